From an optimization exercise on the open Yosys and OpenROAD flow, aimed at a short achievable clock period and few clock cycles; shortcuts taken in it are not production practice. Where RTL was checked, it was by simulation tests only, not by an equivalence proof against the original. Order is by start time. A run may have started before the one above it ended, and the first run may already hold edits. Not every run is shown, and edits may drop behaviour that the tests do not exercise. For run 2, only the layout was checked, not whether the RTL still works.

`design/flow/config.mk`:
```
export PLATFORM = sky130hd
export DESIGN_NAME = nc_cpu_top
export DESIGN_NICKNAME = nc_cpu_top
export VERILOG_FILES = /design/flow/design.v
export SDC_FILE = /design/flow/constraint.sdc
export NUM_CORES = 4
export LEC_CHECK = 0
export CAP_MARGIN = 20
export CORE_MARGIN = 2
export CORE_UTILIZATION = 40
export PLACE_DENSITY = 0.6
export SLEW_MARGIN = 20
```
`design/flow/constraint.sdc`:
```
create_clock -name core_clock -period 11.0 [get_ports {clk}]
set_input_delay 2.2000 -clock core_clock [delete_from_list [all_inputs] [get_ports {clk}]]
set_output_delay 2.2000 -clock core_clock [all_outputs]
set_load 0.01 [all_outputs]
```
`design/flow/design.v`:
```
package cpu_pkg;
    typedef logic [15:0] word_t;
    typedef logic [7:0]  bank_t;
    typedef logic [23:0] addr_t;    
    typedef logic [2:0]  reg_idx_t;
    typedef enum logic [3:0] {
        OP_NOP     = 4'h0,
        OP_MOV     = 4'h1,
        OP_ADD     = 4'h2,
        OP_SUB     = 4'h3,
        OP_AND     = 4'h4,
        OP_OR      = 4'h5,
        OP_XOR     = 4'h6,
        OP_CMP     = 4'h7,
        OP_MOVI    = 4'h8,
        OP_MUL     = 4'h9,
        OP_JMPI    = 4'hA,
        OP_JMP     = 4'hB,
        OP_BRANCH  = 4'hC,
        OP_LOAD    = 4'hD,
        OP_STORE   = 4'hE,
        OP_SPECIAL = 4'hF
    } opcode_t;
    typedef struct packed {
        opcode_t    opcode;
        reg_idx_t   rd;
        reg_idx_t   rs;
        reg_idx_t   rt;
        logic [2:0] func;    
    } instr_r_t;
    typedef struct packed {
        opcode_t    opcode;
        logic [2:0] sel;     
        logic [8:0] imm;
    } instr_i_t;
    typedef union packed {
        instr_r_t r;
        instr_i_t i;
    } instr_u;
    typedef enum logic [2:0] {
        ALU_ADD, ALU_SUB, ALU_AND, ALU_OR, ALU_XOR, ALU_MUL, ALU_PASS
    } alu_op_t;
    localparam int FLAG_Z = 0;
    localparam int FLAG_N = 1;
    localparam int FLAG_C = 2;
    localparam int FLAG_V = 3;
    localparam logic [2:0] COND_EQ = 3'd0;
    localparam logic [2:0] COND_NE = 3'd1;
    localparam logic [2:0] COND_CS = 3'd2;
    localparam logic [2:0] COND_CC = 3'd3;
    localparam logic [2:0] COND_MI = 3'd4;
    localparam logic [2:0] COND_PL = 3'd5;
    localparam logic [2:0] COND_VS = 3'd6;
    localparam logic [2:0] COND_VC = 3'd7;
    localparam logic [2:0] FUNC_MOV_RR       = 3'd0;    
    localparam logic [2:0] FUNC_MOV_TO_DBR   = 3'd2;    
    localparam logic [2:0] FUNC_MOV_FROM_DBR = 3'd3;    
    localparam logic [2:0] FUNC_HALT         = 3'd6;
endpackage
`timescale 1ns/1ps
module alu (
    input  cpu_pkg::alu_op_t op,
    input  cpu_pkg::word_t   a,
    input  cpu_pkg::word_t   b,
    output cpu_pkg::word_t   result,
    output logic             carry,
    output logic             overflow
);
    always_comb begin
        result   = '0;
        carry    = 1'b0;
        overflow = 1'b0;
        case (op)
            cpu_pkg::ALU_ADD: begin
                {carry, result} = {1'b0, a} + {1'b0, b};
                overflow = (a[15] == b[15]) && (result[15] != a[15]);
            end
            cpu_pkg::ALU_SUB: begin
                {carry, result} = {1'b0, a} - {1'b0, b};    
                overflow = (a[15] != b[15]) && (result[15] != a[15]);
            end
            cpu_pkg::ALU_AND:  result = a & b;
            cpu_pkg::ALU_OR:   result = a | b;
            cpu_pkg::ALU_XOR:  result = a ^ b;
            cpu_pkg::ALU_MUL:  result = a * b;      
            cpu_pkg::ALU_PASS: result = b;
            default:           result = b;
        endcase
    end
endmodule
`timescale 1ns/1ps
module fetch_unit #(
    parameter cpu_pkg::bank_t RESET_BANK   = 8'h01,
    parameter cpu_pkg::word_t RESET_OFFSET = 16'h8000
) (
    input  logic            clk,
    input  logic            reset_n,
    output logic            f_valid,
    output cpu_pkg::addr_t  f_addr,
    input  logic            f_ready,
    input  cpu_pkg::word_t  f_rdata,
    output logic            instr_valid,
    output cpu_pkg::instr_u instr,
    output cpu_pkg::word_t  instr_pc,
    input  logic            instr_ready,
    input  logic            redirect,
    input  cpu_pkg::word_t  redirect_offset
);
    logic            busy, stale, buf_valid;
    cpu_pkg::word_t  req_offset, fetch_pc, buf_pc, issue_offset;
    cpu_pkg::instr_u fetched, buf_instr;
    logic            accept, done, room, keep, fetched_halt, issue;
    assign fetched      = f_rdata;
    assign accept       = buf_valid && instr_ready;
    assign done         = busy && f_ready;
    assign room         = !buf_valid || accept;    
    assign keep         = done && !stale && !redirect && room;
    assign fetched_halt = (fetched.r.opcode == cpu_pkg::OP_SPECIAL) &&
                          (fetched.r.func == cpu_pkg::FUNC_HALT);
    assign issue        = (!busy || done) && room && !(keep && fetched_halt);
    assign issue_offset = redirect ? redirect_offset : fetch_pc;
    assign f_valid     = busy;
    assign f_addr      = {RESET_BANK, req_offset};
    assign instr_valid = buf_valid;
    assign instr       = buf_instr;
    assign instr_pc    = buf_pc;
    always_ff @(posedge clk or negedge reset_n) begin
        if (!reset_n) begin
            busy       <= 1'b0;
            stale      <= 1'b0;
            buf_valid  <= 1'b0;
            req_offset <= RESET_OFFSET;
            fetch_pc   <= RESET_OFFSET;
        end else begin
            if (issue) begin
                busy       <= 1'b1;
                req_offset <= issue_offset;
                fetch_pc   <= issue_offset + 16'd2;
            end else begin
                if (done)
                    busy <= 1'b0;
                if (redirect)
                    fetch_pc <= redirect_offset;
                else if (done && !stale && !room)
                    fetch_pc <= req_offset;    
            end
            if (redirect && busy && !done)
                stale <= 1'b1;                 
            else if (done)
                stale <= 1'b0;
            if (keep)
                buf_valid <= 1'b1;
            else if (accept || redirect)
                buf_valid <= 1'b0;
        end
    end
    always_ff @(posedge clk) begin
        if (keep) begin
            buf_instr <= fetched;
            buf_pc    <= req_offset;
        end
    end
endmodule
`timescale 1ns/1ps
module load_store_unit (
    input  logic           clk,
    input  logic           reset_n,
    input  logic           ls_valid,
    input  logic           ls_we,
    input  cpu_pkg::addr_t ls_addr,
    input  cpu_pkg::word_t ls_wdata,
    output logic           ls_ready,
    output logic           ls_done,
    output cpu_pkg::word_t ls_rdata,
    output logic           d_valid,
    output logic           d_we,
    output cpu_pkg::addr_t d_addr,
    output cpu_pkg::word_t d_wdata,
    input  logic           d_ready,
    input  cpu_pkg::word_t d_rdata
);
    logic busy;
    assign ls_ready = !busy;
    assign d_valid  = busy;
    always_ff @(posedge clk or negedge reset_n) begin
        if (!reset_n) begin
            busy    <= 1'b0;
            ls_done <= 1'b0;
        end else begin
            ls_done <= busy && d_ready;        
            if (ls_valid && ls_ready)
                busy <= 1'b1;
            else if (d_ready)
                busy <= 1'b0;
        end
    end
    always_ff @(posedge clk) begin
        if (ls_valid && ls_ready) begin
            d_we    <= ls_we;
            d_addr  <= ls_addr;
            d_wdata <= ls_wdata;
        end
        if (busy && d_ready && !d_we)
            ls_rdata <= d_rdata;
    end
endmodule
`timescale 1ns/1ps
module mem_arbiter (
    input  logic           clk,
    input  logic           reset_n,
    input  logic           f_valid,
    input  cpu_pkg::addr_t f_addr,
    output logic           f_ready,
    output cpu_pkg::word_t f_rdata,
    input  logic           d_valid,
    input  logic           d_we,
    input  cpu_pkg::addr_t d_addr,
    input  cpu_pkg::word_t d_wdata,
    output logic           d_ready,
    output cpu_pkg::word_t d_rdata,
    output logic           mem_valid,
    output logic           mem_we,
    output cpu_pkg::addr_t mem_addr,
    output cpu_pkg::word_t mem_wdata,
    input  logic           mem_ready,
    input  cpu_pkg::word_t mem_rdata
);
    logic lock_valid, lock_data;
    logic owner_data;    
    assign owner_data = lock_valid ? lock_data : d_valid;
    assign mem_valid = owner_data ? d_valid : f_valid;
    assign mem_we    = owner_data && d_we;    
    assign mem_addr  = owner_data ? d_addr : f_addr;
    assign mem_wdata = d_wdata;
    assign f_ready = !owner_data && mem_ready;
    assign d_ready = owner_data && mem_ready;
    assign f_rdata = owner_data ? '0 : mem_rdata;
    assign d_rdata = owner_data ? mem_rdata : '0;
    always_ff @(posedge clk or negedge reset_n) begin
        if (!reset_n) begin
            lock_valid <= 1'b0;
            lock_data  <= 1'b0;
        end else begin
            lock_valid <= mem_valid && !mem_ready;    
            if (mem_valid && !mem_ready)
                lock_data <= owner_data;
        end
    end
endmodule
`timescale 1ns/1ps
module exec_core #(
    parameter cpu_pkg::bank_t RESET_DATA_BANK = 8'h00
) (
    input  logic            clk,
    input  logic            reset_n,
    input  logic            instr_valid,
    input  cpu_pkg::instr_u instr,
    input  cpu_pkg::word_t  instr_pc,
    output logic            instr_ready,
    output logic            redirect,
    output cpu_pkg::word_t  redirect_offset,
    output logic            ls_valid,
    output logic            ls_we,
    output cpu_pkg::addr_t  ls_addr,
    output cpu_pkg::word_t  ls_wdata,
    input  logic            ls_ready,
    input  logic            ls_done,
    input  cpu_pkg::word_t  ls_rdata,
    output logic            halted
);
    cpu_pkg::word_t    regs [8];
    logic [3:0]        flags;
    cpu_pkg::bank_t    dbr;
    logic              ls_wait;    
    cpu_pkg::opcode_t  op;
    cpu_pkg::word_t    rs_val, rt_val, rd_val, imm_se;
    cpu_pkg::word_t    alu_b, alu_result;
    cpu_pkg::alu_op_t  alu_op;
    cpu_pkg::reg_idx_t wr_idx;
    logic              alu_carry, alu_overflow, cond_true, is_halt, mem_op, fire;
    logic              wr_en, set_zn, set_cv, dbr_wr, jump;
    assign op     = instr.r.opcode;
    assign rs_val = regs[instr.r.rs];
    assign rt_val = regs[instr.r.rt];
    assign rd_val = regs[instr.r.rd];
    assign imm_se = {{7{instr.i.imm[8]}}, instr.i.imm};
    assign wr_idx = (op == cpu_pkg::OP_MOVI) ? instr.i.sel : instr.r.rd;
    assign is_halt = (op == cpu_pkg::OP_SPECIAL) && (instr.r.func == cpu_pkg::FUNC_HALT);
    assign mem_op  = (op == cpu_pkg::OP_LOAD) || (op == cpu_pkg::OP_STORE);
    assign instr_ready = !halted && (mem_op ? ls_done : !is_halt);
    assign fire        = instr_valid && instr_ready;
    assign redirect    = fire && jump;
    assign ls_valid = instr_valid && mem_op && !ls_wait;
    assign ls_we    = (op == cpu_pkg::OP_STORE);
    assign ls_addr  = {dbr, rs_val};
    assign ls_wdata = rd_val;
    always_comb begin
        cond_true = 1'b0;
        case (instr.i.sel)
            cpu_pkg::COND_EQ: cond_true =  flags[cpu_pkg::FLAG_Z];
            cpu_pkg::COND_NE: cond_true = !flags[cpu_pkg::FLAG_Z];
            cpu_pkg::COND_CS: cond_true =  flags[cpu_pkg::FLAG_C];
            cpu_pkg::COND_CC: cond_true = !flags[cpu_pkg::FLAG_C];
            cpu_pkg::COND_MI: cond_true =  flags[cpu_pkg::FLAG_N];
            cpu_pkg::COND_PL: cond_true = !flags[cpu_pkg::FLAG_N];
            cpu_pkg::COND_VS: cond_true =  flags[cpu_pkg::FLAG_V];
            cpu_pkg::COND_VC: cond_true = !flags[cpu_pkg::FLAG_V];
            default: cond_true = 1'b0;
        endcase
    end
    always_comb begin
        alu_op          = cpu_pkg::ALU_PASS;
        alu_b           = rt_val;
        wr_en           = 1'b0;
        set_zn          = 1'b0;
        set_cv          = 1'b0;
        dbr_wr          = 1'b0;
        jump            = 1'b0;
        redirect_offset = instr_pc + 16'd2;
        case (op)
            cpu_pkg::OP_ADD: begin alu_op = cpu_pkg::ALU_ADD; wr_en = 1'b1; set_cv = 1'b1; end
            cpu_pkg::OP_SUB: begin alu_op = cpu_pkg::ALU_SUB; wr_en = 1'b1; set_cv = 1'b1; end
            cpu_pkg::OP_CMP: begin alu_op = cpu_pkg::ALU_SUB; set_zn = 1'b1; set_cv = 1'b1; end
            cpu_pkg::OP_AND: begin alu_op = cpu_pkg::ALU_AND; wr_en = 1'b1; end
            cpu_pkg::OP_OR:  begin alu_op = cpu_pkg::ALU_OR;  wr_en = 1'b1; end
            cpu_pkg::OP_XOR: begin alu_op = cpu_pkg::ALU_XOR; wr_en = 1'b1; end
            cpu_pkg::OP_MUL: begin alu_op = cpu_pkg::ALU_MUL; wr_en = 1'b1; end
            cpu_pkg::OP_MOVI: begin alu_b = imm_se; wr_en = 1'b1; end
            cpu_pkg::OP_LOAD: begin alu_b = ls_rdata; wr_en = 1'b1; end
            cpu_pkg::OP_MOV: begin
                case (instr.r.func)
                    cpu_pkg::FUNC_MOV_RR:       begin alu_b = rs_val; wr_en = 1'b1; end
                    cpu_pkg::FUNC_MOV_FROM_DBR: begin alu_b = {8'h00, dbr}; wr_en = 1'b1; end
                    cpu_pkg::FUNC_MOV_TO_DBR:   dbr_wr = 1'b1;
                    default: ;                   
                endcase
            end
            cpu_pkg::OP_JMPI: begin
                jump            = 1'b1;
                redirect_offset = {instr_pc[15:9], instr.i.imm};    
            end
            cpu_pkg::OP_JMP: begin
                jump            = 1'b1;
                redirect_offset = rs_val;
            end
            cpu_pkg::OP_BRANCH: begin
                jump            = cond_true;
                redirect_offset = instr_pc + 16'd2 + imm_se;
            end
            default: ;                           
        endcase
        if (wr_en)
            set_zn = 1'b1;
    end
    alu i_alu (
        .op       (alu_op),
        .a        (rs_val),
        .b        (alu_b),
        .result   (alu_result),
        .carry    (alu_carry),
        .overflow (alu_overflow)
    );
    always_ff @(posedge clk or negedge reset_n) begin
        if (!reset_n) begin
            for (int i = 0; i < 8; i++)
                regs[i] <= '0;
            flags   <= '0;
            dbr     <= RESET_DATA_BANK;
            ls_wait <= 1'b0;
            halted  <= 1'b0;
        end else begin
            if (ls_valid && ls_ready)
                ls_wait <= 1'b1;
            else if (ls_done)
                ls_wait <= 1'b0;
            if (instr_valid && is_halt)
                halted <= 1'b1;
            if (fire) begin
                if (wr_en)
                    regs[wr_idx] <= alu_result;
                if (set_zn) begin
                    flags[cpu_pkg::FLAG_Z] <= (alu_result == 16'd0);
                    flags[cpu_pkg::FLAG_N] <= alu_result[15];
                end
                if (set_cv) begin
                    flags[cpu_pkg::FLAG_C] <= alu_carry;
                    flags[cpu_pkg::FLAG_V] <= alu_overflow;
                end
                if (dbr_wr)
                    dbr <= rs_val[7:0];
            end
        end
    end
endmodule
`timescale 1ns/1ps
module nc_cpu_top #(
    parameter cpu_pkg::bank_t RESET_BANK      = 8'h01,
    parameter cpu_pkg::word_t RESET_OFFSET    = 16'h8000,
    parameter cpu_pkg::bank_t RESET_DATA_BANK = 8'h00
) (
    input  logic           clk,
    input  logic           reset_n,
    output logic           mem_valid,
    output logic           mem_we,
    output cpu_pkg::addr_t mem_addr,
    output cpu_pkg::word_t mem_wdata,
    input  logic           mem_ready,
    input  cpu_pkg::word_t mem_rdata,
    output logic           halted
);
    logic           f_valid, f_ready;
    cpu_pkg::addr_t f_addr;
    cpu_pkg::word_t f_rdata;
    logic           d_valid, d_we, d_ready;
    cpu_pkg::addr_t d_addr;
    cpu_pkg::word_t d_wdata, d_rdata;
    logic            instr_valid, instr_ready;
    cpu_pkg::instr_u instr;
    cpu_pkg::word_t  instr_pc;
    logic            redirect;
    cpu_pkg::word_t  redirect_offset;
    logic           ls_valid, ls_we, ls_ready, ls_done;
    cpu_pkg::addr_t ls_addr;
    cpu_pkg::word_t ls_wdata, ls_rdata;
    fetch_unit #(
        .RESET_BANK   (RESET_BANK),
        .RESET_OFFSET (RESET_OFFSET)
    ) i_fetch (.*);
    exec_core #(
        .RESET_DATA_BANK (RESET_DATA_BANK)
    ) i_exec (.*);
    load_store_unit i_lsu (.*);
    mem_arbiter i_arb (.*);
endmodule
```
`design/flow/run.sh`:
```
#!/bin/bash
# synth_recipe.tcl (not shown) runs the flow's synth.tcl, then flattens the netlist and writes it again
# the make line also repeats each setting of config.mk as NAME=value (left out here)
make -C /OpenROAD-flow-scripts/flow DESIGN_CONFIG=/design/flow/config.mk WORK_HOME=/design/flow/orfs CLKGATE_MAP_FILE= SYNTH_SCRIPT=/design/flow/synth_recipe.tcl finish
```
==> results of run 1 <==
## logic make-up (layout without fill, tap and decap cells)
kind of cell	after synthesis	in the layout	share of synthesized area, %
muxes	236	236	12.6
adders and majority gates	198	198	14.0
AOI/OAI and AO/OA	541	541	16.8
buffers and inverters	336	385	6.35
xor gates and xnor gates	74	74	3.25
and+or+nand+nor	689	689	14.4
DFF	270	270	32.6
## layout by cell type, fill, tap and decap left out, types with 9 or more instances in the layout
cell,n
dfrtp_1,179
ha_1,115
o22ai_1,18
o21ai_0,112
or3_1,11
clkbuf_16,33
a31oi_1,14
clkdlybuf4s50_1,60
a22oi_1,24
a22o_1,13
nand2_1,210
a221oi_1,42
o211ai_1,10
xor2_1,17
o21a_1,9
a21oi_1,132
nor3_1,24
nor2_1,231
mux2i_1,59
fa_1,83
and3_1,19
o31ai_1,10
nor2b_1,55
a21o_1,11
inv_1,197
edfxtp_1,89
o221ai_1,15
a221o_1,14
nand2b_1,28
a211oi_1,20
buf_4,61
mux4_2,17
and2_1,24
xnor2_1,52
nand3_1,34
mux2_2,158
## cell type report
type / instances / share of cell area, %
Clock inverter: 13 / 0.707
Multi-Input combinational cell: 1738 / 55.1
Sequential cell: 270 / 29.3
Clock buffer: 42 / 3.58
Tap cell: 704 / 3.58
Timing Repair Buffer: 126 / 4.61
Inverter: 204 / 3.14
## per-stage QoR
stage | util (%) | instances | hold WS [ns] | area, um2
3_5_place_dp | 42.8 | 3039 | 0.478 | 23500
6_report | 44.8 | 3097 | 0.492 | 24600
5_1_grt | 44.8 | 3097 | 0.518 | 24600
4_1_cts | 44.7 | 3094 | 0.488 | 24500
2_1_floorplan | - | 2344 | 0.441 | 22100
3_3_place_gp | 42.8 | 3038 | 0.472 | 23500
## registers in the layout, summed over array words and instances (netlist names)
name and flops:
i_fetch.req_offset 16, i_lsu.ls_done 1, i_fetch.busy 1, i_lsu.d_wdata 16, i_lsu.busy 1, i_exec.regs 128, i_exec.flags 4, i_exec.ls_wait 1
i_lsu.d_we 1, i_fetch.fetch_pc 16, i_fetch.buf_instr 16, i_fetch.buf_valid 1, i_arb.lock_valid 1, i_fetch.stale 1, i_exec.dbr 8, i_lsu.d_addr 24
i_lsu.ls_rdata 16, i_fetch.buf_pc 16, i_arb.lock_data 1, i_exec.halted 1
## routing by layer
layer | share of wire, % | vias up | track usage, %
met1 | 42 | 9359 | 37.9
met2 | 44 | 1013 | 42.0
met4 | 4.5 | 2 | 10.4
met5 | 0.015 | - | 0
li1 | - | 8382 | -
met3 | 9.3 | 200 | 4.94
## critical path: cells and delay by family, from the launching register on
family,cells,cell delay (ns)
AO/OA/AOI/OAI,8,2.37
adder cells (fa/ha/maj),8,3.51
buffers and inverters,7,1.13
flip-flops,1,0.64
AND/OR/NAND/NOR,4,1.76
## synthesized netlist by cell type, types with 7 or more instances
master,instances,share of area [%]
mux2i_1,60,2.7
edfxtp_1,89,12
nor3b_1,8,0.27
buf_6,8,0.41
buf_2,26,0.59
ha_1,115,6.5
o21a_1,9,0.31
a211oi_1,20,0.68
buf_1,10,0.17
fa_1,83,7.5
mux4_2,17,1.7
o2bb2ai_1,8,0.32
o21ai_0,112,2.5
or4_1,7,0.24
dfrtp_1,179,20
o21bai_1,8,0.27
nand2b_1,28,0.79
or3_1,11,0.31
nand3_1,34,0.77
o22a_1,7,0.28
o22ai_1,18,0.51
a2111oi_0,8,0.32
nand2_1,212,3.6
inv_1,197,3.3
o211ai_1,10,0.34
o221ai_1,15,0.59
a22o_1,13,0.52
nor2_1,232,3.9
a21o_1,11,0.37
o31ai_1,10,0.34
xor2_1,17,0.67
and3_1,19,0.54
nor2b_1,56,1.6
clkbuf_1,82,1.4
a221o_1,14,0.63
mux2_2,158,8.0
a221oi_1,42,1.7
a31oi_1,14,0.40
and2_1,24,0.68
a21oi_1,133,3.0
a22oi_1,24,0.82
nor3_1,25,0.57
xnor2_1,52,2.1
## worst paths after layout
kind | start | to | slack (ns) | depth (start not counted)
worst max-delay path | i_fetch.buf_instr[8]$_SDFFCE_PP0P_ | i_exec.flags[0]$_DFFE_PN0P_ | 1.41 | 27
max in group asynchronous | reset_n | i_exec.regs[1][11]$_DFFE_PN0P_ | 7.94 | 2
worst min-delay path | i_fetch.req_offset[15]$_DFFE_PN1P_ | i_fetch.req_offset[15]$_DFFE_PN1P_ | 0.49 | 2
min in group asynchronous | reset_n | i_exec.dbr[6]$_DFFE_PN0P_ | 1.73 | 1
worst min register to register | i_fetch.req_offset[15]$_DFFE_PN1P_ | i_fetch.req_offset[15]$_DFFE_PN1P_ | 0.49 | 2
worst max register to register | i_fetch.buf_instr[8]$_SDFFCE_PP0P_ | i_exec.flags[0]$_DFFE_PN0P_ | 1.41 | 27
==> flow_summary.toml, run 1 <==
[outcome]
outcome = "no timing/DRC/antenna violations"

[place]
port_buffers = 61
gp_congestion = 1.02
dpl.hpwl_um = 57200
pre_cts_ws_ns = 1.60

[worst_setup_path]
critPathKind = "reg2reg"
crit_required_ns = 11.44
critPathArrivalTime_ns = 10.02
crit_slowest_cell = "nor2b_1"
critPathMostFrequentCell = "fa_1"
crit_fanout = 18
worstSetupStartpointType = "flop"
cpPeakStageDelay_ns = 0.76
cp-end-kind = "flop"

[routing]
dr.pass1.iters = 6
wl_um = 78300
drt_iter0_drc = 2446
drc = 0
antenna_left = 0
via_count = 19000
wire_per_inst_um = 25.3
viasPerCell = 6.12

[floorplan]
start_util_pct = 40.3
fp.dieH_um = 239
ios = 62
core_mm2 = 0.0549
die_x_um = 239
rows = 86
dieArea_mm2 = 0.0572

[cts]
holdBufCountCts = 0
ctsHtreeMaxLevel = 1
cts_inserted_buffers = 30
cts_setup_buffers = 0
cts_buffer_depth = 3
cts_resized = 0
clock-sinks = 270
cts_tree = "built"
cts_root_buf = "clkbuf_16"
clkTransAtPathRegs_ns = 0.07
clk_latency_ns = 0.60

[hold_path]
hp-class = "reg2reg"

[timing]
period_share_pct = 87.2
fin_skew_ns = 0.0288
timing.fmax_ghz = 0.104
final.setup.tns_ns = 0
final.setup.worst_slack_ns = 1.41
slew_viol_final = 0
rsz0062_at_grt = "false"
setup_viol = 0
finalHoldViolCount = 0
post-route-min-period_ns = 9.59
timing.slew.headroom_pct = 23.7
worstMarginPinSlew_ns = 1.14

[yosys]
syn_inst = 2344
ys_seq_elements = 270
synthFlopType = "dfrtp_1"
async_flop_share_pct = 67.0
ys_warn_count = 6
ys_types = 101
avgSynthCellArea_um2 = 9.43
yosysSeqAreaShare_pct = 32.6
synth_area_mm2 = 0.0221
synth_edf_count = 89
synthesis.nets = 2561

[cells_and_area]
multi_input_area_mm2 = 0.0136
num-fill-cells = 5258
fin_nets = 2587
drive_gt1_share_pct = 13.7
seq_area_mm2 = 0.00720
areaGrowthSynthToFinish_pct = 11.3
antenna_cells = 0

[global_route]
grt_pass1_vias = 18700
grt.overflow.total = 0
grt_max_degree = 103
antenna_found_initial = 4
grt_first_pass_wirelength_um = 118000
grt_use_total_pct = 27.2

[flow_run]
cap_violations = 0
Testbench counts, summed over its fixed seeds: cycles 108,901.
Power of run 1 is left out: the tool's default activity adds up to more than one toggle a clock period on the data nets, which glitch-free logic cannot reach.
==> run 2: changes to the inputs <==
==> design/flow/design.v (replaced) <==
package cpu_pkg;
    typedef logic [15:0] word_t;
    typedef logic [7:0]  bank_t;
    typedef logic [23:0] addr_t;    
    typedef logic [2:0]  reg_idx_t;
    typedef enum logic [3:0] {
        OP_NOP     = 4'h0,
        OP_MOV     = 4'h1,
        OP_ADD     = 4'h2,
        OP_SUB     = 4'h3,
        OP_AND     = 4'h4,
        OP_OR      = 4'h5,
        OP_XOR     = 4'h6,
        OP_CMP     = 4'h7,
        OP_MOVI    = 4'h8,
        OP_MUL     = 4'h9,
        OP_JMPI    = 4'hA,
        OP_JMP     = 4'hB,
        OP_BRANCH  = 4'hC,
        OP_LOAD    = 4'hD,
        OP_STORE   = 4'hE,
        OP_SPECIAL = 4'hF
    } opcode_t;
    typedef struct packed {
        opcode_t    opcode;
        reg_idx_t   rd;
        reg_idx_t   rs;
        reg_idx_t   rt;
        logic [2:0] func;    
    } instr_r_t;
    typedef struct packed {
        opcode_t    opcode;
        logic [2:0] sel;     
        logic [8:0] imm;
    } instr_i_t;
    typedef union packed {
        instr_r_t r;
        instr_i_t i;
    } instr_u;
    typedef enum logic [2:0] {
        ALU_ADD, ALU_SUB, ALU_AND, ALU_OR, ALU_XOR, ALU_MUL, ALU_PASS
    } alu_op_t;
    localparam int FLAG_Z = 0;
    localparam int FLAG_N = 1;
    localparam int FLAG_C = 2;
    localparam int FLAG_V = 3;
    localparam logic [2:0] COND_EQ = 3'd0;
    localparam logic [2:0] COND_NE = 3'd1;
    localparam logic [2:0] COND_CS = 3'd2;
    localparam logic [2:0] COND_CC = 3'd3;
    localparam logic [2:0] COND_MI = 3'd4;
    localparam logic [2:0] COND_PL = 3'd5;
    localparam logic [2:0] COND_VS = 3'd6;
    localparam logic [2:0] COND_VC = 3'd7;
    localparam logic [2:0] FUNC_MOV_RR       = 3'd0;    
    localparam logic [2:0] FUNC_MOV_TO_DBR   = 3'd2;    
    localparam logic [2:0] FUNC_MOV_FROM_DBR = 3'd3;    
    localparam logic [2:0] FUNC_HALT         = 3'd6;
endpackage
`timescale 1ns/1ps
module nc_cpu_top #(
    parameter cpu_pkg::bank_t RESET_BANK      = 8'h01,
    parameter cpu_pkg::word_t RESET_OFFSET    = 16'h8000,
    parameter cpu_pkg::bank_t RESET_DATA_BANK = 8'h00
) (
    input  logic           clk,
    input  logic           reset_n,
    output logic           mem_valid,
    output logic           mem_we,
    output cpu_pkg::addr_t mem_addr,
    output cpu_pkg::word_t mem_wdata,
    input  logic           mem_ready,
    input  cpu_pkg::word_t mem_rdata,
    output logic           halted
);
    localparam int IC_N = 16;    
    localparam int DC_N = 4;     
    localparam int MUL_CYC = 3;  
    logic        bv, bwe, bfetch, bstale;
    logic [23:0] baddr;
    logic [15:0] bwdata;
    assign mem_valid = bv;
    assign mem_we    = bwe;
    assign mem_addr  = baddr;
    assign mem_wdata = bwdata;
    logic bus_done, bus_free;
    assign bus_done = bv && mem_ready;
    assign bus_free = !bv || mem_ready;
    logic [15:0] regs [8];
    logic [3:0]  flags;
    logic [7:0]  dbr;
    logic [15:0] fpc;       
    logic        fstop;     
    logic        fhit;      
    logic [15:0] cw;
    logic [IC_N-1:0] ic_v;
    logic [10:0]     ic_tag [IC_N];
    logic [15:0]     ic_d   [IC_N];
    logic        qv0, qv1;
    logic [15:0] qi0, qi1, qp0, qp1;
    logic        dpend, dpwe;
    logic [23:0] dpaddr;
    logic [15:0] dpwdata;
    logic        ld_wait;   
    logic [DC_N-1:0] dc_v;
    logic [23:0]     dc_a [DC_N];
    logic [15:0]     dc_d [DC_N];
    logic [1:0]      dc_ptr;
    logic [3:0]  op;
    logic [2:0]  f_rd, f_rs, f_rt, f_fn, f_sel;
    logic [15:0] rs_val, rt_val, rd_val, imm_se;
    assign op     = qi0[15:12];
    assign f_rd   = qi0[11:9];
    assign f_rs   = qi0[8:6];
    assign f_rt   = qi0[5:3];
    assign f_fn   = qi0[2:0];
    assign f_sel  = qi0[11:9];
    assign rs_val = regs[f_rs];
    assign rt_val = regs[f_rt];
    assign rd_val = regs[f_rd];
    assign imm_se = {{7{qi0[8]}}, qi0[8:0]};
    logic is_load, is_store, is_mem, is_halt, is_branch, is_jmp;
    assign is_load   = (op == cpu_pkg::OP_LOAD);
    assign is_store  = (op == cpu_pkg::OP_STORE);
    assign is_mem    = is_load || is_store;
    assign is_halt   = (op == cpu_pkg::OP_SPECIAL) && (f_fn == cpu_pkg::FUNC_HALT);
    assign is_branch = (op == cpu_pkg::OP_BRANCH);
    assign is_jmp    = (op == cpu_pkg::OP_JMP);
    logic cond_true;
    always_comb begin
        case (f_sel)
            cpu_pkg::COND_EQ: cond_true =  flags[cpu_pkg::FLAG_Z];
            cpu_pkg::COND_NE: cond_true = !flags[cpu_pkg::FLAG_Z];
            cpu_pkg::COND_CS: cond_true =  flags[cpu_pkg::FLAG_C];
            cpu_pkg::COND_CC: cond_true = !flags[cpu_pkg::FLAG_C];
            cpu_pkg::COND_MI: cond_true =  flags[cpu_pkg::FLAG_N];
            cpu_pkg::COND_PL: cond_true = !flags[cpu_pkg::FLAG_N];
            cpu_pkg::COND_VS: cond_true =  flags[cpu_pkg::FLAG_V];
            default:          cond_true = !flags[cpu_pkg::FLAG_V];
        endcase
    end
    logic        redir;
    logic [15:0] redir_pc;
    assign redir    = qv0 && ((is_branch && cond_true) || is_jmp);
    assign redir_pc = is_jmp ? rs_val : (qp0 + 16'd2 + imm_se);
    logic [1:0]  mcnt;
    logic        is_mul, mul_last;
    logic [15:0] ma, mb, mp, mul_res;
    assign is_mul   = (op == cpu_pkg::OP_MUL);
    assign mul_last = (mcnt == 2'(MUL_CYC - 1));
    assign mul_res  = (MUL_CYC == 2) ? 16'(ma * mb) : mp;
    always_ff @(posedge clk or negedge reset_n) begin
        if (!reset_n)
            mcnt <= 2'd0;
        else if (qv0 && is_mul && !mul_last)
            mcnt <= mcnt + 2'd1;
        else
            mcnt <= 2'd0;
    end
    always_ff @(posedge clk) begin
        if (mcnt == 2'd0) begin
            ma <= rs_val;
            mb <= rt_val;
        end
        mp <= ma * mb;
    end
    logic        wr_en, set_zn, set_cv, dbr_wr;
    logic [15:0] res;
    logic        c_out, v_out;
    logic [16:0] sum, dif;
    assign sum = {1'b0, rs_val} + {1'b0, rt_val};
    assign dif = {1'b0, rs_val} - {1'b0, rt_val};
    always_comb begin
        wr_en  = 1'b0;
        set_zn = 1'b0;
        set_cv = 1'b0;
        dbr_wr = 1'b0;
        res    = rs_val;
        c_out  = 1'b0;
        v_out  = 1'b0;
        case (op)
            cpu_pkg::OP_MOV: begin
                case (f_fn)
                    cpu_pkg::FUNC_MOV_RR:       begin res = rs_val; wr_en = 1'b1; end
                    cpu_pkg::FUNC_MOV_FROM_DBR: begin res = {8'h00, dbr}; wr_en = 1'b1; end
                    cpu_pkg::FUNC_MOV_TO_DBR:   dbr_wr = 1'b1;
                    default: ;
                endcase
            end
            cpu_pkg::OP_ADD: begin
                res = sum[15:0]; c_out = sum[16]; wr_en = 1'b1; set_cv = 1'b1;
                v_out = (rs_val[15] == rt_val[15]) && (sum[15] != rs_val[15]);
            end
            cpu_pkg::OP_SUB, cpu_pkg::OP_CMP: begin
                res = dif[15:0]; c_out = dif[16]; set_cv = 1'b1;
                wr_en = (op == cpu_pkg::OP_SUB);
                set_zn = 1'b1;
                v_out = (rs_val[15] != rt_val[15]) && (dif[15] != rs_val[15]);
            end
            cpu_pkg::OP_AND:  begin res = rs_val & rt_val; wr_en = 1'b1; end
            cpu_pkg::OP_OR:   begin res = rs_val | rt_val; wr_en = 1'b1; end
            cpu_pkg::OP_XOR:  begin res = rs_val ^ rt_val; wr_en = 1'b1; end
            cpu_pkg::OP_MUL:  begin res = mul_res; wr_en = mul_last; end
            cpu_pkg::OP_MOVI: begin res = imm_se; wr_en = 1'b1; end
            default: ;
        endcase
        if (wr_en)
            set_zn = 1'b1;
    end
    logic [2:0] wr_idx;
    assign wr_idx = (op == cpu_pkg::OP_MOVI) ? f_sel : f_rd;
    logic [23:0] ls_addr;
    assign ls_addr = {dbr, rs_val};
    logic [DC_N-1:0] dc_hv;
    logic            dc_hit;
    logic [15:0]     dc_rd;
    always_comb begin
        dc_rd = '0;
        for (int i = 0; i < DC_N; i++) begin
            dc_hv[i] = dc_v[i] && (dc_a[i] == ls_addr);
            if (dc_hv[i])
                dc_rd = dc_rd | dc_d[i];
        end
        dc_hit = |dc_hv;
    end
    logic post_ok, ld_hit, post, ld_done, halt_now;
    assign post_ok  = !dpend || bus_free;
    assign ld_hit   = qv0 && is_load && !ld_wait && dc_hit;
    assign post     = qv0 && is_mem && !ld_wait && !(is_load && dc_hit) && post_ok;
    assign ld_done  = bus_done && !bfetch && !bwe;
    assign halt_now = qv0 && is_halt && !dpend && bus_free && !halted;
    logic pop;
    always_comb begin
        pop = 1'b0;
        if (qv0) begin
            if (is_load)       pop = ld_hit || (ld_wait && ld_done);
            else if (is_store) pop = post;
            else if (is_halt)  pop = 1'b0;
            else if (is_mul)   pop = mul_last;
            else               pop = 1'b1;
        end
    end
    function automatic logic ic_lk(input logic [15:0] a);
        ic_lk = ic_v[a[4:1]] && (ic_tag[a[4:1]] == a[15:5]);
    endfunction
    logic real_fetch;    
    assign real_fetch = bv && bfetch && !bstale;
    logic        f_arrive, c_arrive, arrive;
    logic [15:0] w;
    assign f_arrive = bus_done && bfetch && !bstale && !redir;
    assign c_arrive = fhit && !real_fetch && !fstop && !qv1 && !redir && !halted;
    assign arrive   = f_arrive || c_arrive;
    assign w        = f_arrive ? mem_rdata : cw;
    logic w_jmpi, w_stop;
    assign w_jmpi = (w[15:12] == cpu_pkg::OP_JMPI);
    assign w_stop = (w[15:12] == cpu_pkg::OP_JMP) ||
                    ((w[15:12] == cpu_pkg::OP_SPECIAL) && (w[2:0] == cpu_pkg::FUNC_HALT));
    logic [15:0] fpc_inc, cw_jt;
    assign fpc_inc = fpc + 16'd2;
    assign cw_jt   = {fpc[15:9], cw[8:0]};
    logic cw_jmpi;
    assign cw_jmpi = (cw[15:12] == cpu_pkg::OP_JMPI);
    logic [15:0] fpc_n;
    logic        fstop_n, hit_n;
    logic [15:0] cw_n;
    always_comb begin
        fpc_n   = fpc;
        fstop_n = fstop;
        if (redir) begin
            fpc_n   = redir_pc;
            fstop_n = 1'b0;
        end else if (arrive) begin
            fpc_n   = w_jmpi ? {fpc[15:9], w[8:0]} : fpc_inc;
            fstop_n = w_stop;
        end
        if (redir)
            hit_n = ic_lk(redir_pc);
        else if (c_arrive)
            hit_n = cw_jmpi ? ic_lk(cw_jt) : ic_lk(fpc_inc);
        else if (f_arrive)
            hit_n = !w_jmpi && ic_lk(fpc_inc);
        else
            hit_n = ic_lk(fpc);
        cw_n = ic_d[fpc_n[4:1]];
    end
    logic [1:0] occ, occ_n;
    assign occ   = {1'b0, qv0} + {1'b0, qv1};
    assign occ_n = redir ? 2'd0 : (occ + {1'b0, arrive} - {1'b0, pop});
    logic fetch_ok;
    assign fetch_ok = !fstop_n && !hit_n && (occ_n != 2'd2) && !halted && !halt_now;
    always_ff @(posedge clk or negedge reset_n) begin
        if (!reset_n) begin
            bv      <= 1'b0;
            bwe     <= 1'b0;
            bfetch  <= 1'b0;
            bstale  <= 1'b0;
            dpend   <= 1'b0;
            ld_wait <= 1'b0;
            fpc     <= RESET_OFFSET;
            fstop   <= 1'b0;
            fhit    <= 1'b0;
            ic_v    <= '0;
            dc_v    <= '0;
            dc_ptr  <= '0;
            qv0     <= 1'b0;
            qv1     <= 1'b0;
            halted  <= 1'b0;
            for (int i = 0; i < 8; i++)
                regs[i] <= '0;
            flags   <= '0;
            dbr     <= RESET_DATA_BANK;
        end else begin
            fpc   <= fpc_n;
            fstop <= fstop_n;
            fhit  <= hit_n;
            if (redir && bv && bfetch && !mem_ready)
                bstale <= 1'b1;
            else if (bus_done)
                bstale <= 1'b0;
            if (bus_done && bfetch)
                ic_v[baddr[4:1]] <= 1'b1;
            if (bus_free) begin
                if (halted || halt_now) begin
                    bv <= 1'b0;
                end else if (dpend) begin
                    bv     <= 1'b1;
                    bwe    <= dpwe;
                    bfetch <= 1'b0;
                end else if (post) begin
                    bv     <= 1'b1;
                    bwe    <= is_store;
                    bfetch <= 1'b0;
                end else if (fetch_ok) begin
                    bv     <= 1'b1;
                    bwe    <= 1'b0;
                    bfetch <= 1'b1;
                end else begin
                    bv     <= 1'b0;
                end
            end
            if (post && (dpend || !bus_free))
                dpend <= 1'b1;
            else if (bus_free)
                dpend <= 1'b0;
            if (post && is_load)
                ld_wait <= 1'b1;
            else if (ld_done)
                ld_wait <= 1'b0;
            if (halt_now)
                halted <= 1'b1;
            if (post && is_store) begin
                if (dc_hit) begin
                    for (int i = 0; i < DC_N; i++)
                        if (dc_hv[i])
                            dc_v[i] <= 1'b1;
                end else begin
                    dc_v[dc_ptr] <= 1'b1;
                    dc_ptr       <= dc_ptr + 2'd1;
                end
            end else if (qv0 && is_load && ld_wait && ld_done) begin
                dc_v[dc_ptr] <= 1'b1;
                dc_ptr       <= dc_ptr + 2'd1;
            end
            if (redir) begin
                qv0 <= 1'b0;
                qv1 <= 1'b0;
            end else begin
                case ({pop, arrive})
                    2'b10: begin
                        qv0 <= qv1;
                        qv1 <= 1'b0;
                    end
                    2'b11: begin
                        qv0 <= 1'b1;
                        qv1 <= qv1;
                    end
                    2'b01: begin
                        if (qv0) qv1 <= 1'b1;
                        else     qv0 <= 1'b1;
                    end
                    default: ;
                endcase
            end
            if (qv0 && !is_mem) begin
                if (wr_en)
                    regs[wr_idx] <= res;
                if (set_zn) begin
                    flags[cpu_pkg::FLAG_Z] <= (res == 16'd0);
                    flags[cpu_pkg::FLAG_N] <= res[15];
                end
                if (set_cv) begin
                    flags[cpu_pkg::FLAG_C] <= c_out;
                    flags[cpu_pkg::FLAG_V] <= v_out;
                end
                if (dbr_wr)
                    dbr <= rs_val[7:0];
            end
            if (ld_hit) begin
                regs[f_rd]             <= dc_rd;
                flags[cpu_pkg::FLAG_Z] <= (dc_rd == 16'd0);
                flags[cpu_pkg::FLAG_N] <= dc_rd[15];
            end else if (qv0 && is_load && ld_wait && ld_done) begin
                regs[f_rd]             <= mem_rdata;
                flags[cpu_pkg::FLAG_Z] <= (mem_rdata == 16'd0);
                flags[cpu_pkg::FLAG_N] <= mem_rdata[15];
            end
        end
    end
    always_ff @(posedge clk) begin
        cw <= cw_n;
        if (bus_done && bfetch) begin
            ic_tag[baddr[4:1]] <= baddr[15:5];
            ic_d[baddr[4:1]]   <= mem_rdata;
        end
        if (bus_free && !(halted || halt_now)) begin
            if (dpend) begin
                baddr  <= dpaddr;
                bwdata <= dpwdata;
            end else if (post) begin
                baddr  <= ls_addr;
                bwdata <= rd_val;
            end else if (fetch_ok) begin
                baddr  <= {RESET_BANK, fpc_n};
            end
        end
        if (post && (dpend || !bus_free)) begin
            dpwe    <= is_store;
            dpaddr  <= ls_addr;
            dpwdata <= rd_val;
        end
        if (post && is_store) begin
            if (dc_hit) begin
                for (int i = 0; i < DC_N; i++)
                    if (dc_hv[i])
                        dc_d[i] <= rd_val;
            end else begin
                dc_a[dc_ptr] <= ls_addr;
                dc_d[dc_ptr] <= rd_val;
            end
        end else if (qv0 && is_load && ld_wait && ld_done) begin
            dc_a[dc_ptr] <= baddr;
            dc_d[dc_ptr] <= mem_rdata;
        end
        case ({pop, arrive})
            2'b10: begin
                qi0 <= qi1;
                qp0 <= qp1;
            end
            2'b11: begin
                if (qv1) begin
                    qi0 <= qi1;
                    qp0 <= qp1;
                    qi1 <= w;
                    qp1 <= fpc;
                end else begin
                    qi0 <= w;
                    qp0 <= fpc;
                end
            end
            2'b01: begin
                if (qv0) begin
                    qi1 <= w;
                    qp1 <= fpc;
                end else begin
                    qi0 <= w;
                    qp0 <= fpc;
                end
            end
            default: ;
        endcase
    end
endmodule
--- a/design/flow/config.mk
+++ b/design/flow/config.mk
@@ -5,8 +5,10 @@
 export SDC_FILE = /design/flow/constraint.sdc
 export NUM_CORES = 4
 export LEC_CHECK = 0
+export ABC_CLOCK_PERIOD_IN_PS = 3000
 export CAP_MARGIN = 20
 export CORE_MARGIN = 2
 export CORE_UTILIZATION = 40
 export PLACE_DENSITY = 0.6
+export SETUP_SLACK_MARGIN = 5
 export SLEW_MARGIN = 20
==> flow_summary.toml, run 2 <==
[outcome]
outcome = "no timing/DRC/antenna violations"

[global_route]
busiest_layer = "met2"
met3_usage_pct = 6.33
grtUsageMet1_pct = 38.8
grt_use_total_pct = 28.4
grt_first_pass_wirelength_um = 319000
grtUsageMet2_pct = 43.2
grt_max_degree = 81
antenna_found_initial = 3
grt_pass1_vias = 44800
grt.overflow.total = 0

[yosys]
synth_area_mm2 = 0.0599
async_flop_share_pct = 19.3
avgSynthCellArea_um2 = 11.0
yosysSeqAreaShare_pct = 47.6
synth.top_cell.area_share_pct = 38.6
yosysMostFrequentCell = "edfxtp_1"
synthFlopType = "edfxtp_1"
synth_largest_area_cell = "edfxtp_1"
synth_common_cells = "edfxtp_1, nand2_1, nor2_1, a21oi_1, o21ai_0"
synth_edf_count = 769
ys_types = 103
ys_top_cells_by_area = "edfxtp_1, dfrtp_1, mux4_2, mux2i_1, nand2_1"
synthesis.nets = 5663
ys_seq_elements = 992
ys_warn_count = 2
syn_inst = 5420

[timing]
final.setup.worst_slack_ns = 5.13
final.setup.tns_ns = 0
slew_viol_final = 0
period_share_pct = 53.4
setup_viol = 0
hold_slack_ns = 0.430
timing.slew.headroom_pct = 17.0
fin_skew_ns = 0.0458
rsz0062_at_grt = "true"
post-route-min-period_ns = 5.87
timing.fmax_ghz = 0.170
worstMarginPinSlew_ns = 1.24
finalHoldViolCount = 0

[cts]
clock-sinks = 992
clkTransAtPathRegs_ns = 0.06
cts_inserted_buffers = 105
ctsHtreeMaxLevel = 3
clk_latency_ns = 0.77
cts_buffer_depth = 3
cts_tree = "built"
holdBufCountCts = 0
cts_root_buf = "clkbuf_16"

[routing]
drt_iter0_drc = 6718
via_count = 47600
drc = 0
dr.pass1.iters = 6
antenna_left = 0
viasPerCell = 6.42
wire_per_inst_um = 29.7
wl_um = 220000

[place]
port_buffers = 61
pre_cts_ws_ns = 3.06
place_area_mm2 = 0.0627
dpl.hpwl_um = 147000
gp_congestion = 1.01

[worst_setup_path]
crit_required_ns = 11.64
cp-end-kind = "flop"
critPathKind = "reg2reg"
rr_startpoint = "qi0[13]$_DFFE_PP_"
rr_endpoint = "bwe$_DFFE_PN0P_"
crit_chain = "and4b_1 > o221a_2 > or2_2 > a2111oi_0 > a2111o_1 > a31oi_1 > o2111ai_1 > nor4_1 > and4_1 > o31ai_4 > buf_12 > mux2_1"
worstSetupStartpointType = "flop"
crit_fanout = 28
reg2reg_setup_slack_ns = 5.13
cpPeakStageDelay_ns = 1.01
critPathArrivalTime_ns = 6.51
rr_worst_depth = 12
crit_slowest_cell = "edfxtp_1"

[hold_path]
holdPathStages = 1
min_to = "mcnt[0]$_DFF_PN0_"
hold_path.startpoint = "mcnt[0]$_DFF_PN0_"
hp-class = "reg2reg"

[floorplan]
fp.dieH_um = 391
start_util_pct = 40.4
rows = 141
core_mm2 = 0.148
dieArea_mm2 = 0.153
ios = 62
die_x_um = 391

[cells_and_area]
antenna_cells = 0
num-fill-cells = 13500
fin_nets = 5639
seq_area_mm2 = 0.0285
drive_gt1_share_pct = 14.2
multi_input_area_mm2 = 0.0294
final_cell_mix = "edfxtp_1, nand2_1, nor2_1, a21oi_1, o21ai_0"
largest_reg_flops = 256
stdcell_area_mm2 = 0.0670
layout_commonest_cell = "edfxtp_1"
areaGrowthSynthToFinish_pct = 11.8

[flow_run]
cap_violations = 0
[run 2: changes by cell type in the layout (fill, tap and decap cells not counted), moves of 105 or more]
cell	change
mux4_2	+159
o21ai_0	+165
mux2i_1	+185
nand3_1	+117
buf_4	+110
a21oi_1	+191
edfxtp_1	+680
nand2_1	+349
mux2_2	-105
a211oi_1	+137
[run 2: worst max path at each step]
stage / from / endpoint / slack [ns]
after floorplan: qi0[8]$_DFFE_PP_ / bwe$_DFFE_PN0P_ / 5.03
after global placement: qi0[6]$_DFFE_PP_ / bwe$_DFFE_PN0P_ / 3.24
after detailed placement: qi0[6]$_DFFE_PP_ / bwe$_DFFE_PN0P_ / 3.06
after CTS: qi0[8]$_DFFE_PP_ / bwe$_DFFE_PN0P_ / 4.91
after global routing: qi0[6]$_DFFE_PP_ / regs[5][12]$_DFF_PN0_ / 4.98
final: qi0[13]$_DFFE_PP_ / bwe$_DFFE_PN0P_ / 5.13
[run 2: cell type report]
class | instances | area share, %
clock buffers | 138 | 4.29
clock inverters | 58 | 0.966
inverters | 236 | 1.36
multi-input cells | 3809 | 43.9
flip-flops and latches | 992 | 42.6
well taps | 1930 | 3.61
repair buffers | 251 | 3.22
repair inverters | 1 | 0.0131
[run 2: routing by layer]
metal / vias to the layer above / wire length [um] / part of all wire, %
li1: 20300 / - / -
met1: 23700 / 87400 / 40
met2: 2946 / 97500 / 44
met3: 562 / 24400 / 11
met4: 6 / 11000 / 5.0
met5: - / 108 / 0.049
[run 2: kinds of logic after synthesis]
group / count (synthesis) / share of synthesized area, %
flops: 992 / 47.6
compound gates: 1356 / 15.1
mux: 500 / 12.4
xor+xnor: 206 / 3.01
buf+inv: 619 / 4.24
fa+ha+maj: 224 / 5.73
simple gates: 1523 / 11.9
[run 2: through the flow]
step / utilization [%] / cells
after floorplan: - / 5420
after global placement: 42.3 / 7183
after detailed placement: 42.3 / 7183
after CTS: 44.9 / 7396
after global routing: 45.2 / 7415
final: 45.2 / 7415
[run 2: what timing repair did]
action,in CTS,in global routing
pin swaps,3,10
setup endpoints to repair,518,98
gates resized for setup,53,50
setup buffers,16,16
gates cloned,1,0
[run 2: critical path, delay by kind of cell, from the launching register on]
kind | cells | cell delay (ns)
and+or+nand+nor | 4 | 2.45
DFF | 1 | 1.01
buffers and inverters | 1 | 0.18
AOI/OAI and AO/OA | 6 | 1.75
muxes | 1 | 0.32
Power of run 2 is left out for the same reason.
==> run 3: changes to the inputs <==
--- a/design/flow/design.v
+++ b/design/flow/design.v
@@ -73,9 +73,12 @@
     input  cpu_pkg::word_t mem_rdata,
     output logic           halted
 );
-    localparam int IC_N = 16;    
+    localparam int IC_N = 32;    
+    localparam int IB   = 5;            
     localparam int DC_N = 4;     
     localparam int MUL_CYC = 3;  
+    localparam int PF_W = 15;     
+    localparam int BMAX = IC_N - 1 - PF_W;    
     logic        bv, bwe, bfetch, bstale;
     logic [23:0] baddr;
     logic [15:0] bwdata;
@@ -90,14 +93,18 @@
     logic [3:0]  flags;
     logic [7:0]  dbr;
     logic [15:0] fpc;       
-    logic        fstop;     
+    logic        pstop;     
+    logic [15:0] ppc;       
+    logic [5:0]  ahead;     
+    logic [5:0]  back;      
     logic        fhit;      
     logic [15:0] cw;
     logic [IC_N-1:0] ic_v;
-    logic [10:0]     ic_tag [IC_N];
+    logic [15-IB:0]  ic_tag [IC_N];    
     logic [15:0]     ic_d   [IC_N];
     logic        qv0, qv1;
     logic [15:0] qi0, qi1, qp0, qp1;
+    logic [7:0]  qs0, qs1, qt0, qt1, qd0, qd1;    
     logic        dpend, dpwe;
     logic [23:0] dpaddr;
     logic [15:0] dpwdata;
@@ -115,17 +122,25 @@
     assign f_rt   = qi0[5:3];
     assign f_fn   = qi0[2:0];
     assign f_sel  = qi0[11:9];
-    assign rs_val = regs[f_rs];
-    assign rt_val = regs[f_rt];
-    assign rd_val = regs[f_rd];
+    always_comb begin
+        rs_val = '0;
+        rt_val = '0;
+        rd_val = '0;
+        for (int i = 0; i < 8; i++) begin
+            rs_val = rs_val | (regs[i] & {16{qs0[i]}});
+            rt_val = rt_val | (regs[i] & {16{qt0[i]}});
+            rd_val = rd_val | (regs[i] & {16{qd0[i]}});
+        end
+    end
     assign imm_se = {{7{qi0[8]}}, qi0[8:0]};
-    logic is_load, is_store, is_mem, is_halt, is_branch, is_jmp;
+    logic is_load, is_store, is_mem, is_halt, is_branch, is_jmp, is_jmpi;
     assign is_load   = (op == cpu_pkg::OP_LOAD);
     assign is_store  = (op == cpu_pkg::OP_STORE);
     assign is_mem    = is_load || is_store;
     assign is_halt   = (op == cpu_pkg::OP_SPECIAL) && (f_fn == cpu_pkg::FUNC_HALT);
     assign is_branch = (op == cpu_pkg::OP_BRANCH);
     assign is_jmp    = (op == cpu_pkg::OP_JMP);
+    assign is_jmpi   = (op == cpu_pkg::OP_JMPI);
     logic cond_true;
     always_comb begin
         case (f_sel)
@@ -141,14 +156,45 @@
     end
     logic        redir;
     logic [15:0] redir_pc;
-    assign redir    = qv0 && ((is_branch && cond_true) || is_jmp);
-    assign redir_pc = is_jmp ? rs_val : (qp0 + 16'd2 + imm_se);
+    assign redir    = qv0 && ((is_branch && cond_true) || is_jmp || is_jmpi);
+    assign redir_pc = is_jmp  ? rs_val :
+                      is_jmpi ? {qp0[15:9], qi0[8:0]} : (qp0 + 16'd2 + imm_se);
     logic [1:0]  mcnt;
     logic        is_mul, mul_last;
-    logic [15:0] ma, mb, mp, mul_res;
+    logic [15:0] ma, mb, ms, mc, mul_res;
     assign is_mul   = (op == cpu_pkg::OP_MUL);
     assign mul_last = (mcnt == 2'(MUL_CYC - 1));
-    assign mul_res  = (MUL_CYC == 2) ? 16'(ma * mb) : mp;
+    assign mul_res  = ms + mc;
+    function automatic logic [31:0] csa(input logic [15:0] x, y, z);
+        csa = {x ^ y ^ z, ((x & y) | (x & z) | (y & z)) << 1};
+    endfunction
+    logic [15:0] pp [16];
+    logic [15:0] l1 [11];
+    logic [15:0] l2 [8];
+    logic [15:0] l3 [6];
+    logic [15:0] l4 [4];
+    logic [15:0] l5 [3];
+    logic [15:0] mt_s, mt_c;
+    always_comb begin
+        for (int i = 0; i < 16; i++)
+            pp[i] = mb[i] ? (ma << i) : 16'd0;
+        for (int i = 0; i < 5; i++)
+            {l1[2*i], l1[2*i+1]} = csa(pp[3*i], pp[3*i+1], pp[3*i+2]);
+        l1[10] = pp[15];
+        for (int i = 0; i < 3; i++)
+            {l2[2*i], l2[2*i+1]} = csa(l1[3*i], l1[3*i+1], l1[3*i+2]);
+        l2[6] = l1[9];
+        l2[7] = l1[10];
+        for (int i = 0; i < 2; i++)
+            {l3[2*i], l3[2*i+1]} = csa(l2[3*i], l2[3*i+1], l2[3*i+2]);
+        l3[4] = l2[6];
+        l3[5] = l2[7];
+        for (int i = 0; i < 2; i++)
+            {l4[2*i], l4[2*i+1]} = csa(l3[3*i], l3[3*i+1], l3[3*i+2]);
+        {l5[0], l5[1]} = csa(l4[0], l4[1], l4[2]);
+        l5[2] = l4[3];
+        {mt_s, mt_c} = csa(l5[0], l5[1], l5[2]);
+    end
     always_ff @(posedge clk or negedge reset_n) begin
         if (!reset_n)
             mcnt <= 2'd0;
@@ -162,7 +208,8 @@
             ma <= rs_val;
             mb <= rt_val;
         end
-        mp <= ma * mb;
+        ms <= mt_s;
+        mc <= mt_c;
     end
     logic        wr_en, set_zn, set_cv, dbr_wr;
     logic [15:0] res;
@@ -223,10 +270,11 @@
         end
         dc_hit = |dc_hv;
     end
-    logic post_ok, ld_hit, post, ld_done, halt_now;
+    logic post_ok, ld_hit, post_raw, post, ld_done, halt_now;
     assign post_ok  = !dpend || bus_free;
     assign ld_hit   = qv0 && is_load && !ld_wait && dc_hit;
-    assign post     = qv0 && is_mem && !ld_wait && !(is_load && dc_hit) && post_ok;
+    assign post_raw = qv0 && is_mem && !ld_wait && post_ok;
+    assign post     = post_raw && !(is_load && dc_hit);
     assign ld_done  = bus_done && !bfetch && !bwe;
     assign halt_now = qv0 && is_halt && !dpend && bus_free && !halted;
     logic pop;
@@ -241,64 +289,137 @@
         end
     end
     function automatic logic ic_lk(input logic [15:0] a);
-        ic_lk = ic_v[a[4:1]] && (ic_tag[a[4:1]] == a[15:5]);
+        ic_lk = ic_v[a[IB:1]] && (ic_tag[a[IB:1]] == {a[15:IB+1], a[0]});
     endfunction
-    logic real_fetch;    
-    assign real_fetch = bv && bfetch && !bstale;
-    logic        f_arrive, c_arrive, arrive;
+    logic fill, in_fpc;
+    assign fill   = bus_done && bfetch;
+    assign in_fpc = bv && bfetch && (baddr[15:0] == fpc);
+    logic        rdq, rdok;
+    logic [9:0]  rdw;           
+    logic        fhit_e;
+    logic [15:0] cw_e;
+    assign fhit_e = rdq ? ic_lk(fpc) : fhit;
+    assign cw_e   = rdq ? ic_d[fpc[IB:1]] : cw;
+    logic        c_arrive, f_arrive, arrive;
     logic [15:0] w;
-    assign f_arrive = bus_done && bfetch && !bstale && !redir;
-    assign c_arrive = fhit && !real_fetch && !fstop && !qv1 && !redir && !halted;
-    assign arrive   = f_arrive || c_arrive;
-    assign w        = f_arrive ? mem_rdata : cw;
-    logic w_jmpi, w_stop;
-    assign w_jmpi = (w[15:12] == cpu_pkg::OP_JMPI);
-    assign w_stop = (w[15:12] == cpu_pkg::OP_JMP) ||
-                    ((w[15:12] == cpu_pkg::OP_SPECIAL) && (w[2:0] == cpu_pkg::FUNC_HALT));
-    logic [15:0] fpc_inc, cw_jt;
+    assign c_arrive = fhit_e && !qv1 && !redir && !halted && !pstop;
+    assign f_arrive = !fhit_e && mem_ready && in_fpc && !qv1 && !redir && !halted && !pstop;
+    assign arrive   = c_arrive || f_arrive;
+    assign w        = fhit_e ? cw_e : mem_rdata;
+    logic [7:0] w_rs, w_rt, w_rd;
+    assign w_rs = 8'd1 << w[8:6];
+    assign w_rt = 8'd1 << w[5:3];
+    assign w_rd = 8'd1 << w[11:9];
+    logic w_halt;
+    assign w_halt = (w[15:12] == cpu_pkg::OP_SPECIAL) && (w[2:0] == cpu_pkg::FUNC_HALT);
+    logic [15:0] fpc_inc;
     assign fpc_inc = fpc + 16'd2;
-    assign cw_jt   = {fpc[15:9], cw[8:0]};
-    logic cw_jmpi;
-    assign cw_jmpi = (cw[15:12] == cpu_pkg::OP_JMPI);
-    logic [15:0] fpc_n;
-    logic        fstop_n, hit_n;
-    logic [15:0] cw_n;
+    logic        hit_inc, hit_cur;
+    logic [15:0] cw_inc, cw_cur;
+    always_comb begin
+        if (fill && (baddr[15:0] == fpc_inc)) begin
+            hit_inc = 1'b1;
+            cw_inc  = mem_rdata;
+        end else begin
+            hit_inc = ic_lk(fpc_inc);
+            cw_inc  = ic_d[fpc_inc[IB:1]];
+        end
+        if (fill && (baddr[15:0] == fpc)) begin
+            hit_cur = 1'b1;
+            cw_cur  = mem_rdata;
+        end else begin
+            hit_cur = ic_lk(fpc);
+            cw_cur  = ic_d[fpc[IB:1]];
+        end
+    end
+    logic [15:0] fpc_n, cw_n;
+    logic        pstop_n, hit_n;
     always_comb begin
         fpc_n   = fpc;
-        fstop_n = fstop;
+        pstop_n = pstop;
+        hit_n   = hit_cur;
+        cw_n    = cw_cur;
         if (redir) begin
             fpc_n   = redir_pc;
-            fstop_n = 1'b0;
+            pstop_n = 1'b0;
+            hit_n   = 1'b0;
         end else if (arrive) begin
-            fpc_n   = w_jmpi ? {fpc[15:9], w[8:0]} : fpc_inc;
-            fstop_n = w_stop;
+            fpc_n   = fpc_inc;
+            pstop_n = w_halt;
+            hit_n   = hit_inc;
+            cw_n    = cw_inc;
         end
-        if (redir)
-            hit_n = ic_lk(redir_pc);
-        else if (c_arrive)
-            hit_n = cw_jmpi ? ic_lk(cw_jt) : ic_lk(fpc_inc);
-        else if (f_arrive)
-            hit_n = !w_jmpi && ic_lk(fpc_inc);
+    end
+    logic signed [10:0] rd_db;
+    always_comb begin
+        if (is_jmpi)
+            rd_db = 11'(signed'({2'b00, qi0[8:0]})) - 11'(signed'({2'b00, qp0[8:0]}));
         else
-            hit_n = ic_lk(fpc);
-        cw_n = ic_d[fpc_n[4:1]];
+            rd_db = 11'(signed'({{2{qi0[8]}}, qi0[8:0]})) + 11'sd2;
+        rd_db = rd_db - (qv1 ? 11'sd4 : 11'sd2);
+    end
+    logic signed [10:0] rd_ahead, rd_back;
+    logic               rd_in;
+    assign rd_ahead = 11'(signed'({5'b0, ahead})) - 11'(signed'(rdw));
+    assign rd_back  = 11'(signed'({5'b0, back}))  + 11'(signed'(rdw));
+    assign rd_in    = rdok && !rd_ahead[10] && !rd_back[10];
+    logic [5:0]  ahead_e, back_e;
+    logic [15:0] ppc_e;
+    assign ahead_e = !rdq ? ahead : (rd_in ? rd_ahead[5:0] : 6'd0);
+    assign back_e  = !rdq ? back  : (rd_in ? rd_back[5:0]  : 6'd0);
+    assign ppc_e   = (rdq && !rd_in) ? fpc : ppc;
+    logic missing, pf_ok;
+    assign missing = !rdq && (ahead != 6'd0) && !fhit && !in_fpc;
+    assign pf_ok   = !rdq && !pstop && !halted && !redir && !halt_now && !missing &&
+                     (ahead < 6'(PF_W)) && !((ahead == 6'd0) && fhit);
+    logic iss;
+    assign iss = bus_free && !dpend && !post && pf_ok;
+    logic [15:0] ppc_inc;
+    logic [5:0]  ahead_inc, ahead_dec, back_inc;
+    assign ppc_inc   = ppc + 16'd2;
+    assign ahead_inc = ahead + 6'd1;
+    assign ahead_dec = ahead_e - 6'd1;
+    assign back_inc  = (back_e == 6'(BMAX)) ? back_e : back_e + 6'd1;
+    logic [15:0] ppc_n;
+    logic [5:0]  ahead_n, back_n;
+    always_comb begin
+        ppc_n   = ppc_e;
+        ahead_n = ahead_e;
+        back_n  = back_e;
+        if (missing) begin
+            ppc_n   = fpc;
+            ahead_n = 6'd0;
+            back_n  = 6'd0;
+        end else if (!redir) begin
+            if (iss)
+                ppc_n = ppc_inc;
+            else if (arrive && (ahead_e == 6'd0))
+                ppc_n = fpc_inc;
+            if (arrive) begin
+                back_n = back_inc;
+                if (ahead_e != 6'd0)
+                    ahead_n = iss ? ahead : ahead_dec;
+                else
+                    ahead_n = iss ? ahead_inc : ahead_e;
+            end else if (iss) begin
+                ahead_n = ahead_inc;
+            end
+        end
     end
-    logic [1:0] occ, occ_n;
-    assign occ   = {1'b0, qv0} + {1'b0, qv1};
-    assign occ_n = redir ? 2'd0 : (occ + {1'b0, arrive} - {1'b0, pop});
-    logic fetch_ok;
-    assign fetch_ok = !fstop_n && !hit_n && (occ_n != 2'd2) && !halted && !halt_now;
     always_ff @(posedge clk or negedge reset_n) begin
         if (!reset_n) begin
             bv      <= 1'b0;
             bwe     <= 1'b0;
             bfetch  <= 1'b0;
-            bstale  <= 1'b0;
             dpend   <= 1'b0;
             ld_wait <= 1'b0;
             fpc     <= RESET_OFFSET;
-            fstop   <= 1'b0;
+            ppc     <= RESET_OFFSET;
+            ahead   <= 6'd0;
+            back    <= 6'd0;
+            pstop   <= 1'b0;
             fhit    <= 1'b0;
+            rdq     <= 1'b0;
             ic_v    <= '0;
             dc_v    <= '0;
             dc_ptr  <= '0;
@@ -311,14 +432,14 @@
             dbr     <= RESET_DATA_BANK;
         end else begin
             fpc   <= fpc_n;
-            fstop <= fstop_n;
+            pstop <= pstop_n;
             fhit  <= hit_n;
-            if (redir && bv && bfetch && !mem_ready)
-                bstale <= 1'b1;
-            else if (bus_done)
-                bstale <= 1'b0;
-            if (bus_done && bfetch)
-                ic_v[baddr[4:1]] <= 1'b1;
+            rdq   <= redir;
+            ppc   <= ppc_n;
+            ahead <= ahead_n;
+            back  <= back_n;
+            if (fill)
+                ic_v[baddr[IB:1]] <= 1'b1;
             if (bus_free) begin
                 if (halted || halt_now) begin
                     bv <= 1'b0;
@@ -330,7 +451,7 @@
                     bv     <= 1'b1;
                     bwe    <= is_store;
                     bfetch <= 1'b0;
-                end else if (fetch_ok) begin
+                end else if (iss) begin
                     bv     <= 1'b1;
                     bwe    <= 1'b0;
                     bfetch <= 1'b1;
@@ -382,8 +503,9 @@
                 endcase
             end
             if (qv0 && !is_mem) begin
-                if (wr_en)
-                    regs[wr_idx] <= res;
+                for (int i = 0; i < 8; i++)
+                    if (wr_en && qd0[i])
+                        regs[i] <= res;
                 if (set_zn) begin
                     flags[cpu_pkg::FLAG_Z] <= (res == 16'd0);
                     flags[cpu_pkg::FLAG_N] <= res[15];
@@ -396,11 +518,15 @@
                     dbr <= rs_val[7:0];
             end
             if (ld_hit) begin
-                regs[f_rd]             <= dc_rd;
+                for (int i = 0; i < 8; i++)
+                    if (qd0[i])
+                        regs[i] <= dc_rd;
                 flags[cpu_pkg::FLAG_Z] <= (dc_rd == 16'd0);
                 flags[cpu_pkg::FLAG_N] <= dc_rd[15];
             end else if (qv0 && is_load && ld_wait && ld_done) begin
-                regs[f_rd]             <= mem_rdata;
+                for (int i = 0; i < 8; i++)
+                    if (qd0[i])
+                        regs[i] <= mem_rdata;
                 flags[cpu_pkg::FLAG_Z] <= (mem_rdata == 16'd0);
                 flags[cpu_pkg::FLAG_N] <= mem_rdata[15];
             end
@@ -408,9 +534,13 @@
     end
     always_ff @(posedge clk) begin
         cw <= cw_n;
+        if (redir) begin
+            rdw  <= rd_db[10:1];
+            rdok <= !is_jmp && !rd_db[0];
+        end
         if (bus_done && bfetch) begin
-            ic_tag[baddr[4:1]] <= baddr[15:5];
-            ic_d[baddr[4:1]]   <= mem_rdata;
+            ic_tag[baddr[IB:1]] <= {baddr[15:IB+1], baddr[0]};
+            ic_d[baddr[IB:1]]   <= mem_rdata;
         end
         if (bus_free && !(halted || halt_now)) begin
             if (dpend) begin
@@ -419,8 +549,8 @@
             end else if (post) begin
                 baddr  <= ls_addr;
                 bwdata <= rd_val;
-            end else if (fetch_ok) begin
-                baddr  <= {RESET_BANK, fpc_n};
+            end else if (iss) begin
+                baddr  <= {RESET_BANK, ppc};
             end
         end
         if (post && (dpend || !bus_free)) begin
@@ -445,25 +575,43 @@
             2'b10: begin
                 qi0 <= qi1;
                 qp0 <= qp1;
+                qs0 <= qs1;
+                qt0 <= qt1;
+                qd0 <= qd1;
             end
             2'b11: begin
                 if (qv1) begin
                     qi0 <= qi1;
                     qp0 <= qp1;
+                    qs0 <= qs1;
+                    qt0 <= qt1;
+                    qd0 <= qd1;
                     qi1 <= w;
                     qp1 <= fpc;
+                    qs1 <= w_rs;
+                    qt1 <= w_rt;
+                    qd1 <= w_rd;
                 end else begin
                     qi0 <= w;
                     qp0 <= fpc;
+                    qs0 <= w_rs;
+                    qt0 <= w_rt;
+                    qd0 <= w_rd;
                 end
             end
             2'b01: begin
                 if (qv0) begin
                     qi1 <= w;
                     qp1 <= fpc;
+                    qs1 <= w_rs;
+                    qt1 <= w_rt;
+                    qd1 <= w_rd;
                 end else begin
                     qi0 <= w;
                     qp0 <= fpc;
+                    qs0 <= w_rs;
+                    qt0 <= w_rt;
+                    qd0 <= w_rd;
                 end
             end
             default: ;
==> design/flow/flow/run.sh (new file) <==
#!/bin/bash
set -euo pipefail
bash standard.sh SETUP_SLACK_MARGIN=7 finish > standard.log 2>&1
==> design/flow/standard.sh (new file) <==
#!/bin/bash
# synth_recipe.tcl (not shown) runs the flow's synth.tcl, then flattens the netlist and writes it again
# the make line also repeats each setting of config.mk as NAME=value (left out here)
make -C /OpenROAD-flow-scripts/flow DESIGN_CONFIG=/design/flow/config.mk WORK_HOME=/design/flow/orfs CLKGATE_MAP_FILE= SYNTH_SCRIPT=/design/flow/synth_recipe.tcl "${@:-finish}"
--- a/design/flow/config.mk
+++ b/design/flow/config.mk
@@ -8,7 +8,7 @@
 export ABC_CLOCK_PERIOD_IN_PS = 3000
 export CAP_MARGIN = 20
 export CORE_MARGIN = 2
-export CORE_UTILIZATION = 40
-export PLACE_DENSITY = 0.6
-export SETUP_SLACK_MARGIN = 5
+export CORE_UTILIZATION = 50
+export PLACE_DENSITY = 0.65
 export SLEW_MARGIN = 20
+export TNS_END_PERCENT = 10
removed: design/flow/run.sh
==> flow_summary.toml, run 3 <==
[timing]
timing.fmax_ghz = 0.219
period_share_pct = 41.4
timing.slew.headroom_pct = 21.4
finalHoldViolCount = 0
setup_viol = 0
post-route-min-period_ns = 4.56
fin_skew_ns = 0.0806
final.setup.tns_ns = 0
worstMarginPinSlew_ns = 1.17
slew_viol_final = 0
rsz0062_at_grt = "true"

[worst_setup_path]
crit_slowest_cell = "or4_4"
cpPeakStageDelay_ns = 0.63
critPathKind = "reg2reg"
crit_fanout = 20
crit_chain = "buf_4 > buf_4 > inv_4 > buf_12 > o221ai_1 > a211oi_2 > nor3_1 > or4b_4 > or4_4 > nor2_8 > buf_12 > mux2i_2 > a21oi_4 > nand2b_2 > o31ai_1"
worstSetupStartpointType = "flop"
crit_required_ns = 11.62
cp-end-kind = "flop"
critPathArrivalTime_ns = 5.17
cp_num_buf_inv = 5
crit_family = "simple AND/OR/NAND/NOR gates"

[cells_and_area]
layout_commonest_cell = "edfxtp_1"
areaGrowthSynthToFinish_pct = 20.6
antenna_cells = 0
num-fill-cells = 12100
final_cells = 8606
largest_reg_flops = 512
final_cell_mix = "edfxtp_1, mux4_2, buf_4, nor2_1, nand2_1"
drive_gt1_share_pct = 29.5
fin_nets = 6578

[floorplan]
rows = 147
ios = 62
dieArea_mm2 = 0.165
fp.dieH_um = 406
core_mm2 = 0.161
die_x_um = 406
start_util_pct = 50.4

[global_route]
grt_use_total_pct = 33.3
grt_max_degree = 126
antenna_found_initial = 7
grt.overflow.total = 0
grt_first_pass_wirelength_um = 398000
grt_pass1_vias = 57400

[yosys]
syn_inst = 5831
ys_types = 106
async_flop_share_pct = 15.3
synth_largest_area_cell = "edfxtp_1"
synth.top_cell.area_share_pct = 46.7
synth_common_cells = "edfxtp_1, mux4_2, nor2_1, nand2_1, a21oi_1"
avgSynthCellArea_um2 = 13.9
synthesis.nets = 6100
ys_top_cells_by_area = "edfxtp_1, mux4_2, dfrtp_1, ha_1, fa_1"
synth_area_mm2 = 0.0809
synth_edf_count = 1260
synthFlopType = "edfxtp_1"
ys_warn_count = 8
yosysMostFrequentCell = "edfxtp_1"
ys_seq_elements = 1536
yosysSeqAreaShare_pct = 55.0

[place]
port_buffers = 61
dpl.hpwl_um = 156000
dp_cells = 7841
gp_congestion = 0.946

[routing]
drt_iter0_drc = 8391
viasPerCell = 6.79
dr.pass1.iters = 9
drc = 0
antenna_left = 0
wl_um = 278000
wire_per_inst_um = 32.3
via_count = 58400

[cts]
clkTransAtPathRegs_ns = 0.06
clk_latency_ns = 0.85
cts_root_buf = "clkbuf_16"
cts_buffer_depth = 3
clock-sinks = 1536
ctsHtreeMaxLevel = 4
cts_tree = "built"
cts_inserted_buffers = 164
holdBufCountCts = 0

[hold_path]
hp-class = "reg2reg"

[flow_run]
cap_violations = 0

[outcome]
outcome = "no timing/DRC/antenna violations"
## run 3: what timing repair did
action | in CTS | in global routing
endpoints found under the setup margin | 1735 | 867
pin swaps | 138 | 100
gates cloned | 42 | 10
setup buffers | 339 | 71
resized for setup | 454 | 212
## run 3: logic make-up (layout without fill, tap and decap cells)
group                      after synthesis  count (layout)  share of synthesized area, %
AOI/OAI and AO/OA                     1146            1152                          9.66
buffers and inverters                  640            1241                          3.25
muxes                                  705             705                          16.8
DFF                                   1536            1536                          55.0
and+or+nand+nor                       1310            1318                          7.87
adders and majority gates              251             251                          4.71
xor gates and xnor gates               243             243                          2.65
## run 3: metal layers
layer,global-route usage [%],wire [um],up-vias
li1,-,-,23700
met1,43.9,101000,29500
met2,51.5,127000,4188
met3,7.56,31800,1026
met4,18.1,18100,10
met5,0,73,-
## run 3: layout make-up
class	count	area (um2)	share of cell area (%)
inverter	256	1080	1.10
timing repair inverter	1	7.51	0.00769
sequential	1536	44600	45.7
tap	2160	2700	2.77
multi-input combinational	3669	36500	37.4
clock inverter	101	996	1.02
timing repair buffer	681	7440	7.62
clock buffer	202	4320	4.43
## run 3: stage by stage
| stage | worst slack, ns | utilization [%] | hold slack (ns) | area (um2) |
|---|---|---|---|---|
| floorplan | 6.46 | - | 0.420 | 81200 |
| global placement | 4.55 | 52.6 | 0.449 | 84500 |
| detailed placement | 4.58 | 52.6 | 0.458 | 84500 |
| CTS | 6.48 | 59.6 | 0.471 | 95800 |
| global route | 6.43 | 60.7 | 0.490 | 97600 |
| finish | 6.44 | 60.7 | 0.472 | 97600 |
## run 3: path summary, 6_finish.rpt
path,start,endpoint,slack [ns],cells after the start
max in group asynchronous,reset_n,fpc[3]$_DFFE_PN0P_,8.05,2
worst min register to register,ic_v[6]$_DFFE_PN0P_,ic_v[6]$_DFFE_PN0P_,0.47,1
worst min-delay path,ic_v[6]$_DFFE_PN0P_,ic_v[6]$_DFFE_PN0P_,0.47,1
min in group asynchronous,reset_n,regs[2][11]$_DFF_PN0_,1.44,1
worst max register to register,fpc[5]$_DFFE_PN0P_,qs0[6]$_DFFE_PP_,6.44,15
worst max-delay path,fpc[5]$_DFFE_PN0P_,qs0[6]$_DFFE_PP_,6.44,15
Testbench counts for the RTL of run 3, summed over its fixed seeds: cycles 69,383.
Power of run 3 is not shown: the default activity estimate is doubtful for this run.
==> run 4: changes to the inputs <==
--- a/design/flow/design.v
+++ b/design/flow/design.v
@@ -161,7 +161,7 @@
                       is_jmpi ? {qp0[15:9], qi0[8:0]} : (qp0 + 16'd2 + imm_se);
     logic [1:0]  mcnt;
     logic        is_mul, mul_last;
-    logic [15:0] ma, mb, ms, mc, mul_res;
+    logic [15:0] ms, mc, mul_res;
     assign is_mul   = (op == cpu_pkg::OP_MUL);
     assign mul_last = (mcnt == 2'(MUL_CYC - 1));
     assign mul_res  = ms + mc;
@@ -172,12 +172,13 @@
     logic [15:0] l1 [11];
     logic [15:0] l2 [8];
     logic [15:0] l3 [6];
+    logic [15:0] m3 [6];     
     logic [15:0] l4 [4];
     logic [15:0] l5 [3];
     logic [15:0] mt_s, mt_c;
     always_comb begin
         for (int i = 0; i < 16; i++)
-            pp[i] = mb[i] ? (ma << i) : 16'd0;
+            pp[i] = rt_val[i] ? (rs_val << i) : 16'd0;
         for (int i = 0; i < 5; i++)
             {l1[2*i], l1[2*i+1]} = csa(pp[3*i], pp[3*i+1], pp[3*i+2]);
         l1[10] = pp[15];
@@ -190,7 +191,7 @@
         l3[4] = l2[6];
         l3[5] = l2[7];
         for (int i = 0; i < 2; i++)
-            {l4[2*i], l4[2*i+1]} = csa(l3[3*i], l3[3*i+1], l3[3*i+2]);
+            {l4[2*i], l4[2*i+1]} = csa(m3[3*i], m3[3*i+1], m3[3*i+2]);
         {l5[0], l5[1]} = csa(l4[0], l4[1], l4[2]);
         l5[2] = l4[3];
         {mt_s, mt_c} = csa(l5[0], l5[1], l5[2]);
@@ -204,10 +205,9 @@
             mcnt <= 2'd0;
     end
     always_ff @(posedge clk) begin
-        if (mcnt == 2'd0) begin
-            ma <= rs_val;
-            mb <= rt_val;
-        end
+        if (mcnt == 2'd0)
+            for (int i = 0; i < 6; i++)
+                m3[i] <= l3[i];
         ms <= mt_s;
         mc <= mt_c;
     end
@@ -296,10 +296,17 @@
     assign in_fpc = bv && bfetch && (baddr[15:0] == fpc);
     logic        rdq, rdok;
     logic [9:0]  rdw;           
+    logic [IB:0] rsum;
+    logic [IB:1] ridx;
+    logic        rw_v;
+    logic [15-IB:0] rw_tag;
+    logic [15:0] rw_d;
+    assign rsum = qp0[IB:0] + (IB+1)'(2) + qi0[IB:0];
+    assign ridx = is_jmp ? rs_val[IB:1] : (is_jmpi ? qi0[IB:1] : rsum[IB:1]);
     logic        fhit_e;
     logic [15:0] cw_e;
-    assign fhit_e = rdq ? ic_lk(fpc) : fhit;
-    assign cw_e   = rdq ? ic_d[fpc[IB:1]] : cw;
+    assign fhit_e = rdq ? (rw_v && (rw_tag == {fpc[15:IB+1], fpc[0]})) : fhit;
+    assign cw_e   = rdq ? rw_d : cw;
     logic        c_arrive, f_arrive, arrive;
     logic [15:0] w;
     assign c_arrive = fhit_e && !qv1 && !redir && !halted && !pstop;
@@ -534,6 +541,15 @@
     end
     always_ff @(posedge clk) begin
         cw <= cw_n;
+        if (fill && (baddr[IB:1] == ridx)) begin
+            rw_v   <= 1'b1;
+            rw_tag <= {baddr[15:IB+1], baddr[0]};
+            rw_d   <= mem_rdata;
+        end else begin
+            rw_v   <= ic_v[ridx];
+            rw_tag <= ic_tag[ridx];
+            rw_d   <= ic_d[ridx];
+        end
         if (redir) begin
             rdw  <= rd_db[10:1];
             rdok <= !is_jmp && !rd_db[0];
==> flow_summary.toml, run 4 <==
[worst_setup_path]
worstSetupStartpointType = "flop"
cp-end-kind = "flop"
critPathKind = "reg2reg"
critPathArrivalTime_ns = 5.28
crit_required_ns = 11.75
crit_fanout = 8

[yosys]
synthFlopType = "edfxtp_1"
synthAdderAreaFrac_pct = 4.38
ys_warn_count = 9
synth-xor-area-share_pct = 2.64
ys_top_cells_by_area = "edfxtp_1, mux4_2, dfrtp_1, ha_1, a22oi_1"
synthSimpleGateAreaFrac_pct = 6.78
avgSynthCellArea_um2 = 14.2
synth_comb_area_leader = "multiplexers"
synth.top_cell.area_share_pct = 43.3
synthesis.nets = 6484
yosysSeqAreaShare_pct = 51.1
synth_edf_count = 1274
syn_inst = 6211
ys_types = 110
ys_seq_elements = 1556
synth_area_mm2 = 0.0883
async_flop_share_pct = 15.1
yosysMostFrequentCell = "edfxtp_1"
synth_largest_area_cell = "edfxtp_1"
synth_mux_area_share_pct = 22.3
synth_common_cells = "edfxtp_1, mux4_2, nand2_1, nor2_1, clkbuf_1"
synth_compound_area_share_pct = 9.34

[cts]
cts_root_buf = "clkbuf_16"
cts_inserted_buffers = 169
clk_latency_ns = 0.84
clkTransAtPathRegs_ns = 0.07
cts_tree = "built"
clock-sinks = 1556
cts_buffer_depth = 3
ctsHtreeMaxLevel = 4

[hold_path]
hp-class = "reg2reg"

[global_route]
grt_first_pass_wirelength_um = 450000
grt.overflow.total = 0
antenna_found_initial = 5
grt_pass1_vias = 61900
grt_max_degree = 144
grt_use_total_pct = 34.8

[timing]
timing.slew.headroom_pct = 15.9
final.setup.tns_ns = 0
rsz0062_at_grt = "true"
worstMarginPinSlew_ns = 1.25
fin_skew_ns = 0.0644
slew_viol_final = 0
post-route-min-period_ns = 4.53
setup_viol = 0
finalHoldViolCount = 0
period_share_pct = 41.2
timing.fmax_ghz = 0.221

[cells_and_area]
largest_reg_flops = 512
layout_commonest_cell = "edfxtp_1"
num-fill-cells = 13300
fin_nets = 6824
drive_gt1_share_pct = 31.1
areaGrowthSynthToFinish_pct = 18.4
final_cell_mix = "edfxtp_1, mux4_2, nand2_1, buf_4, nor2_1"

[outcome]
outcome = "no timing/DRC/antenna violations"

[floorplan]
fp.dieH_um = 424
die_x_um = 424
rows = 154
dieArea_mm2 = 0.180
core_mm2 = 0.176
ios = 62
start_util_pct = 50.2

[flow_run]
cap_violations = 0

[place]
dpl.hpwl_um = 184000
port_buffers = 61
gp_congestion = 0.989

[routing]
drc = 0
antenna_left = 0
wire_per_inst_um = 35.4
wl_um = 320000
drt_iter0_drc = 10100
viasPerCell = 7.10
dr.pass1.iters = 7
via_count = 64200
==> run 4: worst paths after layout <==
kind,slack (ns),end,from,cells past startpoint
worst max-delay path,6.47,regs[7][15]$_DFF_PN0_,qs0[5]$_DFFE_PP_,18
worst min-delay path,0.31,ms[3]$_DFF_P_,m3[0][3]$_DFFE_PN_,0
worst max register to register,6.47,regs[7][15]$_DFF_PN0_,qs0[5]$_DFFE_PP_,18
worst min register to register,0.31,ms[3]$_DFF_P_,m3[0][3]$_DFFE_PN_,0
max in group asynchronous,7.57,dbr[2]$_DFFE_PN0P_,reset_n,3
min in group asynchronous,1.35,regs[0][11]$_DFF_PN0_,reset_n,1
==> run 4: routing by layer <==
layer  up-vias  global-route usage (%)  part of all wire, %
met5         -                       0                0.021
met4         4                    21.5                  7.5
met3      1232                    9.21                   13
met2      5082                    53.5                   46
met1     32500                    44.3                   34
li1      25400                       -                    -
==> run 4: kinds of logic (layout without fill, tap and decap cells) <==
logic type,after synthesis,count (layout)
compound gates,1154,1156
xor+xnor,266,266
fa+ha+maj,255,255
buf+inv,729,1209
flops,1556,1556
mux,997,997
other cells,0,4
simple gates,1254,1257
==> run 4: per-stage QoR <==
| stage | setup slack [ns] | hold WS [ns] | util, % | instances | cell area, um2 |
|---|---|---|---|---|---|
| after floorplan | 6.71 | 0.323 | - | 6211 | 88500 |
| after detailed placement | 4.13 | 0.327 | 52.2 | 8332 | 91700 |
| after global placement | 4.18 | 0.325 | 52.2 | 8332 | 91700 |
| after CTS | 6.38 | 0.297 | 57.7 | 8858 | 101000 |
| final | 6.47 | 0.305 | 59.5 | 9040 | 104000 |
| after global routing | 6.35 | 0.311 | 59.5 | 9036 | 104000 |
==> run 4: area by class of cell <==
| class | count | area [um2] | area share [%] |
|---|---|---|---|
| Sequential cell | 1556 | 45100 | 43.2 |
| Multi-Input combinational cell | 3931 | 42400 | 40.6 |
| Timing Repair Buffer | 632 | 7110 | 6.80 |
| Clock buffer | 215 | 4590 | 4.39 |
| Tap cell | 2340 | 2930 | 2.80 |
| Clock inverter | 101 | 1250 | 1.20 |
| Inverter | 260 | 1090 | 1.04 |
| Antenna cell | 4 | 10.0 | 0.00958 |
| Timing Repair inverter | 1 | 7.51 | 0.00719 |
==> run 4: critical path, cell delays in order, from the launching register on <==
cell	delay, ns
edfxtp_1	0.40
buf_6	0.17
a22oi_1	0.26
and4_4	0.30
buf_12	0.13
clkinvlp_4	0.12
buf_12	0.17
ha_1	0.27
o21bai_1	0.20
a21oi_2	0.29
o21ai_2	0.18
a211oi_4	0.39
o311ai_4	0.13
a211oi_1	0.27
nor4_1	0.09
o211ai_1	0.30
nor2_1	0.09
or3_4	0.49
a2bb2oi_2	0.15
==> run 4: what timing repair did <==
action	in CTS	in global routing
cloned	24	6
setup buffers	186	172
pin swaps	65	122
gates resized for setup	343	286
hold buffers	0	0
endpoints found under the setup margin	1758	859
Testbench counts for the RTL of run 4, summed over its fixed seeds: cycles 69,383.
Power of run 4 is not shown: the default activity estimate is doubtful for this run.
==> run 5: changes to the inputs <==
--- a/design/flow/design.v
+++ b/design/flow/design.v
@@ -78,6 +78,7 @@
     localparam int DC_N = 4;     
     localparam int MUL_CYC = 3;  
     localparam int PF_W = 15;     
+    localparam logic [15:0] RP2 = RESET_OFFSET + 16'd2;
     localparam int BMAX = IC_N - 1 - PF_W;    
     logic        bv, bwe, bfetch, bstale;
     logic [23:0] baddr;
@@ -270,11 +271,12 @@
         end
         dc_hit = |dc_hv;
     end
-    logic post_ok, ld_hit, post_raw, post, ld_done, halt_now;
+    logic post_ok, ld_hit, post_raw, post, post_nw, ld_done, halt_now;
     assign post_ok  = !dpend || bus_free;
     assign ld_hit   = qv0 && is_load && !ld_wait && dc_hit;
     assign post_raw = qv0 && is_mem && !ld_wait && post_ok;
     assign post     = post_raw && !(is_load && dc_hit);
+    assign post_nw  = qv0 && is_mem && !ld_wait && !(is_load && dc_hit);    
     assign ld_done  = bus_done && !bfetch && !bwe;
     assign halt_now = qv0 && is_halt && !dpend && bus_free && !halted;
     logic pop;
@@ -288,9 +290,6 @@
             else               pop = 1'b1;
         end
     end
-    function automatic logic ic_lk(input logic [15:0] a);
-        ic_lk = ic_v[a[IB:1]] && (ic_tag[a[IB:1]] == {a[15:IB+1], a[0]});
-    endfunction
     logic fill, in_fpc;
     assign fill   = bus_done && bfetch;
     assign in_fpc = bv && bfetch && (baddr[15:0] == fpc);
@@ -319,42 +318,58 @@
     assign w_rd = 8'd1 << w[11:9];
     logic w_halt;
     assign w_halt = (w[15:12] == cpu_pkg::OP_SPECIAL) && (w[2:0] == cpu_pkg::FUNC_HALT);
-    logic [15:0] fpc_inc;
-    assign fpc_inc = fpc + 16'd2;
-    logic        hit_inc, hit_cur;
-    logic [15:0] cw_inc, cw_cur;
+    logic [15:0]   fpc_inc, fpc_inc_n, redir_inc;
+    logic [IC_N-1:0] foh, foh_n;
+    assign redir_inc = redir_pc + 16'd2;
+    logic           hit_inc, oh_v;
+    logic [15:0]    cw_inc, oh_d;
+    logic [15-IB:0] oh_tag;
     always_comb begin
+        oh_v   = |(ic_v & foh);
+        oh_tag = '0;
+        oh_d   = '0;
+        for (int i = 0; i < IC_N; i++) begin
+            oh_tag = oh_tag | (ic_tag[i] & {(16-IB){foh[i]}});
+            oh_d   = oh_d   | (ic_d[i]   & {16{foh[i]}});
+        end
         if (fill && (baddr[15:0] == fpc_inc)) begin
             hit_inc = 1'b1;
             cw_inc  = mem_rdata;
         end else begin
-            hit_inc = ic_lk(fpc_inc);
-            cw_inc  = ic_d[fpc_inc[IB:1]];
-        end
-        if (fill && (baddr[15:0] == fpc)) begin
-            hit_cur = 1'b1;
-            cw_cur  = mem_rdata;
-        end else begin
-            hit_cur = ic_lk(fpc);
-            cw_cur  = ic_d[fpc[IB:1]];
+            hit_inc = oh_v && (oh_tag == {fpc_inc[15:IB+1], fpc_inc[0]});
+            cw_inc  = oh_d;
         end
     end
     logic [15:0] fpc_n, cw_n;
     logic        pstop_n, hit_n;
     always_comb begin
-        fpc_n   = fpc;
-        pstop_n = pstop;
-        hit_n   = hit_cur;
-        cw_n    = cw_cur;
+        fpc_n     = fpc;
+        fpc_inc_n = fpc_inc;
+        foh_n     = foh;
+        pstop_n   = pstop;
+        if (fhit_e) begin
+            hit_n = 1'b1;
+            cw_n  = cw_e;
+        end else if (fill && (baddr[15:0] == fpc)) begin
+            hit_n = 1'b1;
+            cw_n  = mem_rdata;
+        end else begin
+            hit_n = 1'b0;
+            cw_n  = cw_e;
+        end
         if (redir) begin
+            fpc_inc_n = redir_inc;
+            foh_n     = IC_N'(1) << redir_inc[IB:1];
             fpc_n   = redir_pc;
             pstop_n = 1'b0;
             hit_n   = 1'b0;
         end else if (arrive) begin
-            fpc_n   = fpc_inc;
-            pstop_n = w_halt;
-            hit_n   = hit_inc;
-            cw_n    = cw_inc;
+            fpc_n     = fpc_inc;
+            fpc_inc_n = fpc_inc + 16'd2;
+            foh_n     = {foh[IC_N-2:0], foh[IC_N-1]};
+            pstop_n   = w_halt;
+            hit_n     = hit_inc;
+            cw_n      = cw_inc;
         end
     end
     logic signed [10:0] rd_db;
@@ -377,10 +392,10 @@
     assign ppc_e   = (rdq && !rd_in) ? fpc : ppc;
     logic missing, pf_ok;
     assign missing = !rdq && (ahead != 6'd0) && !fhit && !in_fpc;
-    assign pf_ok   = !rdq && !pstop && !halted && !redir && !halt_now && !missing &&
+    assign pf_ok   = !rdq && !pstop && !halted && !redir && !missing &&
                      (ahead < 6'(PF_W)) && !((ahead == 6'd0) && fhit);
     logic iss;
-    assign iss = bus_free && !dpend && !post && pf_ok;
+    assign iss = bus_free && !dpend && !post_nw && pf_ok;
     logic [15:0] ppc_inc;
     logic [5:0]  ahead_inc, ahead_dec, back_inc;
     assign ppc_inc   = ppc + 16'd2;
@@ -421,6 +436,8 @@
             dpend   <= 1'b0;
             ld_wait <= 1'b0;
             fpc     <= RESET_OFFSET;
+            fpc_inc <= RESET_OFFSET + 16'd2;
+            foh     <= IC_N'(1) << RP2[IB:1];
             ppc     <= RESET_OFFSET;
             ahead   <= 6'd0;
             back    <= 6'd0;
@@ -438,7 +455,9 @@
             flags   <= '0;
             dbr     <= RESET_DATA_BANK;
         end else begin
-            fpc   <= fpc_n;
+            fpc     <= fpc_n;
+            fpc_inc <= fpc_inc_n;
+            foh     <= foh_n;
             pstop <= pstop_n;
             fhit  <= hit_n;
             rdq   <= redir;
==> flow_summary.toml, run 5 <==
[yosys]
ys_warn_count = 9
yosysSeqAreaShare_pct = 57.1
async_flop_share_pct = 17.6
ys_seq_elements = 1604
synth_area_mm2 = 0.0811
syn_inst = 6432
ys_types = 101
synthFlopType = "edfxtp_1"
synth.top_cell.area_share_pct = 47.2
synth_common_cells = "edfxtp_1, a22oi_1, nor2_1, nand2_1, a21oi_1"
synthesis.nets = 6706
synth_edf_count = 1274
yosysMostFrequentCell = "edfxtp_1"
ys_top_cells_by_area = "edfxtp_1, dfrtp_1, mux4_2, a22oi_1, ha_1"
avgSynthCellArea_um2 = 12.6
synth_largest_area_cell = "edfxtp_1"

[routing]
drc = 0
dr.pass1.iters = 8
wl_um = 332000
antenna_left = 0
via_count = 65600
viasPerCell = 7.17
wire_per_inst_um = 36.3
drt_iter0_drc = 12200

[outcome]
outcome = "no timing/DRC/antenna violations"

[worst_setup_path]
crit_fanout = 16
crit_required_ns = 11.70
critPathKind = "reg2reg"
critPathArrivalTime_ns = 5.05
cp-end-kind = "flop"
worstSetupStartpointType = "flop"

[floorplan]
core_mm2 = 0.161
die_x_um = 407
rows = 147
dieArea_mm2 = 0.165
ios = 62
start_util_pct = 50.5
fp.dieH_um = 407

[cts]
clk_latency_ns = 0.84
cts_inserted_buffers = 169
clkTransAtPathRegs_ns = 0.06
ctsHtreeMaxLevel = 4
holdBufCountCts = 0
cts_root_buf = "clkbuf_16"
cts_tree = "built"
clock-sinks = 1604
cts_buffer_depth = 3

[timing]
finalHoldViolCount = 0
post-route-min-period_ns = 4.35
timing.fmax_ghz = 0.230
setup_viol = 0
slew_viol_final = 0
timing.slew.headroom_pct = 10.6
rsz0062_at_grt = "true"
period_share_pct = 39.5
fin_skew_ns = 0.0365
worstMarginPinSlew_ns = 1.33
final.setup.tns_ns = 0

[cells_and_area]
final_cell_mix = "edfxtp_1, a22oi_1, nand2_1, nor2_1, buf_4"
layout_commonest_cell = "edfxtp_1"
largest_reg_flops = 512
areaGrowthSynthToFinish_pct = 20.4
drive_gt1_share_pct = 22.7
fin_nets = 7122
num-fill-cells = 12400

[hold_path]
hp-class = "reg2reg"

[global_route]
grt_use_total_pct = 39.4
grt_first_pass_wirelength_um = 460000
grt.overflow.total = 0
grt_max_degree = 85
grt_pass1_vias = 62700
antenna_found_initial = 15

[flow_run]
cap_violations = 0

[place]
dpl.hpwl_um = 189000
port_buffers = 61
gp_congestion = 0.968
-- run 5: changes by cell type after synthesis, sizes merged, moves of 50 or more --
cell and delta:
mux4 -555, a22oi +316, nor2 +145, a2bb2oi -104
a21oi +84, nand4 +78, a221oi +75, a22o +71
nand2 +54, o22a +50
-- run 5: cells by family after synthesis --
kind of cell               after synthesis  share of synthesized area, %
buffers and inverters                  695                          3.54
AOI/OAI and AO/OA                     1673                          14.7
muxes                                  361                          7.82
DFF                                   1604                          57.1
and+or+nand+nor                       1575                          9.17
xor gates and xnor gates               268                          2.89
adders and majority gates              256                          4.79
-- run 5: worst max-delay path, stage by stage, from the launching register on --
cell and delay, ns:
edfxtp_1 0.35, buf_4 0.24, a22oi_1 0.24, nand4_2 0.13, buf_12 0.21, inv_12 0.14
ha_2 0.24, fa_2 0.25, nor2_1 0.06, o311a_1 0.37, o2111ai_2 0.24, a21oi_1 0.12
or3_1 0.35, a21oi_2 0.25, mux2i_2 0.30, a31oi_4 0.17, nor2_2 0.19, a21o_4 0.23
a21oi_2 0.08
-- run 5: path summary, 6_finish.rpt --
kind,from,endpoint,slack [ns],cells past startpoint
worst min register to register,m3[0][0]$_SDFFCE_PP0N_,ms[0]$_DFF_P_,0.35,0
max in group asynchronous,reset_n,fpc[14]$_DFFE_PN0P_,7.27,3
min in group asynchronous,reset_n,regs[1][8]$_DFF_PN0_,1.39,1
worst min-delay path,m3[0][0]$_SDFFCE_PP0N_,ms[0]$_DFF_P_,0.35,0
worst max-delay path,qs0[2]$_DFFE_PP_,regs[7][14]$_DFF_PN0_,6.65,18
worst max register to register,qs0[2]$_DFFE_PP_,regs[7][14]$_DFF_PN0_,6.65,18
-- run 5: routing by layer --
layer  track usage, %  routed length (um)  vias to the layer above
li1                 -                   -                    25800
met1             49.3              111000                    32000
met2             57.3              140000                     6092
met3             13.5               50600                     1740
met4             27.7               31200                       12
met5                0                 145                        -
-- run 5: repair_timing --
action / CTS / global route
gates cloned: 38 / 7
gates resized for setup: 465 / 219
setup endpoints to repair: 1755 / 774
setup buffers: 266 / 105
pin swaps: 120 / 135
-- run 5: cell type report --
| cell class | count | area [um2] | share of cell area (%) |
|---|---|---|---|
| clock inverters | 105 | 1190 | 1.22 |
| well taps | 2160 | 2700 | 2.77 |
| repair inverters | 1 | 8.76 | 0.00897 |
| flip-flops and latches | 1604 | 46400 | 47.5 |
| inverters | 256 | 1080 | 1.11 |
| repair buffers | 671 | 7290 | 7.47 |
| diodes | 6 | 15.0 | 0.0154 |
| clock buffers | 206 | 4550 | 4.66 |
| multi-input cells | 4145 | 34500 | 35.3 |
-- run 5: stage by stage --
step           util [%]  std cells  hold slack, ns  instance area, um2  setup slack, ns
6_report           60.8       9154           0.349               97700             6.65
5_1_grt            60.8       9149           0.363               97700             6.56
4_1_cts            59.6       9036           0.344               95800             6.79
3_5_place_dp       52.7       8421           0.327               84600             3.94
3_3_place_gp       52.6       8419           0.327               84600             3.56
2_1_floorplan         -       6432           0.323               81300             6.70
Testbench counts for the RTL of run 5, summed over its fixed seeds: cycles 69,383.
Power of run 5 is not shown: the default activity estimate is doubtful for this run.
==> run 6: changes to the inputs <==
--- a/design/flow/design.v
+++ b/design/flow/design.v
@@ -76,7 +76,7 @@
     localparam int IC_N = 32;    
     localparam int IB   = 5;            
     localparam int DC_N = 4;     
-    localparam int MUL_CYC = 3;  
+    localparam int MUL_CYC = 2;  
     localparam int PF_W = 15;     
     localparam logic [15:0] RP2 = RESET_OFFSET + 16'd2;
     localparam int BMAX = IC_N - 1 - PF_W;    
@@ -162,10 +162,9 @@
                       is_jmpi ? {qp0[15:9], qi0[8:0]} : (qp0 + 16'd2 + imm_se);
     logic [1:0]  mcnt;
     logic        is_mul, mul_last;
-    logic [15:0] ms, mc, mul_res;
+    logic [15:0] mul_res;
     assign is_mul   = (op == cpu_pkg::OP_MUL);
     assign mul_last = (mcnt == 2'(MUL_CYC - 1));
-    assign mul_res  = ms + mc;
     function automatic logic [31:0] csa(input logic [15:0] x, y, z);
         csa = {x ^ y ^ z, ((x & y) | (x & z) | (y & z)) << 1};
     endfunction
@@ -196,6 +195,7 @@
         {l5[0], l5[1]} = csa(l4[0], l4[1], l4[2]);
         l5[2] = l4[3];
         {mt_s, mt_c} = csa(l5[0], l5[1], l5[2]);
+        mul_res = mt_s + mt_c;
     end
     always_ff @(posedge clk or negedge reset_n) begin
         if (!reset_n)
@@ -209,8 +209,6 @@
         if (mcnt == 2'd0)
             for (int i = 0; i < 6; i++)
                 m3[i] <= l3[i];
-        ms <= mt_s;
-        mc <= mt_c;
     end
     logic        wr_en, set_zn, set_cv, dbr_wr;
     logic [15:0] res;
==> flow_summary.toml, run 6 <==
[timing]
final.setup.tns_ns = 0
slew_viol_final = 0
fin_skew_ns = 0.0418
rsz0062_at_grt = "true"
setup_viol = 0
period_share_pct = 40.0
worstMarginPinSlew_ns = 1.36
timing.slew.headroom_pct = 8.75
finalHoldViolCount = 0
post-route-min-period_ns = 4.40
timing.fmax_ghz = 0.227

[cells_and_area]
num-fill-cells = 12200
final_cell_mix = "edfxtp_1, a22oi_1, nand2_1, nor2_1, buf_4"
fin_util_pct = 60.5
largest_reg_flops = 512
drive_gt1_share_pct = 22.8
fin_nets = 7110
final_cells = 9140
layout_commonest_cell = "edfxtp_1"
areaGrowthSynthToFinish_pct = 20.0

[worst_setup_path]
cpPeakStageDelay_ns = 0.61
crit_fanout = 21
cp-end-kind = "flop"
cp_num_cells = 13
crit_required_ns = 11.56
crit_slowest_cell = "dfxtp_4"
rr_worst_depth = 13
cp_num_buf_inv = 4
crit_family = "multiplexers"
worstSetupStartpointType = "flop"
crit_chain = "buf_16 > mux4_2 > mux2_2 > a22oi_1 > nand3_1 > xor2_1 > nor4_2 > a32o_2 > buf_12 > buf_4 > mux2i_2 > inv_2 > o31ai_1"
critPathArrivalTime_ns = 4.96
critPathKind = "reg2reg"

[yosys]
synth_common_cells = "edfxtp_1, a22oi_1, nand2_1, nor2_1, a21oi_1"
ys_top_cells_by_area = "edfxtp_1, dfrtp_1, mux4_2, a22oi_1, ha_1"
ys_types = 106
ys_seq_elements = 1579
synth_compound_area_share_pct = 14.7
yosysMostFrequentCell = "edfxtp_1"
synth.top_cell.area_share_pct = 47.2
ys_warn_count = 9
synth_area_mm2 = 0.0811
synth_largest_area_cell = "edfxtp_1"
synthSimpleGateAreaFrac_pct = 9.33
synthFlopType = "edfxtp_1"
avgSynthCellArea_um2 = 12.5
synth_edf_count = 1274
synthesis.nets = 6757
syn_inst = 6483
synth-xor-area-share_pct = 2.88
synthAdderAreaFrac_pct = 4.79
async_flop_share_pct = 17.9
synth_mux_area_share_pct = 8.18
synth_comb_area_leader = "compound AO/OA/AOI/OAI gates"
yosysSeqAreaShare_pct = 56.5

[routing]
antenna_left = 0
dr.pass1.iters = 10
via_count = 65000
drt_iter0_drc = 11400
wl_um = 323000
viasPerCell = 7.11
drc = 0
wire_per_inst_um = 35.3

[place]
port_buffers = 61
dpl.hpwl_um = 185000
dp_cells = 8442
gp_congestion = 1.02

[global_route]
antenna_found_initial = 6
grt.overflow.total = 0
grt_use_total_pct = 37.9
grt_max_degree = 150
grt_pass1_vias = 61600
grt_first_pass_wirelength_um = 446000

[hold_path]
holdPathStages = 1
hold_path.startpoint = "dc_v[2]$_DFFE_PN0P_"
hp-class = "reg2reg"

[cts]
cts_root_buf = "clkbuf_16"
clk_latency_ns = 0.85
ctsHtreeMaxLevel = 4
cts_inserted_buffers = 166
cts_buffer_depth = 3
clock-sinks = 1579
holdBufCountCts = 0
clkTransAtPathRegs_ns = 0.06
cts_tree = "built"

[floorplan]
dieArea_mm2 = 0.165
rows = 147
start_util_pct = 50.4
die_x_um = 407
core_mm2 = 0.161
fp.dieH_um = 407
ios = 62

[flow_run]
cap_violations = 0

[outcome]
outcome = "no timing/DRC/antenna violations"
run 6: cell count changes after synthesis, moves of 17 or more:
cell,delta
a21oi_1,+63
a22oi_1,-71
dfxtp_1,-25
mux2i_1,+40
nor2_1,-19
nor3_1,-20
o211ai_1,-17
o21a_1,+18
o21ai_0,+73
o22a_1,-24
o31ai_1,+19
run 6: final timing paths:
path | end | slack [ns]
worst min-delay path | dc_v[2]$_DFFE_PN0P_ | 0.50
max in group asynchronous | foh[12]$_DFFE_PN0P_ | 7.49
worst max register to register | qd0[3]$_DFFE_PP_ | 6.60
worst max-delay path | qd0[3]$_DFFE_PP_ | 6.60
min in group asynchronous | regs[3][2]$_DFF_PN0_ | 1.42
worst min register to register | dc_v[2]$_DFFE_PN0P_ | 0.50
run 6: kinds of logic (layout without fill, tap and decap cells):
family                     Yosys count  count (layout)
other                                0               3
AOI/OAI and AO/OA                 1714            1718
DFF                               1579            1579
adders and majority gates          256             256
and+or+nand+nor                   1562            1566
muxes                              402             402
xor gates and xnor gates           267             267
buffers and inverters              703            1189
run 6: final cells by class:
type                            instances  area [um2]  share of cell area [%]
Sequential cell                      1579       45800                    47.1
Tap cell                             2160        2700                    2.78
Inverter                              253        1080                    1.11
Multi-Input combinational cell       4209       35200                    36.2
Timing Repair Buffer                  627        6810                    6.99
Clock inverter                        100        1210                    1.24
Antenna cell                            3        7.51                 0.00772
Clock buffer                          209        4450                    4.57
run 6: layer usage:
layer | vias up | global-route usage (%) | routed length [um]
met3 | 1606 | 12.1 | 47000
met5 | - | 0 | 63
met2 | 5946 | 56.4 | 139000
met4 | 10 | 24.2 | 26900
li1 | 25700 | - | -
met1 | 31700 | 48.0 | 109000
run 6: metrics by stage:
stage / cell area (um2) / hold WS (ns) / setup WS [ns]
2_1_floorplan: 81200 / 0.423 / 6.71
3_3_place_gp: 84300 / 0.469 / 4.41
3_5_place_dp: 84300 / 0.471 / 4.33
4_1_cts: 94300 / 0.484 / 6.75
5_1_grt: 97300 / 0.524 / 6.49
6_report: 97300 / 0.496 / 6.60
run 6: repair_timing:
item | CTS | global route
setup buffers | 198 | 151
setup endpoints to repair | 1717 | 1060
cloned | 28 | 9
pin swaps | 99 | 126
gates resized for setup | 400 | 332
Testbench counts for the RTL of run 6, summed over its fixed seeds: cycles 68,573.
Power of run 6 is not shown: the default activity estimate is doubtful for this run.
==> run 7: changes to the inputs <==
--- a/design/flow/design.v
+++ b/design/flow/design.v
@@ -76,7 +76,7 @@
     localparam int IC_N = 32;    
     localparam int IB   = 5;            
     localparam int DC_N = 4;     
-    localparam int MUL_CYC = 2;  
+    localparam int MUL_CYC = 3;  
     localparam int PF_W = 15;     
     localparam logic [15:0] RP2 = RESET_OFFSET + 16'd2;
     localparam int BMAX = IC_N - 1 - PF_W;    
@@ -162,9 +162,10 @@
                       is_jmpi ? {qp0[15:9], qi0[8:0]} : (qp0 + 16'd2 + imm_se);
     logic [1:0]  mcnt;
     logic        is_mul, mul_last;
-    logic [15:0] mul_res;
+    logic [15:0] ms, mc, mul_res;
     assign is_mul   = (op == cpu_pkg::OP_MUL);
     assign mul_last = (mcnt == 2'(MUL_CYC - 1));
+    assign mul_res  = ms + mc;
     function automatic logic [31:0] csa(input logic [15:0] x, y, z);
         csa = {x ^ y ^ z, ((x & y) | (x & z) | (y & z)) << 1};
     endfunction
@@ -195,7 +196,6 @@
         {l5[0], l5[1]} = csa(l4[0], l4[1], l4[2]);
         l5[2] = l4[3];
         {mt_s, mt_c} = csa(l5[0], l5[1], l5[2]);
-        mul_res = mt_s + mt_c;
     end
     always_ff @(posedge clk or negedge reset_n) begin
         if (!reset_n)
@@ -209,6 +209,8 @@
         if (mcnt == 2'd0)
             for (int i = 0; i < 6; i++)
                 m3[i] <= l3[i];
+        ms <= mt_s;
+        mc <= mt_c;
     end
     logic        wr_en, set_zn, set_cv, dbr_wr;
     logic [15:0] res;
@@ -371,12 +373,16 @@
         end
     end
     logic signed [10:0] rd_db;
+    logic [15:0]        jd;       
+    logic               jd_fit;   
     always_comb begin
         if (is_jmpi)
             rd_db = 11'(signed'({2'b00, qi0[8:0]})) - 11'(signed'({2'b00, qp0[8:0]}));
         else
             rd_db = 11'(signed'({{2{qi0[8]}}, qi0[8:0]})) + 11'sd2;
-        rd_db = rd_db - (qv1 ? 11'sd4 : 11'sd2);
+        rd_db  = rd_db - (qv1 ? 11'sd4 : 11'sd2);
+        jd     = rs_val - fpc;
+        jd_fit = (jd[15:10] == 6'h00) || (jd[15:10] == 6'h3F);
     end
     logic signed [10:0] rd_ahead, rd_back;
     logic               rd_in;
@@ -390,14 +396,14 @@
     assign ppc_e   = (rdq && !rd_in) ? fpc : ppc;
     logic missing, pf_ok;
     assign missing = !rdq && (ahead != 6'd0) && !fhit && !in_fpc;
-    assign pf_ok   = !rdq && !pstop && !halted && !redir && !missing &&
-                     (ahead < 6'(PF_W)) && !((ahead == 6'd0) && fhit);
+    assign pf_ok   = !pstop && !halted && !redir && !missing &&
+                     (ahead_e < 6'(PF_W)) && !((ahead_e == 6'd0) && fhit_e);
     logic iss;
     assign iss = bus_free && !dpend && !post_nw && pf_ok;
     logic [15:0] ppc_inc;
     logic [5:0]  ahead_inc, ahead_dec, back_inc;
-    assign ppc_inc   = ppc + 16'd2;
-    assign ahead_inc = ahead + 6'd1;
+    assign ppc_inc   = ppc_e + 16'd2;
+    assign ahead_inc = ahead_e + 6'd1;
     assign ahead_dec = ahead_e - 6'd1;
     assign back_inc  = (back_e == 6'(BMAX)) ? back_e : back_e + 6'd1;
     logic [15:0] ppc_n;
@@ -418,7 +424,7 @@
             if (arrive) begin
                 back_n = back_inc;
                 if (ahead_e != 6'd0)
-                    ahead_n = iss ? ahead : ahead_dec;
+                    ahead_n = iss ? ahead_e : ahead_dec;
                 else
                     ahead_n = iss ? ahead_inc : ahead_e;
             end else if (iss) begin
@@ -568,8 +574,13 @@
             rw_d   <= ic_d[ridx];
         end
         if (redir) begin
-            rdw  <= rd_db[10:1];
-            rdok <= !is_jmp && !rd_db[0];
+            if (is_jmp) begin
+                rdw  <= jd[10:1];
+                rdok <= jd_fit && !jd[0];
+            end else begin
+                rdw  <= rd_db[10:1];
+                rdok <= !rd_db[0];
+            end
         end
         if (bus_done && bfetch) begin
             ic_tag[baddr[IB:1]] <= {baddr[15:IB+1], baddr[0]};
@@ -583,7 +594,7 @@
                 baddr  <= ls_addr;
                 bwdata <= rd_val;
             end else if (iss) begin
-                baddr  <= {RESET_BANK, ppc};
+                baddr  <= {RESET_BANK, ppc_e};
             end
         end
         if (post && (dpend || !bus_free)) begin
==> flow_summary.toml, run 7 <==
[routing]
drt_iter0_drc = 12400
wl_um = 330000
wire_per_inst_um = 36.0
antenna_left = 0
drc = 0
dr.pass1.iters = 10
viasPerCell = 7.19
via_count = 65800

[worst_setup_path]
crit_required_ns = 11.76
rr_endpoint = "flags[0]$_DFFE_PN0P_"
rr_startpoint = "qt0[0]$_DFFE_PP_"
reg2reg_setup_slack_ns = 6.07
cp-end-kind = "flop"
critPathKind = "reg2reg"
crit_fanout = 6
critPathArrivalTime_ns = 5.69
worstSetupEndpoint = "flags[0]$_DFFE_PN0P_"
rr_worst_depth = 19
worstSetupStartpointType = "flop"
critPathLaunch = "qt0[0]$_DFFE_PP_"

[flow_run]
cap_violations = 0

[yosys]
synthFlopType = "edfxtp_1"
synthesis.nets = 6725
yosysSeqAreaShare_pct = 57.1
synth_compound_area_share_pct = 14.0
ys_warn_count = 9
async_flop_share_pct = 17.6
synth-xor-area-share_pct = 3.00
synth.top_cell.area_share_pct = 47.2
avgSynthCellArea_um2 = 12.6
synth_edf_count = 1274
synth_area_mm2 = 0.0811
synth_largest_area_cell = "edfxtp_1"
ys_seq_elements = 1604
synth_mux_area_share_pct = 8.69
ys_top_cells_by_area = "edfxtp_1, dfrtp_1, mux4_2, a22oi_1, ha_1"
synthSimpleGateAreaFrac_pct = 8.96
yosysMostFrequentCell = "edfxtp_1"
synthAdderAreaFrac_pct = 5.05
synth_comb_area_leader = "compound AO/OA/AOI/OAI gates"
ys_types = 95
syn_inst = 6436
synth_common_cells = "edfxtp_1, a22oi_1, nor2_1, nand2_1, a21oi_1"

[cts]
holdBufCountCts = 0
ctsHtreeMaxLevel = 4
clk_latency_ns = 0.87
cts_tree = "built"
cts_root_buf = "clkbuf_16"
clock-sinks = 1604
cts_buffer_depth = 3
clkTransAtPathRegs_ns = 0.07
cts_inserted_buffers = 165

[cells_and_area]
areaGrowthSynthToFinish_pct = 20.9
fin_nets = 7137
final_cell_mix = "edfxtp_1, a22oi_1, nor2_1, nand2_1, buf_4"
drive_gt1_share_pct = 23.4
layout_commonest_cell = "edfxtp_1"
num-fill-cells = 12100
largest_reg_flops = 512

[hold_path]
hp-class = "reg2reg"

[global_route]
grt_use_total_pct = 38.8
grt_max_degree = 80
grt.overflow.total = 0
grt_pass1_vias = 62000
busiest_layer = "met2"
grtUsageMet1_pct = 52.9
grt_first_pass_wirelength_um = 456000
antenna_found_initial = 12
grtUsageMet2_pct = 53.0
met3_usage_pct = 16.7

[floorplan]
rows = 147
dieArea_mm2 = 0.165
core_mm2 = 0.161
start_util_pct = 50.4
die_x_um = 407
fp.dieH_um = 407
ios = 62

[timing]
period_share_pct = 44.8
rsz0062_at_grt = "true"
timing.fmax_ghz = 0.203
final.setup.tns_ns = 0
post-route-min-period_ns = 4.93
timing.slew.headroom_pct = 17.6
slew_viol_final = 0
fin_skew_ns = 0.0617
setup_viol = 0
worstMarginPinSlew_ns = 1.20
final.setup.worst_slack_ns = 6.07
finalHoldViolCount = 0
hold_slack_ns = 0.345

[place]
pre_cts_ws_ns = 4.13
port_buffers = 61
gp_congestion = 0.981
dpl.hpwl_um = 188000

[outcome]
outcome = "no timing/DRC/antenna violations"
run 7: cell types whose count changed in the layout (fill, tap and decap cells not counted), sizes merged, moves of 34 or more:
cell,previous run,this run
a21oi,356,322
nor2,486,527
mux2,41,78
mux2i,157,121
xnor2,191,228
nand2,485,407
run 7: worst max-delay path, cell delays in order (launching register included):
cell and delay [ns]:
edfxtp_1 0.44, buf_12 0.17, buf_4 0.17, a22oi_1 0.21
nand4_1 0.18, buf_12 0.20, ha_4 0.18, fa_2 0.43
a211oi_4 0.29, o21ai_1 0.09, a21o_1 0.19, a32o_1 0.21
nand2_2 0.10, o2111ai_4 0.25, nor4b_4 0.35, nand4b_1 0.13
or4_4 0.57, or4_4 0.43, o311a_1 0.13, a21oi_1 0.14
run 7: through the flow:
step | instance area (um2) | util [%] | instances
5_1_grt | 98000 | 60.9 | 9145
3_3_place_gp | 84600 | 52.6 | 8414
2_1_floorplan | 81300 | - | 6436
4_1_cts | 95800 | 59.5 | 9033
3_5_place_dp | 84600 | 52.6 | 8414
6_report | 98000 | 60.9 | 9151
run 7: what timing repair did:
action,CTS,global route
setup buffers,271,91
endpoints found under the setup margin,1804,1616
resized for setup,548,235
pin swaps,117,92
gates cloned,44,20
run 7: final cells by class:
cell class / count / area, um2 / share of cell area, %
timing repair buffer: 662 / 7480 / 7.63
sequential: 1604 / 46300 / 47.3
multi-input combinational: 4177 / 34900 / 35.6
tap: 2160 / 2700 / 2.76
antenna: 6 / 15.0 / 0.0153
inverter: 238 / 1010 / 1.03
clock inverter: 102 / 1210 / 1.24
clock buffer: 202 / 4380 / 4.47
run 7: metal layers:
layer	vias up	part of all wire, %
met1	32300	35
met2	6332	40
met3	1412	18
met5	-	0.10
met4	22	6.6
li1	25700	-
run 7: worst min-delay path by stage:
| stage | startpoint | endpoint | slack (ns) | cells after the start |
|---|---|---|---|---|
| floorplan | m3[0][0]$_SDFFCE_PP0N_ | ms[0]$_DFF_P_ | 0.32 | 0 |
| global placement | m3[0][0]$_SDFFCE_PP0N_ | ms[0]$_DFF_P_ | 0.33 | 0 |
| detailed placement | m3[0][0]$_SDFFCE_PP0N_ | ms[0]$_DFF_P_ | 0.33 | 0 |
| CTS | m3[0][2]$_DFFE_PN_ | ms[2]$_DFF_P_ | 0.35 | 0 |
| global route | m3[0][2]$_DFFE_PN_ | ms[2]$_DFF_P_ | 0.35 | 0 |
| finish | m3[0][2]$_DFFE_PN_ | ms[2]$_DFF_P_ | 0.35 | 0 |
run 7: logic make-up after synthesis:
family / after synthesis
compound gates: 1643
flops: 1604
xor+xnor: 278
fa+ha+maj: 273
mux: 419
simple gates: 1553
buf+inv: 666
Testbench counts for the RTL of run 7, summed over its fixed seeds: cycles 67,234.
Power of run 7 is not shown: the default activity estimate is doubtful for this run.
==> run 8: changes to the inputs <==
--- a/design/flow/design.v
+++ b/design/flow/design.v
@@ -76,7 +76,7 @@
     localparam int IC_N = 32;    
     localparam int IB   = 5;            
     localparam int DC_N = 4;     
-    localparam int MUL_CYC = 3;  
+    localparam int MUL_CYC = 2;  
     localparam int PF_W = 15;     
     localparam logic [15:0] RP2 = RESET_OFFSET + 16'd2;
     localparam int BMAX = IC_N - 1 - PF_W;    
@@ -162,10 +162,9 @@
                       is_jmpi ? {qp0[15:9], qi0[8:0]} : (qp0 + 16'd2 + imm_se);
     logic [1:0]  mcnt;
     logic        is_mul, mul_last;
-    logic [15:0] ms, mc, mul_res;
+    logic [15:0] mul_res;
     assign is_mul   = (op == cpu_pkg::OP_MUL);
     assign mul_last = (mcnt == 2'(MUL_CYC - 1));
-    assign mul_res  = ms + mc;
     function automatic logic [31:0] csa(input logic [15:0] x, y, z);
         csa = {x ^ y ^ z, ((x & y) | (x & z) | (y & z)) << 1};
     endfunction
@@ -196,6 +195,7 @@
         {l5[0], l5[1]} = csa(l4[0], l4[1], l4[2]);
         l5[2] = l4[3];
         {mt_s, mt_c} = csa(l5[0], l5[1], l5[2]);
+        mul_res = mt_s + mt_c;
     end
     always_ff @(posedge clk or negedge reset_n) begin
         if (!reset_n)
@@ -209,15 +209,17 @@
         if (mcnt == 2'd0)
             for (int i = 0; i < 6; i++)
                 m3[i] <= l3[i];
-        ms <= mt_s;
-        mc <= mt_c;
     end
     logic        wr_en, set_zn, set_cv, dbr_wr;
     logic [15:0] res;
-    logic        c_out, v_out;
+    logic        c_out, v_out, z_res;
     logic [16:0] sum, dif;
     assign sum = {1'b0, rs_val} + {1'b0, rt_val};
     assign dif = {1'b0, rs_val} - {1'b0, rt_val};
+    logic z_add, z_eq, z_mul;
+    assign z_add = ((rs_val ^ rt_val) == 16'((rs_val | rt_val) << 1));
+    assign z_eq  = (rs_val == rt_val);
+    assign z_mul = ((mt_s ^ mt_c) == 16'((mt_s | mt_c) << 1));
     always_comb begin
         wr_en  = 1'b0;
         set_zn = 1'b0;
@@ -226,30 +228,31 @@
         res    = rs_val;
         c_out  = 1'b0;
         v_out  = 1'b0;
+        z_res  = (rs_val == 16'd0);
         case (op)
             cpu_pkg::OP_MOV: begin
                 case (f_fn)
                     cpu_pkg::FUNC_MOV_RR:       begin res = rs_val; wr_en = 1'b1; end
-                    cpu_pkg::FUNC_MOV_FROM_DBR: begin res = {8'h00, dbr}; wr_en = 1'b1; end
+                    cpu_pkg::FUNC_MOV_FROM_DBR: begin res = {8'h00, dbr}; wr_en = 1'b1; z_res = (dbr == 8'h00); end
                     cpu_pkg::FUNC_MOV_TO_DBR:   dbr_wr = 1'b1;
                     default: ;
                 endcase
             end
             cpu_pkg::OP_ADD: begin
-                res = sum[15:0]; c_out = sum[16]; wr_en = 1'b1; set_cv = 1'b1;
+                res = sum[15:0]; c_out = sum[16]; wr_en = 1'b1; set_cv = 1'b1; z_res = z_add;
                 v_out = (rs_val[15] == rt_val[15]) && (sum[15] != rs_val[15]);
             end
             cpu_pkg::OP_SUB, cpu_pkg::OP_CMP: begin
-                res = dif[15:0]; c_out = dif[16]; set_cv = 1'b1;
+                res = dif[15:0]; c_out = dif[16]; set_cv = 1'b1; z_res = z_eq;
                 wr_en = (op == cpu_pkg::OP_SUB);
                 set_zn = 1'b1;
                 v_out = (rs_val[15] != rt_val[15]) && (dif[15] != rs_val[15]);
             end
-            cpu_pkg::OP_AND:  begin res = rs_val & rt_val; wr_en = 1'b1; end
-            cpu_pkg::OP_OR:   begin res = rs_val | rt_val; wr_en = 1'b1; end
-            cpu_pkg::OP_XOR:  begin res = rs_val ^ rt_val; wr_en = 1'b1; end
-            cpu_pkg::OP_MUL:  begin res = mul_res; wr_en = mul_last; end
-            cpu_pkg::OP_MOVI: begin res = imm_se; wr_en = 1'b1; end
+            cpu_pkg::OP_AND:  begin res = rs_val & rt_val; wr_en = 1'b1; z_res = ((rs_val & rt_val) == 16'd0); end
+            cpu_pkg::OP_OR:   begin res = rs_val | rt_val; wr_en = 1'b1; z_res = ((rs_val | rt_val) == 16'd0); end
+            cpu_pkg::OP_XOR:  begin res = rs_val ^ rt_val; wr_en = 1'b1; z_res = z_eq; end
+            cpu_pkg::OP_MUL:  begin res = mul_res; wr_en = mul_last; z_res = z_mul; end
+            cpu_pkg::OP_MOVI: begin res = imm_se; wr_en = 1'b1; z_res = (qi0[8:0] == 9'd0); end
             default: ;
         endcase
         if (wr_en)
@@ -537,7 +540,7 @@
                     if (wr_en && qd0[i])
                         regs[i] <= res;
                 if (set_zn) begin
-                    flags[cpu_pkg::FLAG_Z] <= (res == 16'd0);
+                    flags[cpu_pkg::FLAG_Z] <= z_res;
                     flags[cpu_pkg::FLAG_N] <= res[15];
                 end
                 if (set_cv) begin
==> flow_summary.toml, run 8 <==
[outcome]
outcome = "no timing/DRC/antenna violations"

[flow_run]
cap_violations = 0

[cts]
clk_latency_ns = 0.86
ctsHtreeMaxLevel = 4
clock-sinks = 1579
holdBufCountCts = 0
cts_tree = "built"
cts_inserted_buffers = 170
cts_root_buf = "clkbuf_16"
clkTransAtPathRegs_ns = 0.06
cts_buffer_depth = 3

[yosys]
synth_largest_area_cell = "edfxtp_1"
synthesis.nets = 7528
ys_warn_count = 9
yosysMostFrequentCell = "edfxtp_1"
async_flop_share_pct = 17.9
ys_seq_elements = 1579
avgSynthCellArea_um2 = 11.9
synthFlopType = "edfxtp_1"
ys_types = 111
synth_common_cells = "edfxtp_1, nor2_1, nand2_1, a22oi_1, clkbuf_1"
yosysSeqAreaShare_pct = 53.3
synth_area_mm2 = 0.0860
ys_top_cells_by_area = "edfxtp_1, dfrtp_1, mux4_2, a22oi_1, ha_1"
synth_edf_count = 1274
syn_inst = 7231
synth.top_cell.area_share_pct = 44.5

[floorplan]
ios = 62
start_util_pct = 50.2
fp.dieH_um = 419
core_mm2 = 0.171
die_x_um = 419
rows = 152
dieArea_mm2 = 0.175

[routing]
viasPerCell = 7.23
drc = 0
via_count = 71500
wl_um = 353000
dr.pass1.iters = 10
antenna_left = 0
wire_per_inst_um = 35.7
drt_iter0_drc = 12700

[timing]
slew_viol_final = 0
period_share_pct = 40.5
post-route-min-period_ns = 4.46
worstMarginPinSlew_ns = 1.31
timing.fmax_ghz = 0.224
finalHoldViolCount = 0
setup_viol = 0
final.setup.tns_ns = 0
rsz0062_at_grt = "true"
fin_skew_ns = 0.0697
timing.slew.headroom_pct = 12.7

[worst_setup_path]
cp_num_cells = 18
rr_startpoint = "qs0[4]$_DFFE_PP_"
reg2reg_setup_slack_ns = 6.54
critPathLaunch = "qs0[4]$_DFFE_PP_"
critPathArrivalTime_ns = 5.12
crit_slowest_cell = "a221o_4"
crit_chain = "buf_12 > a22oi_2 > nand4_1 > buf_12 > buf_6 > fa_2 > a21oi_4 > o21ai_2 > a21o_1 > a2111oi_4 > buf_4 > nor2_2 > a221o_1 > a221o_4 > nor2_4 > nor3_2 > a21oi_1 > a21oi_1"
critPathKind = "reg2reg"
crit_required_ns = 11.66
rr_worst_depth = 18
rr_endpoint = "regs[3][8]$_DFF_PN0_"
crit_fanout = 8
crit_family = "compound AO/OA/AOI/OAI gates"
worstSetupStartpointType = "flop"
cp_num_buf_inv = 4
cp-end-kind = "flop"
cpPeakStageDelay_ns = 0.55

[hold_path]
hp-class = "reg2reg"
hold_path.startpoint = "mcnt[0]$_DFF_PN0_"
min_to = "mcnt[0]$_DFF_PN0_"
holdPathStages = 1

[cells_and_area]
stdcell_area_mm2 = 0.102
drive_gt1_share_pct = 22.1
fin_nets = 7800
areaGrowthSynthToFinish_pct = 18.6
layout_commonest_cell = "edfxtp_1"
largest_reg_flops = 512
num-fill-cells = 13300
final_cell_mix = "edfxtp_1, nor2_1, nand2_1, a22oi_1, buf_4"
fin_util_pct = 59.6

[global_route]
grt_use_total_pct = 39.0
grt_first_pass_wirelength_um = 491000
grt_pass1_vias = 67800
grt.overflow.total = 0
antenna_found_initial = 12
grt_max_degree = 100

[place]
dpl.hpwl_um = 204000
port_buffers = 61
gp_congestion = 0.987
place_area_mm2 = 0.0892
run 8: metrics by stage:
step	cells	worst slack [ns]	hold WS [ns]
final	9888	6.54	0.472
after detailed placement	9203	4.71	0.459
after global routing	9881	6.52	0.510
after global placement	9203	4.79	0.452
after floorplan	7231	6.72	0.420
after CTS	9719	6.65	0.467
run 8: area by class of cell:
type | instances | area [um2] | area share [%]
flip-flops and latches | 1579 | 45800 | 45.0
inverters | 277 | 1140 | 1.12
repair buffers | 617 | 6660 | 6.53
clock inverters | 110 | 1500 | 1.47
diodes | 10 | 25.0 | 0.0245
clock buffers | 204 | 4510 | 4.43
well taps | 2233 | 2790 | 2.74
multi-input cells | 4858 | 39500 | 38.7
run 8: how the worst max path moves through the flow:
stage                            endpoint  slack [ns]
floorplan           ic_d[13][0]$_DFFE_PP_        6.72
global placement         qs0[7]$_DFFE_PP_        4.79
detailed placement          cw[0]$_DFF_P_        4.71
CTS                 regs[4][12]$_DFF_PN0_        6.65
global route        regs[4][12]$_DFF_PN0_        6.52
finish               regs[3][8]$_DFF_PN0_        6.54
run 8: cell families (layout without fill, tap and decap cells):
kind of cell / count (synthesis) / in the layout / synth area share, %
compound gates: 1923 / 1926 / 15.9
xor+xnor: 286 / 286 / 2.93
fa+ha+maj: 280 / 280 / 4.87
buf+inv: 806 / 1208 / 3.95
flops: 1579 / 1579 / 53.3
mux: 440 / 440 / 8.44
other cells: 0 / 10 / 0
simple gates: 1917 / 1926 / 10.6
run 8: timing repair:
| item | in CTS | in global routing |
|---|---|---|
| gates resized for setup | 320 | 349 |
| endpoints found under the hold margin | 0 | 0 |
| setup buffers | 169 | 139 |
| pin swaps | 101 | 186 |
| gates cloned | 33 | 19 |
| setup endpoints to repair | 1692 | 1653 |
run 8: layer usage:
| layer | vias up | GRT usage, % | wire length, um |
|---|---|---|---|
| li1 | 28400 | - | - |
| met1 | 34800 | 49.7 | 121000 |
| met2 | 6389 | 57.8 | 150000 |
| met3 | 1787 | 12.0 | 50800 |
| met4 | 16 | 24.8 | 30200 |
| met5 | - | 0 | 277 |
Testbench counts for the RTL of run 8, summed over its fixed seeds: cycles 66,501.
Power of run 8 is not shown: the default activity estimate is doubtful for this run.
==> run 9: changes to the inputs <==
--- a/design/flow/design.v
+++ b/design/flow/design.v
@@ -76,7 +76,7 @@
     localparam int IC_N = 32;    
     localparam int IB   = 5;            
     localparam int DC_N = 4;     
-    localparam int MUL_CYC = 2;  
+    localparam int MUL_CYC = 3;  
     localparam int PF_W = 15;     
     localparam logic [15:0] RP2 = RESET_OFFSET + 16'd2;
     localparam int BMAX = IC_N - 1 - PF_W;    
@@ -162,9 +162,10 @@
                       is_jmpi ? {qp0[15:9], qi0[8:0]} : (qp0 + 16'd2 + imm_se);
     logic [1:0]  mcnt;
     logic        is_mul, mul_last;
-    logic [15:0] mul_res;
+    logic [15:0] ms, mc, mul_res;
     assign is_mul   = (op == cpu_pkg::OP_MUL);
     assign mul_last = (mcnt == 2'(MUL_CYC - 1));
+    assign mul_res  = ms + mc;
     function automatic logic [31:0] csa(input logic [15:0] x, y, z);
         csa = {x ^ y ^ z, ((x & y) | (x & z) | (y & z)) << 1};
     endfunction
@@ -195,7 +196,6 @@
         {l5[0], l5[1]} = csa(l4[0], l4[1], l4[2]);
         l5[2] = l4[3];
         {mt_s, mt_c} = csa(l5[0], l5[1], l5[2]);
-        mul_res = mt_s + mt_c;
     end
     always_ff @(posedge clk or negedge reset_n) begin
         if (!reset_n)
@@ -209,6 +209,8 @@
         if (mcnt == 2'd0)
             for (int i = 0; i < 6; i++)
                 m3[i] <= l3[i];
+        ms <= mt_s;
+        mc <= mt_c;
     end
     logic        wr_en, set_zn, set_cv, dbr_wr;
     logic [15:0] res;
@@ -219,7 +221,7 @@
     logic z_add, z_eq, z_mul;
     assign z_add = ((rs_val ^ rt_val) == 16'((rs_val | rt_val) << 1));
     assign z_eq  = (rs_val == rt_val);
-    assign z_mul = ((mt_s ^ mt_c) == 16'((mt_s | mt_c) << 1));
+    assign z_mul = ((ms ^ mc) == 16'((ms | mc) << 1));
     always_comb begin
         wr_en  = 1'b0;
         set_zn = 1'b0;
@@ -376,16 +378,12 @@
         end
     end
     logic signed [10:0] rd_db;
-    logic [15:0]        jd;       
-    logic               jd_fit;   
     always_comb begin
         if (is_jmpi)
             rd_db = 11'(signed'({2'b00, qi0[8:0]})) - 11'(signed'({2'b00, qp0[8:0]}));
         else
             rd_db = 11'(signed'({{2{qi0[8]}}, qi0[8:0]})) + 11'sd2;
-        rd_db  = rd_db - (qv1 ? 11'sd4 : 11'sd2);
-        jd     = rs_val - fpc;
-        jd_fit = (jd[15:10] == 6'h00) || (jd[15:10] == 6'h3F);
+        rd_db = rd_db - (qv1 ? 11'sd4 : 11'sd2);
     end
     logic signed [10:0] rd_ahead, rd_back;
     logic               rd_in;
@@ -399,14 +397,14 @@
     assign ppc_e   = (rdq && !rd_in) ? fpc : ppc;
     logic missing, pf_ok;
     assign missing = !rdq && (ahead != 6'd0) && !fhit && !in_fpc;
-    assign pf_ok   = !pstop && !halted && !redir && !missing &&
-                     (ahead_e < 6'(PF_W)) && !((ahead_e == 6'd0) && fhit_e);
+    assign pf_ok   = !rdq && !pstop && !halted && !redir && !missing &&
+                     (ahead < 6'(PF_W)) && !((ahead == 6'd0) && fhit);
     logic iss;
     assign iss = bus_free && !dpend && !post_nw && pf_ok;
     logic [15:0] ppc_inc;
     logic [5:0]  ahead_inc, ahead_dec, back_inc;
-    assign ppc_inc   = ppc_e + 16'd2;
-    assign ahead_inc = ahead_e + 6'd1;
+    assign ppc_inc   = ppc + 16'd2;
+    assign ahead_inc = ahead + 6'd1;
     assign ahead_dec = ahead_e - 6'd1;
     assign back_inc  = (back_e == 6'(BMAX)) ? back_e : back_e + 6'd1;
     logic [15:0] ppc_n;
@@ -427,7 +425,7 @@
             if (arrive) begin
                 back_n = back_inc;
                 if (ahead_e != 6'd0)
-                    ahead_n = iss ? ahead_e : ahead_dec;
+                    ahead_n = iss ? ahead : ahead_dec;
                 else
                     ahead_n = iss ? ahead_inc : ahead_e;
             end else if (iss) begin
@@ -577,13 +575,8 @@
             rw_d   <= ic_d[ridx];
         end
         if (redir) begin
-            if (is_jmp) begin
-                rdw  <= jd[10:1];
-                rdok <= jd_fit && !jd[0];
-            end else begin
-                rdw  <= rd_db[10:1];
-                rdok <= !rd_db[0];
-            end
+            rdw  <= rd_db[10:1];
+            rdok <= !is_jmp && !rd_db[0];
         end
         if (bus_done && bfetch) begin
             ic_tag[baddr[IB:1]] <= {baddr[15:IB+1], baddr[0]};
@@ -597,7 +590,7 @@
                 baddr  <= ls_addr;
                 bwdata <= rd_val;
             end else if (iss) begin
-                baddr  <= {RESET_BANK, ppc_e};
+                baddr  <= {RESET_BANK, ppc};
             end
         end
         if (post && (dpend || !bus_free)) begin
==> flow_summary.toml, run 9 <==
[cts]
holdBufCountCts = 0
ctsHtreeMaxLevel = 4
cts_buffer_depth = 3
cts_root_buf = "clkbuf_16"
clkTransAtPathRegs_ns = 0.06
cts_inserted_buffers = 169
clock-sinks = 1604
clk_latency_ns = 0.83
cts_tree = "built"

[timing]
post-route-min-period_ns = 4.58
final.setup.tns_ns = 0
timing.fmax_ghz = 0.219
slew_viol_final = 0
period_share_pct = 41.6
setup_viol = 0
finalHoldViolCount = 0
hold_slack_ns = 0.339
rsz0062_at_grt = "true"
timing.slew.headroom_pct = 16.2
worstMarginPinSlew_ns = 1.25
fin_skew_ns = 0.0410

[yosys]
syn_inst = 6628
ys_top_cells_by_area = "edfxtp_1, dfrtp_1, mux4_2, a22oi_1, ha_1"
ys_warn_count = 9
synthesis.nets = 6910
yosysMostFrequentCell = "edfxtp_1"
async_flop_share_pct = 17.6
synth_edf_count = 1274
synth.top_cell.area_share_pct = 46.4
avgSynthCellArea_um2 = 12.4
synthFlopType = "edfxtp_1"
ys_seq_elements = 1604
synth_largest_area_cell = "edfxtp_1"
yosysSeqAreaShare_pct = 56.1
synth_area_mm2 = 0.0825
ys_types = 110
synth_common_cells = "edfxtp_1, nor2_1, a22oi_1, nand2_1, a21oi_1"

[floorplan]
die_x_um = 410
fp.dieH_um = 410
dieArea_mm2 = 0.168
core_mm2 = 0.164
start_util_pct = 50.2
ios = 62
rows = 149

[place]
dpl.hpwl_um = 194000
place_area_mm2 = 0.0861
gp_congestion = 0.990
dp_cells = 8643
port_buffers = 61

[worst_setup_path]
reg2reg_setup_slack_ns = 6.42
critPathKind = "reg2reg"
cp-end-kind = "flop"
worstSetupStartpointType = "flop"
critPathArrivalTime_ns = 5.24
crit_required_ns = 11.67
rr_startpoint = "qs0[3]$_DFFE_PP_"
rr_endpoint = "dc_v[0]$_DFFE_PN0P_"
rr_worst_depth = 15
crit_fanout = 7
worstSetupEndpoint = "dc_v[0]$_DFFE_PN0P_"
critPathLaunch = "qs0[3]$_DFFE_PP_"

[routing]
drc = 0
wl_met1_um = 115000
wire_per_inst_um = 36.2
drt_iter0_drc = 12200
via_count = 66400
met2_wirelength_um = 144000
wl_met3_um = 48800
antenna_left = 0
dr.pass1.iters = 8
viasPerCell = 7.14
dr.max_layer_used = "met5"
wl_um = 336000

[hold_path]
hold_path.startpoint = "m3[0][3]$_DFFE_PN_"
hp-class = "reg2reg"

[cells_and_area]
num-fill-cells = 12800
stdcell_area_mm2 = 0.0980
drive_gt1_share_pct = 21.3
areaGrowthSynthToFinish_pct = 18.9
layout_commonest_cell = "edfxtp_1"
final_cells = 9291
fin_nets = 7226
final_cell_mix = "edfxtp_1, nor2_1, a22oi_1, nand2_1, buf_4"
largest_reg_flops = 512

[global_route]
grt.overflow.total = 0
grt_pass1_vias = 62700
grt_use_total_pct = 38.5
grt_first_pass_wirelength_um = 462000
antenna_found_initial = 14
grt_max_degree = 107

[outcome]
outcome = "no timing/DRC/antenna violations"

[flow_run]
cap_violations = 0
## run 9: cell types whose count changed in the layout (fill, tap and decap cells not counted), moves of 23 or more
| cell | previous run | this run |
|---|---|---|
| a211oi_1 | 125 | 17 |
| a21o_1 | 65 | 29 |
| a21oi_1 | 311 | 288 |
| dfxtp_1 | 18 | 42 |
| nand2_1 | 509 | 419 |
| nand3_1 | 153 | 100 |
| nor2_1 | 567 | 517 |
| nor3_1 | 138 | 66 |
| o21ai_0 | 187 | 158 |
| o21ai_1 | 58 | 15 |
| o21bai_1 | 21 | 45 |
## run 9: stage by stage
stage | util [%] | setup slack, ns
6_report | 59.6 | 6.42
3_5_place_dp | 52.3 | 4.76
2_1_floorplan | - | 6.47
5_1_grt | 59.6 | 6.55
4_1_cts | 57.8 | 6.69
3_3_place_gp | 52.3 | 4.83
## run 9: kinds of logic (layout without fill, tap and decap cells)
| kind of cell | Yosys count | after routing | synth area share [%] |
|---|---|---|---|
| AOI/OAI and AO/OA | 1666 | 1667 | 14.2 |
| xor gates and xnor gates | 277 | 277 | 2.94 |
| adders and majority gates | 264 | 264 | 4.83 |
| buffers and inverters | 733 | 1194 | 3.66 |
| DFF | 1604 | 1604 | 56.1 |
| muxes | 425 | 425 | 8.57 |
| other | 0 | 11 | 0 |
| and+or+nand+nor | 1659 | 1660 | 9.69 |
## run 9: per-layer routing
layer | up-vias | track usage (%)
met1 | 32500 | 49.9
met5 | - | 0
li1 | 26200 | -
met3 | 1554 | 11.1
met2 | 6088 | 56.6
met4 | 4 | 25.0
## run 9: final cells by class
type	instances	area [um2]	area share (%)
antenna	11	27.5	0.0281
sequential	1604	46400	47.3
clock inverter	106	1220	1.25
timing repair buffer	590	6380	6.51
clock buffer	212	4540	4.64
tap	2189	2740	2.79
inverter	286	1160	1.18
multi-input combinational	4293	35600	36.3
## run 9: worst min path at each step
stage	to	slack [ns]	cells after the start
after global placement	ms[3]$_DFF_P_	0.33	0
after floorplan	ms[0]$_DFF_P_	0.32	0
final	ms[3]$_DFF_P_	0.34	0
after global routing	ms[2]$_DFF_P_	0.35	0
after detailed placement	ms[3]$_DFF_P_	0.33	0
after CTS	ms[3]$_DFF_P_	0.34	0
## run 9: worst max-delay path, cell delays in order (launching register included)
cell	delay [ns]
edfxtp_1	0.46
buf_4	0.22
a22oi_2	0.24
nand2_4	0.17
buf_6	0.17
or3_1	0.39
and2_0	0.20
or4bb_4	0.66
nor3_4	0.19
buf_6	0.16
nor4_4	0.05
buf_6	0.17
o21ai_0	0.82
nand2_1	0.16
o21ai_0	0.22
nand2b_1	0.11
## run 9: what timing repair did
item                                    in CTS  in global routing
setup buffers                              149                135
cloned                                      18                 16
resized for setup                          336                281
pin swaps                                   63                129
endpoints found under the hold margin        0                  0
endpoints found under the setup margin    1733               1626
Testbench counts for the RTL of run 9, summed over its fixed seeds: cycles 69,383.
Power of run 9 is not shown: the default activity estimate is doubtful for this run.

## re-timing with driven ports
Ports are ideal in the flow. The routed layouts listed here were re-timed in OpenROAD. Step 1, drivers: a clkbuf_16 drives clk and a buf_2 each remaining input, both assumed. Step 2, shift: input delay + t, output delay - t, t = (earliest + latest rising clock arrival at the registers) / 2. This alone moves slack from input paths to output paths. Slacks: ideal ports / drivers / drivers and shift; pairs: ideal ports / drivers.
run	shift t [ns]	setup WS [ns]	worst setup path at the end	pins driven straight from the clock port
run 1	0.635	1.413 / 1.413 / 1.413	register to register	1
run 2	0.820	5.127 / 5.127 / 4.365	input to register	1
run 3	0.897	6.442 / 6.442 / 5.717	input to register	1
run 4	0.915	6.468 / 6.468 / 5.966	input to register	1
run 5	0.913	6.652 / 6.652 / 5.825	input to register	1
run 6	0.902	6.601 / 6.601 / 6.184	input to register	1
run 7	0.910	6.067 / 6.067 / 5.458	input to register	1
run 8	0.910	6.543 / 6.543 / 6.127	input to register	1
run 9	0.895	6.425 / 6.425 / 5.870	input to register	1
After both steps setup and hold are still met in every run listed. The setup slack of run 5, which loses most, moves by 0.000 ns with the drivers and by -0.827 ns with both steps.
